Source: an optimization exercise on an open RTL-to-GDS flow (aim: small area). Production flows keep margins and buffers that such runs may drop.
The RTL was checked by simulation tests, not by an equivalence proof against the original design.
Order is by start time. A run may have started before the one above it ended, and the first run may already hold edits.
Not every run is shown, and edits may drop behaviour that the tests do not exercise.
No activity file was given, so power comes from the tool's default toggle rates.

`design/flow/config.mk`:
```
export PLATFORM = sky130hd
export DESIGN_NAME = id_stage_pipe
export DESIGN_NICKNAME = id_stage_pipe
export VERILOG_FILES = /design/flow/design.v
export SDC_FILE = /design/flow/constraint.sdc
export NUM_CORES = 4
export LEC_CHECK = 0
export CAP_MARGIN = 20
export CORE_MARGIN = 2
export CORE_UTILIZATION = 40
export SLEW_MARGIN = 20
```
`design/flow/constraint.sdc`:
```
create_clock -name core_clock -period 4.5 [get_ports {clk}]
set_input_delay 0.9000 -clock core_clock [delete_from_list [all_inputs] [get_ports {clk}]]
set_output_delay 0.9000 -clock core_clock [all_outputs]
set_load 0.01 [all_outputs]
```
`design/flow/design.v`:
```
module id_stage_pipe #(
    parameter int XLEN      = 32,
    parameter int NREG      = 32,
    parameter int WB_BYPASS = 1
) (
    input  logic            clk,
    input  logic            rst,
    input  logic            if_valid,
    input  logic [31:0]     if_inst,
    input  logic [XLEN-1:0] if_pc,
    output logic            id_ready,
    input  logic            ex_flush,
    input  logic            wb_we,
    input  logic [4:0]      wb_rd,
    input  logic [XLEN-1:0] wb_data,
    output logic            ex_valid,
    output logic [XLEN-1:0] ex_pc,
    output logic [4:0]      ex_rs1,
    output logic [4:0]      ex_rs2,
    output logic [4:0]      ex_rd,
    output logic [XLEN-1:0] ex_rs1_data,
    output logic [XLEN-1:0] ex_rs2_data,
    output logic [XLEN-1:0] ex_imm,
    output logic [3:0]      ex_alu_ctrl,
    output logic [2:0]      ex_funct3,
    output logic            ex_regwrite,
    output logic            ex_memread,
    output logic            ex_memwrite,
    output logic            ex_alusrc,
    output logic            ex_memtoreg,
    output logic            ex_branch,
    output logic            ex_illegal
);
    localparam int AW = $clog2(NREG);
    localparam logic [5:0] NR = 6'(NREG);
    localparam logic [6:0] OP_R = 7'b0110011, OP_I = 7'b0010011, OP_LD = 7'b0000011;
    localparam logic [6:0] OP_ST = 7'b0100011, OP_BR = 7'b1100011, OP_LUI = 7'b0110111;
    localparam logic [6:0] F7_ALT = 7'b0100000;
    localparam logic [3:0] ALU_ADD = 4'd0, ALU_SUB = 4'd1, ALU_AND = 4'd2, ALU_OR = 4'd3;
    localparam logic [3:0] ALU_SLT = 4'd4, ALU_SLTU = 4'd5, ALU_XOR = 4'd6, ALU_SLL = 4'd7;
    localparam logic [3:0] ALU_SRL = 4'd8, ALU_SRA = 4'd9, ALU_PASSB = 4'd10;
    typedef struct packed {
        logic            valid;
        logic [XLEN-1:0] pc;
        logic [4:0]      rs1;
        logic [4:0]      rs2;
        logic [4:0]      rd;
        logic [XLEN-1:0] rs1_data;
        logic [XLEN-1:0] rs2_data;
        logic [XLEN-1:0] imm;
        logic [3:0]      alu;
        logic [2:0]      f3;
        logic            regwrite;
        logic            memread;
        logic            memwrite;
        logic            alusrc;
        logic            memtoreg;
        logic            branch;
        logic            illegal;
    } idex_t;
    logic [XLEN-1:0] rf_q [NREG];
    idex_t           idex_d, idex_q;
    logic [6:0]      opc, f7, sh_f7;
    logic [4:0]      rs1, rs2, rd;
    logic [2:0]      f3;
    logic [5:0]      shamt;
    logic [XLEN-1:0] i_imm, s_imm, b_imm, u_imm, rs1_data, rs2_data;
    logic            use1, use2, bad, hz;
    function automatic logic [3:0] f3_alu(input logic [2:0] f);
        case (f)
            3'b000:  f3_alu = ALU_ADD;
            3'b001:  f3_alu = ALU_SLL;
            3'b010:  f3_alu = ALU_SLT;
            3'b011:  f3_alu = ALU_SLTU;
            3'b100:  f3_alu = ALU_XOR;
            3'b101:  f3_alu = ALU_SRL;
            3'b110:  f3_alu = ALU_OR;
            default: f3_alu = ALU_AND;
        endcase
    endfunction
    assign opc   = if_inst[6:0];
    assign rd    = if_inst[11:7];
    assign f3    = if_inst[14:12];
    assign rs1   = if_inst[19:15];
    assign rs2   = if_inst[24:20];
    assign f7    = if_inst[31:25];
    assign sh_f7 = (XLEN == 64) ? {if_inst[31:26], 1'b0} : f7;
    assign shamt = (XLEN == 64) ? if_inst[25:20] : {1'b0, if_inst[24:20]};
    assign i_imm = XLEN'($signed(if_inst[31:20]));
    assign s_imm = XLEN'($signed({if_inst[31:25], if_inst[11:7]}));
    assign b_imm = XLEN'($signed({if_inst[31], if_inst[7], if_inst[30:25], if_inst[11:8], 1'b0}));
    assign u_imm = XLEN'($signed({if_inst[31:12], 12'b0}));
    assign rs1_data = (rs1 == 5'd0 || {1'b0, rs1} >= NR) ? '0 :
                      (WB_BYPASS != 0 && wb_we && wb_rd == rs1) ? wb_data : rf_q[rs1[AW-1:0]];
    assign rs2_data = (rs2 == 5'd0 || {1'b0, rs2} >= NR) ? '0 :
                      (WB_BYPASS != 0 && wb_we && wb_rd == rs2) ? wb_data : rf_q[rs2[AW-1:0]];
    assign hz = idex_q.valid && idex_q.memread && idex_q.rd != 5'd0 && if_valid &&
                ((use1 && rs1 == idex_q.rd) || (use2 && rs2 == idex_q.rd));
    assign id_ready = ex_flush || !hz;
    always_comb begin
        idex_d = '0;
        use1 = 1'b0;
        use2 = 1'b0;
        bad = 1'b0;
        idex_d.valid = if_valid;
        idex_d.pc = if_pc;
        idex_d.rs1 = rs1;
        idex_d.rs2 = rs2;
        idex_d.rd = rd;
        idex_d.f3 = f3;
        idex_d.rs1_data = rs1_data;
        idex_d.rs2_data = rs2_data;
        case (opc)
            OP_R: begin
                use1 = 1'b1;
                use2 = 1'b1;
                idex_d.regwrite = 1'b1;
                idex_d.alu = (f7 == F7_ALT) ? (f3 == 3'b000 ? ALU_SUB : ALU_SRA) : f3_alu(f3);
                bad = !(f7 == 7'b0 || (f7 == F7_ALT && (f3 == 3'b000 || f3 == 3'b101)));
            end
            OP_I: begin
                use1 = 1'b1;
                idex_d.regwrite = 1'b1;
                idex_d.alusrc = 1'b1;
                idex_d.alu = (f3 == 3'b101 && sh_f7 == F7_ALT) ? ALU_SRA : f3_alu(f3);
                idex_d.imm = (f3 == 3'b001 || f3 == 3'b101) ? XLEN'(shamt) : i_imm;
                bad = (f3 == 3'b001 && sh_f7 != 7'b0) ||
                      (f3 == 3'b101 && sh_f7 != 7'b0 && sh_f7 != F7_ALT);
            end
            OP_LD: begin
                use1 = 1'b1;
                idex_d.regwrite = 1'b1;
                idex_d.memread = 1'b1;
                idex_d.memtoreg = 1'b1;
                idex_d.alusrc = 1'b1;
                idex_d.imm = i_imm;
            end
            OP_ST: begin
                use1 = 1'b1;
                use2 = 1'b1;
                idex_d.memwrite = 1'b1;
                idex_d.alusrc = 1'b1;
                idex_d.imm = s_imm;
            end
            OP_BR: begin
                use1 = 1'b1;
                use2 = 1'b1;
                idex_d.branch = 1'b1;
                idex_d.alu = ALU_SUB;
                idex_d.imm = b_imm;
                bad = f3[1];
            end
            OP_LUI: begin
                idex_d.regwrite = 1'b1;
                idex_d.alusrc = 1'b1;
                idex_d.alu = ALU_PASSB;
                idex_d.imm = u_imm;
            end
            default: bad = 1'b1;
        endcase
        idex_d.illegal = if_valid && (bad || (use1 && {1'b0, rs1} >= NR) ||
                         (use2 && {1'b0, rs2} >= NR) || (idex_d.regwrite && {1'b0, rd} >= NR));
        if (idex_d.illegal || !if_valid) begin
            {idex_d.regwrite, idex_d.memread, idex_d.memwrite} = 3'b000;
            {idex_d.alusrc, idex_d.memtoreg, idex_d.branch} = 3'b000;
            idex_d.alu = ALU_ADD;
        end
    end
    always_ff @(posedge clk) begin
        if (rst) begin
            for (int i = 0; i < NREG; i++) rf_q[i] <= '0;
        end else if (wb_we && wb_rd != 5'd0 && {1'b0, wb_rd} < NR)
            rf_q[wb_rd[AW-1:0]] <= wb_data;
    end
    always_ff @(posedge clk) begin
        idex_q <= (rst || ex_flush || hz) ? '0 : idex_d;
    end
    assign ex_valid    = idex_q.valid;
    assign ex_pc       = idex_q.pc;
    assign ex_rs1      = idex_q.rs1;
    assign ex_rs2      = idex_q.rs2;
    assign ex_rd       = idex_q.rd;
    assign ex_rs1_data = idex_q.rs1_data;
    assign ex_rs2_data = idex_q.rs2_data;
    assign ex_imm      = idex_q.imm;
    assign ex_alu_ctrl = idex_q.alu;
    assign ex_funct3   = idex_q.f3;
    assign ex_regwrite = idex_q.regwrite;
    assign ex_memread  = idex_q.memread;
    assign ex_memwrite = idex_q.memwrite;
    assign ex_alusrc   = idex_q.alusrc;
    assign ex_memtoreg = idex_q.memtoreg;
    assign ex_branch   = idex_q.branch;
    assign ex_illegal  = idex_q.illegal;
endmodule
```
`design/flow/run.sh`:
```
#!/bin/bash
# synth_recipe.tcl (not shown) runs the flow's synth.tcl, then flattens the netlist and writes it again
# the make line also repeats each setting of config.mk as NAME=value (left out here)
make -C /OpenROAD-flow-scripts/flow DESIGN_CONFIG=/design/flow/config.mk WORK_HOME=/design/flow/orfs CLKGATE_MAP_FILE= SYNTH_SCRIPT=/design/flow/synth_recipe.tcl finish
```
==> run notes, run 1 <==
status=complete, no violations; Final Instance Count excl. Fillers=6544; Initial Util=0.404; Final period util=0.874; first-pass GRT wire length=312000 µm; cell repeated most along the worst path=clkdlybuf4s50_1; Worst Path Required=3600 ps; drt wl/cell=34.3 µm; IO Count=265; cell count after synthesis=4308; Core Box Area=0.148 mm²; synth unique cells=63; Compound-Gate Fraction of Synth Area=0.0542; gr usage total=0.292; commonest cells after routing, fill and taps aside=and2_1 (1044), edfxtp_1 (1024), mux4_2 (382); Post-Route Utilization=0.470; largest family of logic cells by synthesized area=multiplexers; 1st-iter DRT viols=6224; syn avg cell area=13.9 µm²; CTS tree=done; CP endpoint kind=output port; Longest Clk Path Bufs=3; Setup-failing EPs final=0; clock latency on the worst-skew pair=800 ps; FF+latch count, synth=1181; Slowest-stage cell, CP=clkdlybuf4s50_1; CTS Buf Count=133; setup TNS=0 ps; synthesized cell area=0.0598 mm²; DRT antenna net count=0; Leak=24.6 nW; residual DRC count=0; port buffer count=264; worst-path fanout max=3; vias per cell=6.27; share of layout cells above drive strength 1=0.193; Clock Sinks=1181; Most used DFF post-synth=edfxtp_1; CP Class=in -> out; synth warn=1; Final min period=3930 ps; Post-CTS Repair Setup Buffers=0; largest net degree at the start of global routing=72; vias=41000; CP Launch Type=input pin; number of synthesized flops with an enable pin=1024; adder-cell share of the synthesized area=0; slew margin rel.=0.211; Overflow after GRT=0; TritonRoute pass-1 iters=7; # fillers=12800; FFs w/ async S/R, synth=0; most common cell after layout, fill and taps aside=and2_1; Final Wtd Congestion=0.915; total die area=0.153 mm²; max incr delay on CP=490 ps; multiplexer share of the synthesized area=0.198; total of max-cap violations=0; Clock Pin Slew Worst Setup and Hold Paths=60 ps; CTS resizes=0; critical path's top delay family=buffers and inverters; row cnt=141; hold bufs inserted after CTS=0; final hold violations=0; htree depth=4; Nets=4600; Min Hold Slack=566 ps; arrival time worst endpoint=3030 ps; Peak Freq=254 MHz; antenna violations before repair=26; HPWL Detailed=138000 µm; RSZ-0062 raised after global routing=no; CP Buf/Inv Count=2; CP Cell Sequence=clkdlybuf4s50_1 > xor2_1 > nor4_1 > a22oi_1 > or3_1 > clkdlybuf4s50_1; clk root buf=clkbuf_16; xor and xnor area share after synthesis=0.00337; Seq/Total Area, Yosys=0.567; worst min path class=in -> reg; placed insts=6289; Layout area overhead=16.4%; Final Skew=41.7 ps; Simple-Gate Fraction of Synth Area=0.145; WL final=225000 µm; vias in the first global route=40400; final slew viol count=0; chip width=391 µm; worst-margin pin slew=1180 ps; die height=391 µm; Pwr Density=386 mW/mm²; Worst VDD drop=0.426 mV
area by class of cell:
cell class | instances | area (µm²) | share of cell area
tap | 1930 | 2410 | 0.0347
sequential | 1181 | 33900 | 0.487
multi-input combinational | 2712 | 24400 | 0.350
timing repair buffer | 460 | 4500 | 0.0647
clock inverter | 60 | 519 | 0.00746
clock buffer | 184 | 3830 | 0.0550
antenna | 11 | 27.5 | 0.000396
inverter | 6 | 22.5 | 0.000324
stage by stage:
step	cell area (µm²)	setup slack, ps	power [mW]
3_3_place_gp	65300	577	16.0
3_5_place_dp	65300	557	16.1
4_1_cts	69600	561	26.9
2_1_floorplan	59900	1620	14.7
6_report	69600	566	26.9
5_1_grt	69600	457	27.5
flip-flops by register name (all words and copies together), names as in the netlist:
signal and cells:
idex_q 157, rf_q 1024
layer usage:
metal,track usage,part of all wire,routed length [µm]
met5,0,0.00024,55
met4,0.131,0.044,9990
met3,0.0783,0.12,27800
met2,0.443,0.44,99900
met1,0.394,0.39,86800
cell usage after synthesis (8+ instances only):
library cell / number / area [µm²]
a21o_1: 10 / 75.1
a21oi_1: 60 / 300
a221oi_1: 30 / 263
a22oi_1: 200 / 1500
a32o_1: 8 / 80.1
and2_1: 1040 / 6510
and3_1: 8 / 50.1
and4_1: 9 / 78.8
buf_1: 14 / 52.6
buf_2: 80 / 400
buf_4: 27 / 203
clkbuf_1: 311 / 1170
dfxtp_1: 157 / 3140
edfxtp_1: 1024 / 30700
mux2i_1: 315 / 3150
mux4_2: 382 / 8600
nand2_1: 100 / 375
nand3_1: 57 / 285
nand3b_1: 8 / 60.1
nand4_1: 27 / 169
nor2_1: 119 / 447
nor2b_1: 11 / 68.8
nor3_1: 42 / 210
o211ai_1: 27 / 203
o21ai_0: 84 / 420
o22ai_1: 31 / 194
or2_2: 34 / 213
xor2_1: 16 / 140
logic make-up after synthesis:
family / after synthesis
AO/OA/AOI/OAI: 471
XOR/XNOR: 23
buffers and inverters: 446
flip-flops: 1181
multiplexers: 702
other: 1
AND/OR/NAND/NOR: 1484
report_power, final:
| group | internal [mW] | total [mW] | leakage, nW | switching, mW |
|---|---|---|---|---|
| sequential | 12.5 | 12.8 | 11.0 | 0.333 |
| clock | 6.36 | 11.0 | 2.14 | 4.59 |
| combinational | 1.27 | 3.12 | 11.4 | 1.85 |
| total | 20.1 | 26.9 | 24.6 | 6.77 |
tightest hold or removal path, stage by stage:
cell and delay [ps]:
buf_8 190, nand2_1 110, a21oi_1 60
final timing paths:
path                                  start          to  slack [ps]  cells past startpoint
worst max-delay path            if_inst[24]    id_ready         570                      6
worst min-delay path            if_inst[21]  idex_q[35]         570                      3
worst max register to register  idex_q[114]  idex_q[67]        1550                      8
worst min register to register  rf_q[30][1]  idex_q[47]         940                      5
==> run 2: changes to the inputs <==
==> design/flow/design.v (replaced) <==
module id_stage_pipe #(
    parameter int XLEN      = 32,
    parameter int NREG      = 32,
    parameter int WB_BYPASS = 1
) (
    input  logic            clk,
    input  logic            rst,
    input  logic            if_valid,
    input  logic [31:0]     if_inst,
    input  logic [XLEN-1:0] if_pc,
    output logic            id_ready,
    input  logic            ex_flush,
    input  logic            wb_we,
    input  logic [4:0]      wb_rd,
    input  logic [XLEN-1:0] wb_data,
    output logic            ex_valid,
    output logic [XLEN-1:0] ex_pc,
    output logic [4:0]      ex_rs1,
    output logic [4:0]      ex_rs2,
    output logic [4:0]      ex_rd,
    output logic [XLEN-1:0] ex_rs1_data,
    output logic [XLEN-1:0] ex_rs2_data,
    output logic [XLEN-1:0] ex_imm,
    output logic [3:0]      ex_alu_ctrl,
    output logic [2:0]      ex_funct3,
    output logic            ex_regwrite,
    output logic            ex_memread,
    output logic            ex_memwrite,
    output logic            ex_alusrc,
    output logic            ex_memtoreg,
    output logic            ex_branch,
    output logic            ex_illegal
);
    localparam logic [6:0] OP_R = 7'b0110011, OP_I = 7'b0010011, OP_LD = 7'b0000011;
    localparam logic [6:0] OP_ST = 7'b0100011, OP_BR = 7'b1100011, OP_LUI = 7'b0110111;
    localparam logic [3:0] ALU_ADD = 4'd0, ALU_SUB = 4'd1, ALU_AND = 4'd2, ALU_OR = 4'd3;
    localparam logic [3:0] ALU_SLT = 4'd4, ALU_SLTU = 4'd5, ALU_XOR = 4'd6, ALU_SLL = 4'd7;
    localparam logic [3:0] ALU_SRL = 4'd8, ALU_SRA = 4'd9, ALU_PASSB = 4'd10;
    localparam logic [2:0] C_OTH = 3'd0, C_R = 3'd1, C_I = 3'd2, C_SH = 3'd3;
    localparam logic [2:0] C_LD = 3'd4, C_ST = 3'd5, C_BR = 3'd6, C_LUI = 3'd7;
    logic [31:0] rf_q [1:31];
    logic        v_q;
    logic [31:0] pc_q;
    logic [31:7] in_q;
    logic [2:0]  cls_q, cls_d;
    logic [6:0]  opc;
    logic [4:0]  rs1, rs2;
    logic        use1, use2, hz;
    assign opc = if_inst[6:0];
    assign rs1 = if_inst[19:15];
    assign rs2 = if_inst[24:20];
    always_comb begin
        use1 = 1'b0;
        use2 = 1'b0;
        cls_d = C_OTH;
        case (opc)
            OP_R:   begin use1 = 1'b1; use2 = 1'b1; cls_d = C_R; end
            OP_I:   begin use1 = 1'b1; cls_d = (if_inst[13:12] == 2'b01) ? C_SH : C_I; end
            OP_LD:  begin use1 = 1'b1; cls_d = C_LD; end
            OP_ST:  begin use1 = 1'b1; use2 = 1'b1; cls_d = C_ST; end
            OP_BR:  begin use1 = 1'b1; use2 = 1'b1; cls_d = C_BR; end
            OP_LUI: cls_d = C_LUI;
            default: ;
        endcase
    end
    assign hz = ex_memread && ex_rd != 5'd0 && if_valid &&
                ((use1 && rs1 == ex_rd) || (use2 && rs2 == ex_rd));
    assign id_ready = ex_flush || !hz;
    always_ff @(posedge clk) begin
        v_q   <= if_valid && !(rst || ex_flush || hz);
        pc_q  <= if_pc;
        in_q  <= if_inst[31:7];
        cls_q <= cls_d;
    end
    logic [31:0] wd;
    assign wd = rst ? 32'd0 : wb_data;
    always_ff @(posedge clk) begin
        for (int i = 1; i < 32; i++)
            if (rst || (wb_we && wb_rd == 5'(i))) rf_q[i] <= wd;
    end
    logic [2:0] f3;
    logic [6:0] f7;
    logic       is_r, is_i, is_sh, is_ld, is_st, is_br, is_lui, is_oth, bad;
    assign f3 = in_q[14:12];
    assign f7 = in_q[31:25];
    assign is_r   = cls_q == C_R;
    assign is_i   = cls_q == C_I;
    assign is_sh  = cls_q == C_SH;
    assign is_ld  = cls_q == C_LD;
    assign is_st  = cls_q == C_ST;
    assign is_br  = cls_q == C_BR;
    assign is_lui = cls_q == C_LUI;
    assign is_oth = cls_q == C_OTH;
    assign bad = is_oth ||
                 (is_r && !(f7 == 7'b0 || (f7 == 7'b0100000 && (f3 == 3'b000 || f3 == 3'b101)))) ||
                 (is_sh && !(f7 == 7'b0 || (f3[2] && f7 == 7'b0100000))) ||
                 (is_br && f3[1]);
    function automatic logic [3:0] f3_alu(input logic [2:0] f);
        case (f)
            3'b000:  f3_alu = ALU_ADD;
            3'b001:  f3_alu = ALU_SLL;
            3'b010:  f3_alu = ALU_SLT;
            3'b011:  f3_alu = ALU_SLTU;
            3'b100:  f3_alu = ALU_XOR;
            3'b101:  f3_alu = ALU_SRL;
            3'b110:  f3_alu = ALU_OR;
            default: f3_alu = ALU_AND;
        endcase
    endfunction
    always_comb begin
        ex_alu_ctrl = ALU_ADD;
        if (!bad) begin
            if (is_r)
                ex_alu_ctrl = f7[5] ? (f3[2] ? ALU_SRA : ALU_SUB) : f3_alu(f3);
            else if (is_i || is_sh)
                ex_alu_ctrl = (is_sh && f3[2] && f7[5]) ? ALU_SRA : f3_alu(f3);
            else if (is_br)
                ex_alu_ctrl = ALU_SUB;
            else if (is_lui)
                ex_alu_ctrl = ALU_PASSB;
        end
    end
    assign ex_valid    = v_q;
    assign ex_illegal  = v_q && bad;
    assign ex_regwrite = v_q && !bad && (is_r || is_i || is_sh || is_ld || is_lui);
    assign ex_memread  = v_q && is_ld;
    assign ex_memtoreg = v_q && is_ld;
    assign ex_memwrite = v_q && is_st;
    assign ex_alusrc   = v_q && !bad && (is_i || is_sh || is_ld || is_st || is_lui);
    assign ex_branch   = v_q && !bad && is_br;
    assign ex_pc     = pc_q;
    assign ex_rd     = in_q[11:7];
    assign ex_funct3 = in_q[14:12];
    assign ex_rs1    = in_q[19:15];
    assign ex_rs2    = in_q[24:20];
    always_comb begin
        case (cls_q)
            C_I, C_LD: ex_imm = {{20{in_q[31]}}, in_q[31:20]};
            C_SH:      ex_imm = {27'd0, in_q[24:20]};
            C_ST:      ex_imm = {{20{in_q[31]}}, in_q[31:25], in_q[11:7]};
            C_BR:      ex_imm = {{20{in_q[31]}}, in_q[7], in_q[30:25], in_q[11:8], 1'b0};
            C_LUI:     ex_imm = {in_q[31:12], 12'd0};
            default:   ex_imm = 32'd0;
        endcase
    end
    always_comb begin
        ex_rs1_data = 32'd0;
        ex_rs2_data = 32'd0;
        for (int i = 1; i < 32; i++) begin
            ex_rs1_data = ex_rs1_data | (rf_q[i] & {32{ex_rs1 == 5'(i)}});
            ex_rs2_data = ex_rs2_data | (rf_q[i] & {32{ex_rs2 == 5'(i)}});
        end
    end
endmodule
==> run 2 against run 1 <==
Effect of this change:
- largest power group unchanged
- largest cell class unchanged
- sequential cell count down 128
- power down 8.6%
- clock power down about 10%
- critical endpoint is now ex_rs2_data[27]
- worst hold slack better by 43 ps
- the layout now fails its checks (setup timing)
- design area down 16%
- register-to-register slack better by 1000 ps
- die area down 24%
==> run notes, run 2 <==
Most flops, register=rf_q; vias in the first global route=37800 (-6.5%); CTS tree=done; most common cell after layout, fill and taps aside=edfxtp_1; FFs w/ async S/R, synth=0 (unchanged); cell count after synthesis=3274 (-24%); most instantiated cells after synthesis=edfxtp_1 (992), a22oi_1 (667), and3_1 (385); Overflow after GRT=0 (unchanged); Clock Sinks=1053 (-11%); commonest cells after routing, fill and taps aside=edfxtp_1 (992), a22oi_1 (665), and3_1 (383); final hold violations=0 (unchanged); stages on the worst setup path=10 (+4); Worst VDD drop=0.313 mV (-26%); Final Wtd Congestion=1.01 (+11%); most common cell in the netlist=edfxtp_1; row cnt=123 (-13%); Nets=3859 (-16%); total of max-cap violations=0 (unchanged); CP Launch Type=flip-flop; worst-margin pin slew=1180 ps (+0.403 ps); ranking of synthesized cells by area=edfxtp_1 (66%), a22oi_1 (11%), and3_1 (5.3%); cell taking the most area after synthesis=edfxtp_1; drt wl/cell=44.6 µm (+30%); port buffer count=264 (unchanged); Peak Freq=219 MHz (-14%); fin worst setup slack=-62.4 ps (-628 ps); CTS Buf Count=112 (-16%); Slowest-stage cell, CP=clkdlybuf4s50_1; Layout area overhead=28.0%; Most used DFF post-synth=edfxtp_1; max reg flops=992 (-3.1%); slew margin rel.=0.209 (-0.00197); r2r setup slk=2570 ps (+1020 ps); R2R depth=6 (-2); number of synthesized flops with an enable pin=992 (-3.1%); Crit. Startpoint=in_q[20]; adder-cell share of the synthesized area=0 (unchanged); Final min period=4560 ps (+628 ps); Worst R2R End=v_q; Worst Path Required=3600 ps (about the same); CP endpoint=ex_rs2_data[27]; worst-path fanout max=12 (+9); RSZ-0062 raised after global routing=no; Core Box Area=0.113 mm² (-24%); r2r startpoint=cls_q[1]; syn avg cell area=13.9 µm² (+0.13%); TritonRoute pass-1 iters=13 (+6); Seq/Total Area, Yosys=0.682 (+0.115); synth warn=2 (+1); HPWL Detailed=140000 µm (+0.98%); die height=341 µm (-13%); post-placement cell area=0.0526 mm² (-19%); Top Registers=rf_q x992, pc_q x32, in_q x25; clock latency on the worst-skew pair=730 ps (-70 ps); status=complete, but fails checks; CP Buf/Inv Count=5 (+3); xor and xnor area share after synthesis=0.00250 (-0.000867); worst min path class=in -> reg; CP endpoint kind=output port; arrival time worst endpoint=3660 ps (+630 ps); critical path's top delay family=buffers and inverters; Pwr Density=422 mW/mm² (+9.2%); design area=0.0582 mm² (-16%); Simple-Gate Fraction of Synth Area=0.130 (-0.0155); clk root buf=clkbuf_16; IO Count=265 (unchanged); chip width=341 µm (-13%); residual DRC count=0 (unchanged); largest net degree at the start of global routing=50 (-31%); WL final=239000 µm (+6.5%); top-area cell type share of the netlist area=0.655 (+0.140); DRT antenna net count=0 (unchanged); Min Hold Slack=609 ps (+43.4 ps); final slew viol count=0 (unchanged); Leak=21.7 nW (-12%); Final Skew=3.59 ps (-38.1 ps); synth unique cells=65 (+3.2%); htree depth=3 (-1); Longest Clk Path Bufs=3 (unchanged); first-pass GRT wire length=316000 µm (+1.3%); 1st-iter DRT viols=10600 (+70%); Setup-failing EPs final=9 (+9); multiplexer share of the synthesized area=0.00204 (-0.196); violated checks=setup timing; hold bufs inserted after CTS=0 (unchanged); Final period util=1.01 (+0.140); CP Cell Sequence=buf_12 > nand3b_1 > buf_12 > nor2_4 > buf_4 > buf_4 > a22oi_1 > nand4_1 > or4_1 > clkdlybuf4s50_1; FF+latch count, synth=1053 (-11%); max incr delay on CP=550 ps (+60 ps); synthesized cell area=0.0455 mm² (-24%); vias per cell=7.59 (+21%); # fillers=9456 (-26%); total die area=0.116 mm² (-24%); Compound-Gate Fraction of Synth Area=0.156 (+0.102); largest family of logic cells by synthesized area=compound AO/OA/AOI/OAI gates; Initial Util=0.404 (about the same); share of layout cells above drive strength 1=0.206 (+0.0136); antenna violations before repair=16 (-38%); Clock Pin Slew Worst Setup and Hold Paths=60 ps (about the same); CP Class=reg -> out; gr usage total=0.396 (+0.103); vias=40700 (-0.86%)
-- run 2: changes by cell type after synthesis, moves of 49 or more --
| cell | before | now |
|---|---|---|
| and2_1 | 1040 | 40 |
| a22oi_1 | 200 | 667 |
| mux4_2 | 382 | 0 |
| and3_1 | 8 | 385 |
| mux2i_1 | 315 | 7 |
| nand3_1 | 57 | 171 |
| a2111oi_0 | 0 | 110 |
| dfxtp_1 | 157 | 61 |
| clkbuf_1 | 311 | 219 |
| nand4_1 | 27 | 108 |
| nor2_1 | 119 | 42 |
| or4_1 | 1 | 65 |
| o21ai_0 | 84 | 27 |
| a21oi_1 | 60 | 11 |
-- run 2: how the worst min path moves through the flow --
stage | to | slack (ps) | startpoint | cells past startpoint
finish | in_q[9] | 610 | if_inst[9] | 1
global route | in_q[9] | 610 | if_inst[9] | 1
floorplan | v_q | 820 | in_q[10] | 3
global placement | v_q | 950 | in_q[10] | 3
detailed placement | v_q | 940 | in_q[10] | 3
CTS | pc_q[25] | 590 | if_pc[25] | 1
-- run 2: cell type report --
type	instances	area [µm²]	share of cell area
Multi-Input combinational cell	1938	14500	0.249
Tap cell	1500	1880	0.0322
Antenna cell	13	32.5	0.000559
Clock inverter	83	967	0.0166
Clock buffer	127	2940	0.0506
Timing Repair Buffer	642	6830	0.117
Sequential cell	1053	31000	0.533
Inverter	6	22.5	0.000387
-- run 2: cells by family after synthesis --
family | after synthesis
AO/OA/AOI/OAI | 909
flip-flops | 1053
buffers and inverters | 286
multiplexers | 9
XOR/XNOR | 13
AND/OR/NAND/NOR | 1004
-- run 2: timing repair --
action                                  4_1_cts  5_1_grt
pin swaps                                    17        5
gates cloned                                  3        2
setup buffers                                59       14
gates resized for setup                     200       63
endpoints found under the setup margin       64       35
-- run 2: report_power, final --
part           switching [mW]  internal [mW]
clock network            4.14           5.75
logic                    1.61          0.831
registers               0.582           11.6
-- run 2: per-stage QoR --
step           power [mW]  worst slack [ps]   util  TNS, ps  std cells
2_1_floorplan        12.9             -39.7      -    -2500       3274
3_5_place_dp         14.6              70.4  0.467        0       5061
4_1_cts              24.3             -20.9  0.512    -36.1       5333
6_report             24.6             -62.4  0.517     -263       5362
3_3_place_gp         14.6              74.2  0.467        0       5061
5_1_grt              24.9             0.835  0.517        0       5350
-- run 2: layer usage --
layer  global-route usage  wire length (µm)
met2                0.551             95300
met1                0.501             79500
met3                0.173             43900
met5                    0                74
met4                0.256             20200
-- run 2: worst reg2reg max path, cell delays in order, from the launching register on --
cell	delay, ps
dfxtp_1	440
buf_4	240
nand2b_1	230
nor3b_1	460
o211ai_1	150
a21oi_1	200
nor4b_1	70
==> run 3: changes to the inputs <==
--- a/design/flow/design.v
+++ b/design/flow/design.v
@@ -143,12 +143,37 @@
             default:   ex_imm = 32'd0;
         endcase
     end
+    logic [31:0] s1, s2;
+    logic [31:0] rfz [32];
+    logic [31:0] n1 [11], n2 [11];
     always_comb begin
-        ex_rs1_data = 32'd0;
-        ex_rs2_data = 32'd0;
-        for (int i = 1; i < 32; i++) begin
-            ex_rs1_data = ex_rs1_data | (rf_q[i] & {32{ex_rs1 == 5'(i)}});
-            ex_rs2_data = ex_rs2_data | (rf_q[i] & {32{ex_rs2 == 5'(i)}});
+        for (int i = 0; i < 32; i++) begin
+            s1[i] = ex_rs1 == 5'(i);
+            s2[i] = ex_rs2 == 5'(i);
+        end
+        rfz[0] = 32'd0;
+        for (int i = 1; i < 32; i++) rfz[i] = rf_q[i];
+    end
+    for (genvar g = 0; g < 11; g++) begin : grp
+        for (genvar b = 0; b < 32; b++) begin : bit_
+            if (g < 10) begin : full
+                id_sel3 u1 (.d({rfz[3*g+3][b], rfz[3*g+2][b], rfz[3*g+1][b]}), .s(s1[3*g+3:3*g+1]), .y_n(n1[g][b]));
+                id_sel3 u2 (.d({rfz[3*g+3][b], rfz[3*g+2][b], rfz[3*g+1][b]}), .s(s2[3*g+3:3*g+1]), .y_n(n2[g][b]));
+            end else begin : part
+                assign n1[g][b] = ~(rfz[31][b] & s1[31]);
+                assign n2[g][b] = ~(rfz[31][b] & s2[31]);
+            end
         end
     end
+    always_comb begin
+        ex_rs1_data = ~((n1[0] & n1[1] & n1[2] & n1[3]) & (n1[4] & n1[5] & n1[6] & n1[7]) & (n1[8] & n1[9] & n1[10]));
+        ex_rs2_data = ~((n2[0] & n2[1] & n2[2] & n2[3]) & (n2[4] & n2[5] & n2[6] & n2[7]) & (n2[8] & n2[9] & n2[10]));
+    end
 endmodule
+module id_sel3 (
+    input  logic [2:0] d,
+    input  logic [2:0] s,
+    output logic       y_n
+);
+    assign y_n = ~|(d & s);
+endmodule
--- a/design/flow/config.mk
+++ b/design/flow/config.mk
@@ -9,3 +9,5 @@
 export CORE_MARGIN = 2
 export CORE_UTILIZATION = 40
 export SLEW_MARGIN = 20
+export SYNTH_HIERARCHICAL = 1
+export SYNTH_MINIMUM_KEEP_SIZE = 0
==> run 3 against run 2 <==
Effect of this change:
- still fails the layout checks on setup timing
- worst setup slack improved by 45 ps
- clock skew is 6.2 ps higher
- non-clock buffer count decreased by 161
- highest routed layer unchanged
==> run notes, run 3 <==
status=complete, but fails checks; violated checks=setup timing; M3 GR Usage=0.0789 (-0.0938); Diodes inserted=0 (-13); WL final=162000 µm (-32%); cell count after synthesis=2299 (-30%); overall power=23.2 mW (-5.6%); Initial Util=0.404 (+0.000480); most instantiated cells after synthesis=edfxtp_1 (992), a222oi_1 (640), nand4_1 (132); drt wl/cell=37.4 µm (-16%); worst min path class=in -> reg; number of synthesized flops with an enable pin=992 (unchanged); clk root buf=clkbuf_16; final hold violations=0 (unchanged); fin worst setup slack=-17.8 ps (+44.7 ps); FFs w/ async S/R, synth=0 (unchanged); Min Hold Slack=634 ps (+25.0 ps); arrival time worst endpoint=3620 ps (-40 ps); r2r setup slk=2730 ps (+160 ps); FF+latch count, synth=1053 (unchanged); CTS Buf Count=107 (-4.5%); Final Instance Count excl. Fillers=4321 (-19%); commonest cells after routing, fill and taps aside=edfxtp_1 (992), a222oi_1 (640), clkdlybuf4s50_1 (212); ranking of synthesized cells by area=edfxtp_1 (72%), a222oi_1 (16%), dfxtp_1 (3.0%); Post-Route Utilization=0.515 (-0.00131); Top Usage Layer GRT=met2; Longest Clk Path Bufs=3 (unchanged); most common cell in the netlist=edfxtp_1; htree depth=3 (unchanged); RSZ-0062 raised after global routing=yes; residual DRC count=0 (unchanged); setup TNS=-18.8 ps (+244 ps); CP Class=reg -> out; Top Registers=rf_q x992, pc_q x32, in_q x25; Final Skew=9.82 ps (+6.22 ps); Pwr Density=441 mW/mm² (+4.5%); Final period util=1.00 (-0.00993); total of max-cap violations=0 (unchanged); CP Launch Type=flip-flop; syn avg cell area=17.9 µm² (+29%); worst-path fanout max=23 (+11); synth unique cells=52 (-20%); port buffer count=264 (unchanged); gr usage total=0.294 (-0.102); TritonRoute pass-1 iters=13 (unchanged); Final min period=4520 ps (-44.7 ps); vias=31600 (-22%); Layout area overhead=27.5%; synth warn=15 (+13); Leak=18.1 nW (-17%); largest net degree at the start of global routing=65 (+30%); Most used DFF post-synth=edfxtp_1; Final Wtd Congestion=0.918 (-9.2%); CTS tree=done; Peak Freq=221 MHz (+0.99%); pre-CTS WS=182 ps (+112 ps); HPWL Detailed=95100 µm (-32%); first-pass GRT wire length=225000 µm (-29%); vias in the first global route=30300 (-20%); most common cell after layout, fill and taps aside=edfxtp_1; cell taking the most area after synthesis=edfxtp_1; total die area=0.106 mm² (-9.2%); Overflow after GRT=0 (unchanged); clock latency on the worst-skew pair=690 ps (-40 ps); Worst VDD drop=0.346 mV (+10%); CP endpoint kind=output port; Clock Pin Slew Worst Setup and Hold Paths=60 ps (about the same); share of layout cells above drive strength 1=0.181 (-0.0255); hold bufs inserted after CTS=0 (unchanged); chip width=325 µm (-4.7%); Clock Sinks=1053 (unchanged); 1st-iter DRT viols=9175 (-13%); slew margin rel.=0.235 (+0.0263); antenna violations before repair=9 (-7); synthesized cell area=0.0412 mm² (-9.3%); Core Box Area=0.102 mm² (-9.4%); top-area cell type share of the netlist area=0.722 (+0.0673); Nets=2966 (-23%); placed insts=4053 (-20%); Setup-failing EPs final=2 (-7); DRT antenna net count=0 (unchanged); Worst Path Required=3600 ps (about the same); Seq/Total Area, Yosys=0.752 (+0.0701); die height=325 µm (-4.7%); vias per cell=7.31 (-3.7%); met1 Usage GRT=0.394 (-0.107); row cnt=117 (-4.9%); post-placement cell area=0.0480 mm² (-8.9%); final slew viol count=0 (unchanged); worst-margin pin slew=1150 ps (-35.3 ps); grt met2 use=0.445 (-0.106); design area=0.0526 mm² (-9.7%); # fillers=8308 (-12%); Most flops, register=rf_q; max reg flops=992 (unchanged); IO Count=265 (unchanged)
## run 3: cell count changes in the layout (fill, tap and decap cells not counted), moves of 24 or more
cell,change
and3_1,-382
a2111oi_0,-40
buf_4,-129
a222oi_1,+621
a22oi_1,-664
nand4_1,+24
nand3_1,-168
a2111oi_2,-47
a2111o_1,+63
nor2_4,+39
a2111oi_1,-29
or4_1,-42
buf_12,-29
## run 3: worst paths after layout
kind	end	startpoint	cells after the start
setup / recovery	ex_rs1_data[19]	in_q[19]	7
hold reg to reg	v_q	in_q[7]	3
setup reg to reg	v_q	cls_q[1]	5
hold / removal	pc_q[12]	if_pc[12]	1
## run 3: final cells by class
type | instances | area (µm²) | share of cell area
clock buffer | 135 | 2830 | 0.0537
multi-input combinational | 1210 | 11000 | 0.210
inverter | 7 | 26.3 | 0.000500
clock inverter | 67 | 731 | 0.0139
timing repair buffer | 481 | 5250 | 0.0999
tap | 1368 | 1710 | 0.0325
sequential | 1053 | 31000 | 0.590
## run 3: cell families (layout without fill, tap and decap cells)
group	Yosys count	in the layout	synth area share
xor gates and xnor gates	12	12	0.00255
and+or+nand+nor	392	402	0.0506
AOI/OAI and AO/OA	791	791	0.189
muxes	5	5	0.00121
DFF	1053	1053	0.752
buffers and inverters	46	690	0.00446
## run 3: metal layers
| metal | share of wire | vias to the layer above |
|---|---|---|
| met3 | 0.15 | 479 |
| met2 | 0.44 | 3064 |
| met4 | 0.057 | 12 |
| li1 | - | 12300 |
| met1 | 0.35 | 15700 |
| met5 | 0.00062 | - |
## run 3: per-module statistics from Yosys (local to each module, per instance)
module	times used	cells
id_stage_pipe	1	1659
id_sel3	640	1
## run 3: critical path, stage by stage (launching register included)
cell and delay (ps):
dfxtp_2 370, or2_4 370, nor2_4 760, buf_6 270
a222oi_1 100, nand2_1 110, a2111o_1 300, clkdlybuf4s50_1 620
## run 3: timing repair
action	in CTS	in global routing
cloned	10	0
resized for setup	70	41
setup endpoints to repair	64	48
pin swaps	61	75
setup buffers	39	18
## run 3: power breakdown
part	internal, mW	switching [mW]	leakage, nW
logic	0.714	1.33	6.27
registers	11.6	0.447	10.1
clock network	5.21	3.83	1.72
==> run 4: changes to the inputs <==
--- a/design/flow/design.v
+++ b/design/flow/design.v
@@ -41,8 +41,11 @@
     logic [31:0] rf_q [1:31];
     logic        v_q;
     logic [31:0] pc_q;
-    logic [31:7] in_q;
+    logic [6:0]  f7_q;           
+    logic [7:0]  lo_q;           
     logic [2:0]  cls_q, cls_d;
+    logic [3:0]  a1_q, a2_q;     
+    logic [7:0]  b1_q, b2_q;     
     logic [6:0]  opc;
     logic [4:0]  rs1, rs2;
     logic        use1, use2, hz;
@@ -69,8 +72,13 @@
     always_ff @(posedge clk) begin
         v_q   <= if_valid && !(rst || ex_flush || hz);
         pc_q  <= if_pc;
-        in_q  <= if_inst[31:7];
+        f7_q  <= if_inst[31:25];
+        lo_q  <= if_inst[14:7];
         cls_q <= cls_d;
+        a1_q  <= 4'b1 << rs1[1:0];
+        b1_q  <= 8'b1 << rs1[4:2];
+        a2_q  <= 4'b1 << rs2[1:0];
+        b2_q  <= 8'b1 << rs2[4:2];
     end
     logic [31:0] wd;
     assign wd = rst ? 32'd0 : wb_data;
@@ -81,8 +89,8 @@
     logic [2:0] f3;
     logic [6:0] f7;
     logic       is_r, is_i, is_sh, is_ld, is_st, is_br, is_lui, is_oth, bad;
-    assign f3 = in_q[14:12];
-    assign f7 = in_q[31:25];
+    assign f3 = lo_q[7:5];
+    assign f7 = f7_q;
     assign is_r   = cls_q == C_R;
     assign is_i   = cls_q == C_I;
     assign is_sh  = cls_q == C_SH;
@@ -129,17 +137,19 @@
     assign ex_alusrc   = v_q && !bad && (is_i || is_sh || is_ld || is_st || is_lui);
     assign ex_branch   = v_q && !bad && is_br;
     assign ex_pc     = pc_q;
-    assign ex_rd     = in_q[11:7];
-    assign ex_funct3 = in_q[14:12];
-    assign ex_rs1    = in_q[19:15];
-    assign ex_rs2    = in_q[24:20];
+    assign ex_rd     = lo_q[4:0];
+    assign ex_funct3 = lo_q[7:5];
+    assign ex_rs1    = {b1_q[7] | b1_q[6] | b1_q[5] | b1_q[4], b1_q[7] | b1_q[6] | b1_q[3] | b1_q[2],
+                        b1_q[7] | b1_q[5] | b1_q[3] | b1_q[1], a1_q[3] | a1_q[2], a1_q[3] | a1_q[1]};
+    assign ex_rs2    = {b2_q[7] | b2_q[6] | b2_q[5] | b2_q[4], b2_q[7] | b2_q[6] | b2_q[3] | b2_q[2],
+                        b2_q[7] | b2_q[5] | b2_q[3] | b2_q[1], a2_q[3] | a2_q[2], a2_q[3] | a2_q[1]};
     always_comb begin
         case (cls_q)
-            C_I, C_LD: ex_imm = {{20{in_q[31]}}, in_q[31:20]};
-            C_SH:      ex_imm = {27'd0, in_q[24:20]};
-            C_ST:      ex_imm = {{20{in_q[31]}}, in_q[31:25], in_q[11:7]};
-            C_BR:      ex_imm = {{20{in_q[31]}}, in_q[7], in_q[30:25], in_q[11:8], 1'b0};
-            C_LUI:     ex_imm = {in_q[31:12], 12'd0};
+            C_I, C_LD: ex_imm = {{20{f7_q[6]}}, f7_q, ex_rs2};
+            C_SH:      ex_imm = {27'd0, ex_rs2};
+            C_ST:      ex_imm = {{20{f7_q[6]}}, f7_q, lo_q[4:0]};
+            C_BR:      ex_imm = {{20{f7_q[6]}}, lo_q[0], f7_q[5:0], lo_q[4:1], 1'b0};
+            C_LUI:     ex_imm = {f7_q, ex_rs2, ex_rs1, lo_q[7:5], 12'd0};
             default:   ex_imm = 32'd0;
         endcase
     end
@@ -148,8 +158,8 @@
     logic [31:0] n1 [11], n2 [11];
     always_comb begin
         for (int i = 0; i < 32; i++) begin
-            s1[i] = ex_rs1 == 5'(i);
-            s2[i] = ex_rs2 == 5'(i);
+            s1[i] = a1_q[i % 4] & b1_q[i / 4];
+            s2[i] = a2_q[i % 4] & b2_q[i / 4];
         end
         rfz[0] = 32'd0;
         for (int i = 1; i < 32; i++) rfz[i] = rf_q[i];
==> design/flow/flow/run.sh (new file) <==
#!/bin/bash
# Own flow: the standard layout (standard.sh, unchanged synthesis and steps), except that
# the port buffers that global placement inserts on every input and output are buf_1 cells.
set -euo pipefail
cd "$(dirname "$0")/.."
export BUFFER_PORTS_ARGS="-buffer_cell sky130_fd_sc_hd__buf_1"
bash standard.sh finish > orfs_make.log 2>&1
==> design/flow/standard.sh (new file) <==
#!/bin/bash
# synth_recipe.tcl (not shown) runs the flow's synth.tcl, then flattens the netlist and writes it again
# the make line also repeats each setting of config.mk as NAME=value (left out here)
make -C /OpenROAD-flow-scripts/flow DESIGN_CONFIG=/design/flow/config.mk WORK_HOME=/design/flow/orfs CLKGATE_MAP_FILE= SYNTH_SCRIPT=/design/flow/synth_recipe.tcl "${@:-finish}"
removed: design/flow/run.sh
==> run 4 against run 3 <==
Effect of this change:
- now clean on timing, DRC and antenna
- worst hold slack got worse by 360 ps
- synthesized area grew 0.82%
- sequential cell count rose by 14
- synthesized cell count is 2.1% higher
- design area fell by 6.1%
- global-route usage down 1.2 points
- via count down 1.3%
- worst setup slack better by 81 ps
- critical path type unchanged
- critical endpoint is now ex_rs1_data[16]
- largest cell class unchanged
==> run notes, run 4 <==
HPWL Detailed=95000 µm (-0.12%); Leak=15.8 nW (-12%); ranking of synthesized cells by area=edfxtp_1 (72%), a222oi_1 (15%), dfxtp_1 (3.6%); clk root buf=clkbuf_16; total die area=0.107 mm² (+0.81%); TritonRoute pass-1 iters=14 (+1); Worst VDD drop=0.287 mV (-17%); vias=31200 (-1.3%); CP endpoint kind=output port; vias in the first global route=29900 (-1.2%); chip width=326 µm (+0.40%); FFs w/ async S/R, synth=0 (unchanged); status=complete, no violations; cell repeated most along the worst path=nand4_1; synth unique cells=53 (+1.9%); Peak Freq=225 MHz (+1.8%); Final period util=0.986 (-0.0181); worst-margin pin slew=1220 ps (+77.6 ps); post-placement cell area=0.0457 mm² (-4.6%); final hold violations=0 (unchanged); Layout area overhead=18.7%; top-area cell type share of the netlist area=0.716 (-0.00589); drt wl/cell=36.2 µm (-3.3%); clock latency on the worst-skew pair=720 ps (+30 ps); Diodes inserted=0 (unchanged); commonest cells after routing, fill and taps aside=edfxtp_1 (992), a222oi_1 (640), buf_1 (263); Most used DFF post-synth=edfxtp_1; synth warn=15 (unchanged); die height=326 µm (+0.40%); Multi-input gate area=0.0105 mm² (-4.7%); register area=0.0313 mm² (+0.85%); Slowest-stage cell, CP=and2_1; slew margin rel.=0.184 (-0.0509); Final Skew=8.84 ps (-0.981 ps); Worst R2R End=v_q; number of synthesized flops with an enable pin=992 (unchanged); share of layout cells above drive strength 1=0.134 (-0.0473); Initial Util=0.402 (-0.00186); Final min period=4440 ps (-81.5 ps); setup TNS=0 ps (+18.8 ps); hold_sp=if_pc[21]; total of max-cap violations=0 (unchanged); worst min path class=in -> reg; Pwr Density=467 mW/mm² (+6.0%); row cnt=118 (+0.85%); Overflow after GRT=0 (unchanged); Clock Sinks=1067 (+1.3%); FF+latch count, synth=1067 (+1.3%); # fillers=8906 (+7.2%); Top Registers=rf_q x992, pc_q x32; port buffer count=264 (unchanged); worst-path fanout max=22 (-4.3%); design area=0.0494 mm² (-6.1%); CP Cell Sequence=and2_1 > buf_4 > a222oi_1 > nand4_1 > a21oi_1 > nand4_1 > buf_1; RSZ-0062 raised after global routing=no; htree depth=3 (unchanged); overall power=23.1 mW (-0.51%); Most flops, register=rf_q; arrival time worst endpoint=3540 ps (-80 ps); residual DRC count=0 (unchanged); Post-CTS Repair Setup Buffers=0 (-100%); 1st-iter DRT viols=8877 (-3.2%); CP Buf/Inv Count=2 (unchanged); Seq/Total Area, Yosys=0.753 (about the same); r2r startpoint=cls_q[2]; Worst Hold Depth=1 (unchanged); synthesized cell area=0.0416 mm² (+0.82%); Longest Clk Path Bufs=3 (unchanged); CTS Buf Count=110 (+2.8%); critical path's top delay family=simple AND/OR/NAND/NOR gates; Setup-failing EPs final=0 (-2); most common cell in the netlist=edfxtp_1; Worst Path Required=3600 ps (about the same); Final Wtd Congestion=0.936 (+1.9%); gr usage total=0.282 (-0.0119); syn avg cell area=17.7 µm² (-1.2%); Post-Route Utilization=0.478 (-0.0378); final slew viol count=0 (unchanged); max incr delay on CP=590 ps (-170 ps); Clock Pin Slew Worst Setup and Hold Paths=60 ps (about the same); Core Box Area=0.103 mm² (+1.3%); Nets=2948 (-0.61%); CP Launch Type=flip-flop; antenna violations before repair=0 (-9); cell count after synthesis=2347 (+2.1%); max reg flops=992 (unchanged); fin worst setup slack=63.7 ps (+81.5 ps); vias per cell=7.23 (-1.1%); R2R depth=4 (-1); most common cell after layout, fill and taps aside=edfxtp_1; DRT antenna net count=0 (unchanged); Worst Hold Endpoint=pc_q[21]; CTS tree=done; pre-CTS WS=894 ps (+712 ps); largest net degree at the start of global routing=37 (-43%); cell taking the most area after synthesis=edfxtp_1; IO Count=265 (unchanged); r2r setup slk=2720 ps (about the same); first-pass GRT wire length=218000 µm (-3.1%); most instantiated cells after synthesis=edfxtp_1 (992), a222oi_1 (640), nand4_1 (132); CP Class=reg -> out; WL final=156000 µm (-3.5%)
run 4: per-stage QoR:
step,instances,hold WS (ps)
after floorplan,2347,749
after global placement,4109,873
after detailed placement,4110,895
after CTS,4315,234
after global routing,4315,249
final,4315,273
run 4: logic make-up (layout without fill, tap and decap cells):
logic type             count (synthesis)  count (layout)  synth area share
multiplexers                           2               2          0.000481
flip-flops                          1067            1067             0.753
buffers and inverters                 42             630           0.00442
AO/OA/AOI/OAI                        775             775             0.173
XOR/XNOR                              12              12           0.00253
AND/OR/NAND/NOR                      449             449            0.0669
run 4: report_power, final:
part           internal (mW)  leakage, nW  switching [mW]
clock                   5.23         1.76            3.89
combinational          0.419         3.86            1.28
sequential              11.8         10.2           0.457
total                   17.4         15.8            5.63
run 4: how the worst max path moves through the flow:
stage / from / slack, ps / end / depth (start not counted)
after global placement: a1_q[0] / 890 / ex_rs1_data[0] / 7
final: a1_q[1] / 60 / ex_rs1_data[16] / 7
after detailed placement: wb_rd[1] / 890 / rf_q[11][27] / 5
after floorplan: wb_rd[3] / -40 / rf_q[24][0] / 4
after global routing: a1_q[2] / 4 / ex_rs1_data[5] / 7
after CTS: b2_q[1] / 120 / ex_rs2_data[11] / 7
run 4: layout make-up:
cell class / instances / area share
inverters: 9 / 0.000684
clock buffers: 127 / 0.0571
flip-flops and latches: 1067 / 0.634
well taps: 1380 / 0.0350
repair buffers: 416 / 0.0446
multi-input cells: 1238 / 0.213
clock inverters: 78 / 0.0159
run 4: routing by layer:
metal  global-route usage  vias up  wire (µm)
met3               0.0658      346      22600
met5                    0        -          0
met4                0.126        0       6970
met1                0.390    15600      56900
met2                0.427     2904      69600
li1                     -    12300          -
run 4: per-module statistics from Yosys, one instance, submodules excluded:
module	cell area [µm²]	times used	cells inside	flops+latches
id_sel3	10.0	640	1	0
id_stage_pipe	35200	1	1707	1067
run 4: timing repair:
action	CTS	global route
hold buffers	0	0
gates resized for setup	0	1
endpoints found under the setup margin	0	3
run 4: worst reg2reg max path, stage by stage (launching register included):
cell and delay (ps):
dfxtp_1 650, nand2_1 190, nor3_1 480, o211a_1 260, a21oi_1 80
==> run 5: changes to the inputs <==
--- a/design/flow/config.mk
+++ b/design/flow/config.mk
@@ -8,6 +8,8 @@
 export CAP_MARGIN = 20
 export CORE_MARGIN = 2
 export CORE_UTILIZATION = 40
+export CTS_CLUSTER_DIAMETER = 90
+export CTS_CLUSTER_SIZE = 25
 export SLEW_MARGIN = 20
 export SYNTH_HIERARCHICAL = 1
 export SYNTH_MINIMUM_KEEP_SIZE = 0
==> run 5 against run 4 <==
Effect of this change:
- still clean
- clock-buffer cell count shrank 58
- synthesized area is the same
- first-iteration DRC count shrank 3.2%
- critical path type unchanged
- critical endpoint is now ex_rs1_data[24]
==> run notes, run 5 <==
status=complete, no violations; Top Registers=rf_q x992, pc_q x32; Overflow after GRT=0 (unchanged); NetSw=4.99 mW (-11%); commonest cells after routing, fill and taps aside=edfxtp_1 (992), a222oi_1 (640), buf_1 (263); largest net degree at the start of global routing=37 (unchanged); Seq/Total Area, Yosys=0.753 (unchanged); HPWL Detailed=95000 µm (unchanged); Leak=14.8 nW (-6.3%); most common cell after layout, fill and taps aside=edfxtp_1; Worst Path Required=3600 ps (about the same); r2r startpoint=cls_q[2]; Worst VDD drop=0.314 mV (+9.6%); clk root buf=clkbuf_16; total of max-cap violations=0 (unchanged); combinational share of power=0.087 (+0.013); CTS tree=done; sw frac=0.257 (+0.0124); most instantiated cells after synthesis=edfxtp_1 (992), a222oi_1 (640), nand4_1 (132); Worst Hold Endpoint=pc_q[5]; Pint=14.4 mW (-17%); port buffer count=264 (unchanged); ranking of synthesized cells by area=edfxtp_1 (72%), a222oi_1 (15%), dfxtp_1 (3.6%); htree depth=2 (-1); worst min path class=in -> reg; WL final=154000 µm (-1.2%); CP Class=reg -> out; Final Instance Count excl. Fillers=4195 (-2.8%); overall power=19.4 mW (-16%); Flop pwr share=0.628 (+0.098); CTS Buf Count=52 (-53%); vias in the first global route=29300 (-1.9%); Final Skew=6.58 ps (-2.26 ps); Most used DFF post-synth=edfxtp_1; TritonRoute pass-1 iters=14 (unchanged); worst-path fanout max=22 (unchanged); Clock Pin Slew Worst Setup and Hold Paths=100 ps (+40 ps); RSZ-0062 raised after global routing=no; synth warn=15 (unchanged); Longest Clk Path Bufs=3 (unchanged); synthesized cell area=0.0416 mm² (unchanged); cell count after synthesis=2347 (unchanged); row cnt=118 (unchanged); Initial Util=0.402 (unchanged); cell taking the most area after synthesis=edfxtp_1; clock power share=0.285 (-0.111); Setup-failing EPs final=0 (unchanged); vias=30800 (-1.3%); Nets=2890 (-2.0%); Worst R2R End=v_q; arrival time worst endpoint=3520 ps (-20 ps); CTS resizes=0 (unchanged); hold bufs inserted after CTS=0 (unchanged); hold_sp=if_pc[5]; Final period util=0.982 (-0.00429); final slew viol count=0 (unchanged); first-pass GRT wire length=216000 µm (-1.3%); placed insts=4110 (unchanged); worst-margin pin slew=1240 ps (+18.1 ps); clock latency on the worst-skew pair=680 ps (-40 ps); Peak Freq=226 MHz (+0.44%); gr usage total=0.278 (-0.00409); syn avg cell area=17.7 µm² (unchanged); residual DRC count=0 (unchanged); Final Wtd Congestion=0.936 (unchanged); r2r setup slk=2700 ps (-20 ps); synth unique cells=53 (unchanged); Pwr Density=410 mW/mm² (-12%); Core Box Area=0.103 mm² (unchanged); CP Launch Type=flip-flop; Post-CTS Repair Setup Buffers=0 (unchanged); Final min period=4420 ps (-19.3 ps); die height=326 µm (unchanged); chip width=326 µm (unchanged); max reg flops=992 (unchanged); FFs w/ async S/R, synth=0 (unchanged); DRT antenna net count=0 (unchanged); number of synthesized flops with an enable pin=992 (unchanged); total die area=0.107 mm² (unchanged); Most flops, register=rf_q; antenna violations before repair=1 (+1); top-area cell type share of the netlist area=0.716 (unchanged); most common cell in the netlist=edfxtp_1; Clock Sinks=1067 (unchanged); Layout area overhead=13.8%; Worst Hold Depth=1 (unchanged); slew margin rel.=0.172 (-0.0120); share of layout cells above drive strength 1=0.106 (-0.0277); vias per cell=7.34 (+1.5%); 1st-iter DRT viols=8595 (-3.2%); drt wl/cell=36.8 µm (+1.7%); final hold violations=0 (unchanged); CP endpoint kind=output port; IO Count=265 (unchanged); R2R depth=4 (unchanged); FF+latch count, synth=1067 (unchanged)
## run 5: cell counts after synthesis
Identical to the previous run, type by type.
## run 5: modules after synthesis, one instance, submodules excluded
module / flip-flops and latches / times used / cells inside
id_stage_pipe: 1067 / 1 / 1707
id_sel3: 0 / 640 / 1
## run 5: per-stage QoR
| stage | cell area, µm² | util | TNS, ps | hold slack [ps] | worst slack (ps) |
|---|---|---|---|---|---|
| after floorplan | 41600 | - | -2500 | 749 | -39.7 |
| after global routing | 47300 | 0.458 | 0 | 242 | 15.8 |
| after detailed placement | 45700 | 0.442 | 0 | 895 | 894 |
| after CTS | 47300 | 0.458 | 0 | 229 | 168 |
| final | 47300 | 0.458 | 0 | 260 | 83.0 |
| after global placement | 45700 | 0.442 | 0 | 873 | 893 |
## run 5: cell type report
class,count,area [µm²]
Clock inverter,15,204
Sequential cell,1067,31300
Multi-Input combinational cell,1238,10500
Fill cell,9045,56000
Clock buffer,69,1370
Inverter,9,33.8
Timing Repair Buffer,416,2200
Tap cell,1380,1730
Antenna cell,1,2.50
## run 5: worst max path at each step
stage / startpoint / end / slack (ps) / cells after the start
6_report: a1_q[1] / ex_rs1_data[24] / 80 / 7
2_1_floorplan: wb_rd[3] / rf_q[24][0] / -40 / 4
3_5_place_dp: wb_rd[1] / rf_q[11][27] / 890 / 5
3_3_place_gp: a1_q[0] / ex_rs1_data[0] / 890 / 7
4_1_cts: a2_q[3] / ex_rs2_data[11] / 170 / 8
5_1_grt: a1_q[2] / ex_rs1_data[5] / 20 / 7
## run 5: power by group through the flow
stage	Clock (mW)	Combinational (mW)	Sequential, mW
after floorplan	0	0.724	12.3
after global placement	0	1.64	12.3
after detailed placement	0	1.66	12.4
after CTS	5.60	1.66	12.2
after global routing	5.92	1.75	12.3
final	5.53	1.70	12.2
## run 5: worst max-delay path: stages, from the launching register on
cell and delay [ps]:
dfxtp_1 400, and2_1 590, buf_4 420, a222oi_1 510
nand4_1 270, a21oi_1 260, nand4_1 170, buf_1 170
## run 5: logic make-up after synthesis
family                 after synthesis  share of synthesized area
AO/OA/AOI/OAI                      775                      0.173
multiplexers                         2                   0.000481
XOR/XNOR                            12                    0.00253
AND/OR/NAND/NOR                    449                     0.0669
buffers and inverters               42                    0.00442
flip-flops                        1067                      0.753
## run 5: metal layers
metal,wire length (µm),share of wire,global-route usage
met5,0,0,0
met4,6890,0.045,0.117
met3,22400,0.15,0.0602
met2,68800,0.45,0.426
met1,56200,0.36,0.385
==> run 6: changes to the inputs <==
--- a/design/flow/config.mk
+++ b/design/flow/config.mk
@@ -7,7 +7,7 @@
 export LEC_CHECK = 0
 export CAP_MARGIN = 20
 export CORE_MARGIN = 2
-export CORE_UTILIZATION = 40
+export CORE_UTILIZATION = 55
 export CTS_CLUSTER_DIAMETER = 90
 export CTS_CLUSTER_SIZE = 25
 export SLEW_MARGIN = 20
==> run 6 against run 5 <==
Effect of this change:
- highest routed layer unchanged
- via count shrank 1.7%
- critical endpoint is now ex_rs1_data[12]
- synthesized area is the same
- clock-buffer cell count grew 8
- power shrank 2.0%
- sequential share of layout area grew 0.96 points
- still clean on timing, DRC and antenna
- routed wire length shrank 5.2%
==> run notes, run 6 <==
synth unique cells=53 (unchanged); FF+latch count, synth=1067 (unchanged); drt wl/cell=38.8 µm (+5.6%); slew margin rel.=0.189 (+0.0172); Worst Path Required=3600 ps (about the same); Top Usage Layer GRT=met2; Most flops, register=rf_q; TritonRoute pass-1 iters=15 (+1); CTS Buf Count=49 (-5.8%); cell count after synthesis=2347 (unchanged); Diodes inserted=0 (-1); Final min period=4390 ps (-27.0 ps); port buffer count=264 (unchanged); met1 Usage GRT=0.520 (+0.135); most common cell in the netlist=edfxtp_1; residual DRC count=0 (unchanged); final slew viol count=0 (unchanged); number of synthesized flops with an enable pin=992 (unchanged); commonest cells after routing, fill and taps aside=edfxtp_1 (992), a222oi_1 (640), buf_1 (263); Final Wtd Congestion=0.974 (+4.1%); top-area cell type share of the netlist area=0.716 (unchanged); Clock Sinks=1067 (unchanged); Final period util=0.976 (-0.00601); chip width=279 µm (-15%); clk root buf=clkbuf_16; Longest Clk Path Bufs=3 (unchanged); die height=279 µm (-15%); synth warn=15 (unchanged); first-pass GRT wire length=204000 µm (-5.4%); IO Count=265 (unchanged); Initial Util=0.557 (+0.154); final hold violations=0 (unchanged); WL final=146000 µm (-5.2%); Setup-failing EPs final=0 (unchanged); ranking of synthesized cells by area=edfxtp_1 (72%), a222oi_1 (15%), dfxtp_1 (3.6%); total die area=0.0778 mm² (-27%); most instantiated cells after synthesis=edfxtp_1 (992), a222oi_1 (640), nand4_1 (132); Worst VDD drop=0.356 mV (+13%); cell taking the most area after synthesis=edfxtp_1; htree depth=2 (unchanged); row cnt=100 (-15%); HPWL Detailed=88500 µm (-6.9%); FFs w/ async S/R, synth=0 (unchanged); Leak=14.7 nW (-0.77%); synthesized cell area=0.0416 mm² (unchanged); CP endpoint kind=output port; Core Box Area=0.0747 mm² (-28%); arrival time worst endpoint=3490 ps (-30 ps); vias per cell=8.03 (+9.5%); clock latency on the worst-skew pair=630 ps (-50 ps); largest net degree at the start of global routing=37 (unchanged); syn avg cell area=17.7 µm² (unchanged); Nets=2872 (-0.62%); placed insts=3683 (-10%); worst min path class=in -> reg; hold bufs inserted after CTS=0 (unchanged); most common cell after layout, fill and taps aside=edfxtp_1; CTS tree=done; gr usage total=0.365 (+0.0864); CTS resizes=0 (unchanged); Clock Pin Slew Worst Setup and Hold Paths=100 ps (about the same); Seq/Total Area, Yosys=0.753 (unchanged); RSZ-0062 raised after global routing=no; vias in the first global route=28500 (-2.7%); vias=30300 (-1.7%); worst-margin pin slew=1220 ps (-25.8 ps); max reg flops=992 (unchanged); total of max-cap violations=0 (unchanged); share of layout cells above drive strength 1=0.0979 (-0.00797); DRT antenna net count=0 (unchanged); Top Registers=rf_q x992, pc_q x32; grt met2 use=0.555 (+0.129); 1st-iter DRT viols=8388 (-2.4%); antenna violations before repair=1 (unchanged); Final Skew=12.3 ps (+5.75 ps); Overflow after GRT=0 (unchanged); M3 GR Usage=0.0777 (+0.0175); Post-Route Utilization=0.625 (+0.167); Layout area overhead=12.2%; worst-path fanout max=13 (-41%); Peak Freq=228 MHz (+0.62%); Post-CTS Repair Setup Buffers=0 (unchanged); CP Launch Type=flip-flop; Pwr Density=408 mW/mm² (-0.54%); Final Instance Count excl. Fillers=3767 (-10%); Most used DFF post-synth=edfxtp_1; CP Class=reg -> out; status=complete, no violations
## run 6: cell counts after synthesis
Identical to the previous run, type by type.
## run 6: final timing paths
check	slack, ps	start	to	depth (start not counted)
setup / recovery	110	b1_q[2]	ex_rs1_data[12]	7
hold / removal	330	if_pc[26]	pc_q[26]	1
setup reg to reg	2910	cls_q[2]	v_q	4
hold reg to reg	850	lo_q[0]	v_q	2
## run 6: power breakdown
part           leakage, nW  switching [mW]  internal, mW  total [mW]
Sequential            10.2           0.448          11.7        12.2
Combinational         3.81            1.23         0.420        1.65
Clock                0.696            3.03          2.17        5.20
## run 6: through the flow
| step | total power, mW | hold WS (ps) | setup WS [ps] | instance area (µm²) | TNS [ps] |
|---|---|---|---|---|---|
| floorplan | 13.0 | 749 | -39.7 | 41600 | -2500 |
| global placement | 13.9 | 788 | 976 | 45100 | 0 |
| detailed placement | 14.0 | 798 | 938 | 45200 | 0 |
| CTS | 19.0 | 306 | 238 | 46600 | 0 |
| global route | 19.5 | 314 | 121 | 46700 | 0 |
| finish | 19.0 | 332 | 110 | 46700 | 0 |
## run 6: layout make-up
type | instances | area [µm²]
flip-flops and latches | 1067 | 31300
fillers | 5494 | 28000
multi-input cells | 1238 | 10500
repair buffers | 401 | 2170
clock buffers | 77 | 1370
well taps | 969 | 1210
clock inverters | 6 | 66.3
inverters | 9 | 33.8
## run 6: cell families (layout without fill, tap and decap cells)
group                     Yosys count  in the layout  synth area share
AOI/OAI and AO/OA                 775            775             0.173
xor gates and xnor gates           12             12           0.00253
buffers and inverters              42            493           0.00442
DFF                              1067           1067             0.753
muxes                               2              2          0.000481
and+or+nand+nor                   449            449            0.0669
## run 6: per-module statistics from Yosys (local to each module, per instance)
module / cells inside / cell area (µm²) / flip-flops and latches
id_stage_pipe: 1707 / 35200 / 1067
id_sel3: 1 / 10.0 / 0
## run 6: critical path: stages, from the launching register on
cell and delay, ps:
dfxtp_1 390, and2_1 500, buf_4 380, a222oi_1 420, nand4_1 180, a21oi_1 520
nand4_1 250, buf_1 180
## run 6: per-layer routing
metal / part of all wire / vias up
li1: - / 12100
met1: 0.36 / 15100
met2: 0.45 / 2789
met3: 0.15 / 298
met4: 0.043 / 0
met5: 0 / -
==> run 7: changes to the inputs <==
==> design/flow/config.mk (replaced) <==
export PLATFORM = sky130hd
export DESIGN_NAME = id_stage_pipe
export DESIGN_NICKNAME = id_stage_pipe
export VERILOG_FILES = /design/flow/design.v
export SDC_FILE = /design/flow/constraint.sdc
export NUM_CORES = 4
export LEC_CHECK = 0
export CAP_MARGIN = 5
export CORE_MARGIN = 2
export CORE_UTILIZATION = 40
export CTS_CLUSTER_DIAMETER = 90
export CTS_CLUSTER_SIZE = 25
export SLEW_MARGIN = 5
export SYNTH_HIERARCHICAL = 1
export SYNTH_MINIMUM_KEEP_SIZE = 0
==> run 7 against run 6 <==
Effect of this change:
- clock-buffer cell count increased by 5
- sequential cell count unchanged
- via count increased by 0.98%
- first-iteration DRC count increased by 2.6%
- sequential power about the same
- worst hold slack got worse by 53 ps
- synthesized area unchanged
- clock power increased by 3%
- global-route usage decreased by 8.8 points
- sequential share of layout area decreased by 0.81 points
- worst setup slack got worse by 17 ps
- routed wire length increased by 5.4%
- highest routed layer is now met5
==> run notes, run 7 <==
status=complete, no violations; Pwr Density=408 mW/mm² (-0.11%); Setup-failing EPs final=0 (unchanged); Final min period=4410 ps (+17.0 ps); cell count after synthesis=2347 (unchanged); residual DRC count=0 (unchanged); TritonRoute pass-1 iters=14 (-1); pre-CTS WS=887 ps (-50.9 ps); port buffer count=264 (unchanged); cell taking the most area after synthesis=edfxtp_1; die height=326 µm (+17%); vias in the first global route=29200 (+2.4%); gr usage total=0.277 (-0.0876); first-pass GRT wire length=214000 µm (+5.0%); Leak=14.8 nW (+0.30%); Longest Clk Path Bufs=3 (unchanged); total die area=0.107 mm² (+37%); most common cell in the netlist=edfxtp_1; Initial Util=0.402 (-0.154); row cnt=118 (+18%); Top Registers=rf_q x992, pc_q x32; Clock Sinks=1067 (unchanged); number of synthesized flops with an enable pin=992 (unchanged); Nets=2887 (+0.52%); htree depth=2 (unchanged); Core Box Area=0.103 mm² (+38%); CP endpoint kind=output port; setup TNS=0 ps (unchanged); syn avg cell area=17.7 µm² (unchanged); fin worst setup slack=93.0 ps (-17.0 ps); FF+latch count, synth=1067 (unchanged); synth unique cells=53 (unchanged); cell repeated most along the worst path=nand4_1; worst min path class=in -> reg; DRT antenna net count=0 (unchanged); 1st-iter DRT viols=8602 (+2.6%); max reg flops=992 (unchanged); ranking of synthesized cells by area=edfxtp_1 (72%), a222oi_1 (15%), dfxtp_1 (3.6%); Final Skew=6.51 ps (-5.82 ps); Final Wtd Congestion=0.936 (-3.9%); RSZ-0062 raised after global routing=no; share of layout cells above drive strength 1=0.102 (+0.00445); hold_sp=if_pc[21]; Most flops, register=rf_q; synth warn=15 (unchanged); vias per cell=7.27 (-9.5%); Clock Pin Slew Worst Setup and Hold Paths=100 ps (about the same); CP Class=reg -> out; design area=0.0472 mm² (+1.2%); Crit. Startpoint=a1_q[1]; total of max-cap violations=0 (unchanged); clk root buf=clkbuf_16; final slew viol count=0 (unchanged); most common cell after layout, fill and taps aside=edfxtp_1; FFs w/ async S/R, synth=0 (unchanged); Slowest-stage cell, CP=and2_1; CP Cell Sequence=and2_1 > buf_4 > a222oi_1 > nand4_1 > a21oi_1 > nand4_1 > buf_1; largest net degree at the start of global routing=37 (unchanged); IO Count=265 (unchanged); final hold violations=0 (unchanged); worst-margin pin slew=1290 ps (+70.7 ps); top-area cell type share of the netlist area=0.716 (unchanged); CTS Buf Count=50 (+2.0%); post-placement cell area=0.0457 mm² (+1.2%); most instantiated cells after synthesis=edfxtp_1 (992), a222oi_1 (640), nand4_1 (132); synthesized cell area=0.0416 mm² (unchanged); worst-path fanout max=22 (+9); Final period util=0.979 (+0.00378); Most used DFF post-synth=edfxtp_1; max incr delay on CP=590 ps (+70 ps); CP Launch Type=flip-flop; slew margin rel.=0.134 (-0.0551); arrival time worst endpoint=3510 ps (+20 ps); drt wl/cell=36.7 µm (-5.6%); Overflow after GRT=0 (unchanged); Peak Freq=227 MHz (-0.39%); antenna violations before repair=3 (+2); WL final=154000 µm (+5.4%); clock latency on the worst-skew pair=670 ps (+40 ps); r2r startpoint=cls_q[2]; HPWL Detailed=94800 µm (+7.2%); vias=30600 (+0.98%); Worst Path Required=3600 ps (about the same); # fillers=9083 (+65%); chip width=326 µm (+17%); Seq/Total Area, Yosys=0.753 (unchanged); Min Hold Slack=279 ps (-52.9 ps); Layout area overhead=13.6%; CTS tree=done; Worst VDD drop=0.302 mV (-15%); commonest cells after routing, fill and taps aside=edfxtp_1 (992), a222oi_1 (640), buf_1 (263)
## run 7: cell counts after synthesis
No cell type changed its count.
## run 7: kinds of logic (layout without fill, tap and decap cells)
| kind of cell | Yosys count | in the layout | share of synthesized area |
|---|---|---|---|
| other cells | 0 | 1 | 0 |
| flops | 1067 | 1067 | 0.753 |
| simple gates | 449 | 449 | 0.0669 |
| xor+xnor | 12 | 12 | 0.00253 |
| compound gates | 775 | 775 | 0.173 |
| buf+inv | 42 | 518 | 0.00442 |
| mux | 2 | 2 | 0.000481 |
## run 7: worst paths after layout
check	endpoint	slack [ps]	cells after the start
worst max-delay path	ex_rs1_data[16]	90	7
worst min-delay path	pc_q[21]	280	1
worst max register to register	v_q	2670	4
worst min register to register	v_q	910	2
## run 7: routing by layer
layer	up-vias	part of all wire	track usage
met1	15400	0.36	0.380
met3	344	0.14	0.0667
li1	12100	-	-
met4	2	0.046	0.113
met5	-	0.000045	0
met2	2728	0.45	0.425
## run 7: modules after synthesis (local to each module, per instance)
module,copies in the design,cells,cell area [µm²],flip-flops and latches
id_sel3,640,1,10.0,0
id_stage_pipe,1,1707,35200,1067
## run 7: what timing repair did
action                                  in CTS  in global routing
hold buffers                                 0                  0
setup buffers                                0                  0
hold endpoints to repair                     0                  0
gates resized for setup                      0                  1
endpoints found under the setup margin       0                  1
## run 7: worst max-delay path: cells and delay by family, from the launching register on
kind,cells,cell delay (ps)
buffers and inverters,2,640
AO/OA/AOI/OAI,2,700
AND/OR/NAND/NOR,3,1060
flip-flops,1,400
## run 7: report_power, final
group | switching, mW | internal, mW | total [mW]
logic | 1.27 | 0.417 | 1.69
clock network | 3.20 | 2.16 | 5.36
registers | 0.454 | 11.7 | 12.2
total | 4.93 | 14.3 | 19.3
## run 7: cell type report
| type | count | area [µm²] | area share |
|---|---|---|---|
| Antenna cell | 1 | 2.50 | 0.0000530 |
| Clock buffer | 82 | 1370 | 0.0290 |
| Clock inverter | 12 | 136 | 0.00289 |
| Inverter | 9 | 33.8 | 0.000715 |
| Multi-Input combinational cell | 1238 | 10500 | 0.222 |
| Sequential cell | 1067 | 31300 | 0.663 |
| Tap cell | 1380 | 1730 | 0.0366 |
| Timing Repair Buffer | 415 | 2190 | 0.0463 |
## run 7: per-stage QoR
step	util	cells	power [mW]
after floorplan	-	2347	13.0
after global placement	0.442	4109	14.0
after detailed placement	0.442	4109	14.1
after CTS	0.457	4203	19.2
after global routing	0.457	4203	19.7
final	0.457	4204	19.3
==> run 8: changes to the inputs <==
==> design/flow/design.v: back to that of run 3 <==
==> design/flow/config.mk (replaced) <==
export PLATFORM = sky130hd
export DESIGN_NAME = id_stage_pipe
export DESIGN_NICKNAME = id_stage_pipe
export VERILOG_FILES = /design/flow/design.v
export SDC_FILE = /design/flow/constraint.sdc
export NUM_CORES = 4
export LEC_CHECK = 0
export CAP_MARGIN = 20
export CORE_MARGIN = 2
export CORE_UTILIZATION = 55
export CTS_CLUSTER_DIAMETER = 90
export CTS_CLUSTER_SIZE = 25
export SLEW_MARGIN = 20
export SYNTH_HIERARCHICAL = 1
export SYNTH_MINIMUM_KEEP_SIZE = 0
==> run 8 against run 7 <==
Effect of this change:
- now fails the layout checks on setup timing
- sequential share of layout area is 0.73 points lower
- global-route usage is 13 points higher
- power is 1.4% lower
- worst setup slack worse by 120 ps
- non-clock buffer count is 2 higher
- worst hold slack better by 54 ps
- first-iteration DRC count is 6.0% higher
- synthesized cell count is 2.0% lower
- utilization is 18 points higher
- critical path type unchanged
- fmax is 2.6% lower
- critical endpoint is now ex_rs1_data[0]
- sequential cell count is 14 lower
==> run notes, run 8 <==
Worst Path Required=3600 ps (about the same); Clock Sinks=1053 (-1.3%); Final Wtd Congestion=0.945 (+1.0%); Peak Freq=221 MHz (-2.6%); final hold violations=0 (unchanged); R2R depth=5 (+1); share of layout cells above drive strength 1=0.130 (+0.0272); worst-margin pin slew=1180 ps (-104 ps); slew margin rel.=0.211 (+0.0770); CP Cell Sequence=nand2_1 > nor2_4 > buf_4 > a222oi_1 > nand4_1 > a2111o_1 > buf_1; FFs w/ async S/R, synth=0 (unchanged); CP Buf/Inv Count=2 (unchanged); Final Instance Count excl. Fillers=3727 (-11%); CP Class=reg -> out; clk root buf=clkbuf_16; Crit. Startpoint=in_q[18]; residual DRC count=0 (unchanged); die height=278 µm (-15%); gr usage total=0.412 (+0.135); Overflow after GRT=0 (unchanged); # fillers=5337 (-41%); CTS Buf Count=49 (-2.0%); critical path's top delay family=simple AND/OR/NAND/NOR gates; RSZ-0062 raised after global routing=no; r2r startpoint=cls_q[0]; Most flops, register=rf_q; Worst R2R End=v_q; worst min path class=in -> reg; most common cell in the netlist=edfxtp_1; Longest Clk Path Bufs=3 (unchanged); antenna violations before repair=5 (+2); Worst VDD drop=0.284 mV (-6.2%); r2r setup slk=2620 ps (-50 ps); HPWL Detailed=102000 µm (+7.3%); CTS tree=done; register area=0.0310 mm² (-0.88%); largest net degree at the start of global routing=54 (+46%); synth unique cells=52 (-1.9%); CP endpoint kind=output port; syn avg cell area=17.9 µm² (+1.3%); Setup-failing EPs final=2 (+2); placed insts=3632 (-12%); violated checks=setup timing; port buffer count=264 (unchanged); synthesized cell area=0.0412 mm² (-0.82%); Core Box Area=0.0743 mm² (-28%); fin worst setup slack=-26.9 ps (-120 ps); chip width=278 µm (-15%); CP Launch Type=flip-flop; vias=31200 (+2.1%); Final period util=1.01 (+0.0267); clock latency on the worst-skew pair=640 ps (-30 ps); Layout area overhead=14.8%; total die area=0.0772 mm² (-28%); total of max-cap violations=0 (unchanged); Final min period=4530 ps (+120 ps); status=complete, but fails checks; Clock Pin Slew Worst Setup and Hold Paths=100 ps (about the same); vias per cell=8.38 (+15%); Seq/Total Area, Yosys=0.752 (about the same); cell taking the most area after synthesis=edfxtp_1; arrival time worst endpoint=3630 ps (+120 ps); TritonRoute pass-1 iters=15 (+1); ranking of synthesized cells by area=edfxtp_1 (72%), a222oi_1 (16%), dfxtp_1 (3.0%); final slew viol count=0 (unchanged); drt wl/cell=43.8 µm (+19%); pre-CTS WS=616 ps (-271 ps); stages on the worst setup path=7 (unchanged); IO Count=265 (unchanged); first-pass GRT wire length=222000 µm (+3.7%); max incr delay on CP=770 ps (+180 ps); vias in the first global route=30000 (+2.7%); synth warn=15 (unchanged); row cnt=100 (-15%); htree depth=2 (unchanged); Leak=15.6 nW (+5.4%); Initial Util=0.555 (+0.153); hold_sp=if_pc[14]; WL final=163000 µm (+5.8%); 1st-iter DRT viols=9117 (+6.0%); Slowest-stage cell, CP=nor2_4; FF+latch count, synth=1053 (-1.3%); most common cell after layout, fill and taps aside=edfxtp_1; top-area cell type share of the netlist area=0.722 (+0.00589); max reg flops=992 (unchanged); Top Registers=rf_q x992, pc_q x32, in_q x25; DRT antenna net count=0 (unchanged); worst-path fanout max=18 (-18%); most instantiated cells after synthesis=edfxtp_1 (992), a222oi_1 (640), nand4_1 (132); cell count after synthesis=2299 (-2.0%); commonest cells after routing, fill and taps aside=edfxtp_1 (992), a222oi_1 (640), buf_1 (263); Nets=2835 (-1.8%); number of synthesized flops with an enable pin=992 (unchanged); Multi-input gate area=0.0109 mm² (+4.4%); Final Skew=5.40 ps (-1.11 ps); CP endpoint=ex_rs1_data[0]; Most used DFF post-synth=edfxtp_1; Pwr Density=401 mW/mm² (-1.6%)
==> run 8: cell types whose count changed after synthesis, sizes merged, moves of 6 or more <==
cell,previous run,this run
a2111o,0,64
a21o,3,30
a21oi,77,7
and2,73,7
and4,64,0
dfxtp,75,61
nand2,69,88
nand3b,2,8
nor2,18,76
nor3b,9,3
o21ai,26,8
o21bai,0,16
o31ai,7,0
==> run 8: metrics by stage <==
step           setup TNS, ps  hold WS [ps]  power [mW]   util  area, µm²
2_1_floorplan              0           679        12.9      -      41200
3_3_place_gp               0           770        13.8  0.613      45600
3_5_place_dp               0           787        13.9  0.614      45600
4_1_cts                    0           319        18.9  0.633      47100
5_1_grt                    0           320        19.4  0.637      47300
6_report               -28.7           334        19.0  0.637      47300
==> run 8: worst register-to-register path, cell delays in order (launching register included) <==
cell,delay (ps)
dfxtp_1,450
buf_4,250
nand2b_1,220
nor3_1,220
nor4bb_1,460
a21oi_1,140
==> run 8: worst min path at each step <==
| stage | slack [ps] | to | depth (start not counted) |
|---|---|---|---|
| after detailed placement | 790 | v_q | 3 |
| after CTS | 320 | pc_q[22] | 1 |
| final | 330 | pc_q[14] | 1 |
| after global routing | 320 | pc_q[28] | 1 |
| after floorplan | 680 | v_q | 3 |
| after global placement | 770 | v_q | 3 |
==> run 8: layout make-up <==
| class | count | share of cell area |
|---|---|---|
| Clock buffer | 71 | 0.0286 |
| Multi-Input combinational cell | 1201 | 0.231 |
| Clock inverter | 7 | 0.00193 |
| Sequential cell | 1053 | 0.655 |
| Tap cell | 969 | 0.0256 |
| Inverter | 7 | 0.000555 |
| Antenna cell | 2 | 0.000106 |
| Timing Repair Buffer | 417 | 0.0569 |
==> run 8: modules after synthesis, one instance, submodules excluded <==
| module | cells inside | flops+latches | area [µm²] |
|---|---|---|---|
| id_sel3 | 1 | 0 | 10.0 |
| id_stage_pipe | 1659 | 1053 | 34800 |
==> run 8: logic make-up (layout without fill, tap and decap cells) <==
family	after synthesis	in the layout	synth area share
AOI/OAI and AO/OA	791	791	0.189
buffers and inverters	46	502	0.00446
DFF	1053	1053	0.752
other	0	2	0
muxes	5	5	0.00121
xor gates and xnor gates	12	12	0.00255
and+or+nand+nor	392	393	0.0506
==> run 8: timing repair <==
item,4_1_cts,5_1_grt
hold buffers,0,0
setup buffers,2,11
resized for setup,3,6
pin swaps,3,7
endpoints found under the setup margin,9,37
cloned,0,1
==> run 8: power breakdown <==
part           internal, mW  total [mW]  switching [mW]  leakage, nW
Sequential             11.6        12.1           0.452         10.1
Clock                  2.18        5.20            3.02        0.692
Combinational         0.465        1.71            1.25         4.77
Total                  14.3        19.0            4.72         15.6
==> run 8: metal layers <==
| layer | part of all wire | wire length [µm] | vias up | GRT usage |
|---|---|---|---|---|
| met5 | 0.00021 | 35 | - | 0.00563 |
| met4 | 0.066 | 10800 | 6 | 0.235 |
| met3 | 0.16 | 25800 | 558 | 0.120 |
| met2 | 0.43 | 70900 | 3249 | 0.604 |
| met1 | 0.34 | 55600 | 15400 | 0.553 |
| li1 | - | - | 12000 | - |
==> run 9: changes to the inputs <==
==> design/flow/design.v: back to that of run 4 <==
==> design/flow/config.mk (replaced) <==
export PLATFORM = sky130hd
export DESIGN_NAME = id_stage_pipe
export DESIGN_NICKNAME = id_stage_pipe
export VERILOG_FILES = /design/flow/design.v
export SDC_FILE = /design/flow/constraint.sdc
export NUM_CORES = 4
export LEC_CHECK = 0
export CAP_MARGIN = 5
export CORE_MARGIN = 2
export CORE_UTILIZATION = 55
export CTS_CLUSTER_DIAMETER = 80
export CTS_CLUSTER_SIZE = 30
export SLEW_MARGIN = 5
export SYNTH_HIERARCHICAL = 1
export SYNTH_MINIMUM_KEEP_SIZE = 0
==> run 9 against run 8 <==
Effect of this change:
- the run now finishes clean
- clock-buffer cell count fell by 10
- global-route usage is 4.6 points lower
- synthesized area is 0.82% higher
- final cell count grew 0.99%
- register-to-register slack better by 310 ps
- highest routed layer unchanged
==> run notes, run 9 <==
top-area cell type share of the netlist area=0.716 (-0.00589); clock power share=0.278 (+0.004); Leak=14.7 nW (-5.3%); Worst R2R End=v_q; HPWL Detailed=88500 µm (-13%); WL final=146000 µm (-10%); max reg flops=992 (unchanged); sw frac=0.251 (+0.00241); CP endpoint kind=output port; NetSw=4.81 mW (+1.9%); row cnt=100 (unchanged); status=complete, no violations; CTS Buf Count=46 (-6.1%); drt wl/cell=38.8 µm (-11%); # fillers=5511 (+3.3%); Worst VDD drop=0.406 mV (+43%); die height=279 µm (+0.40%); Peak Freq=226 MHz (+2.4%); CP Launch Type=flip-flop; Longest Clk Path Bufs=3 (unchanged); vias per cell=8.01 (-4.4%); DRT antenna net count=0 (unchanged); Post-CTS Repair Setup Buffers=0 (-2); vias in the first global route=28600 (-4.8%); setup TNS=0 ps (+28.7 ps); FFs w/ async S/R, synth=0 (unchanged); combinational share of power=0.086 (-0.004); register area=0.0313 mm² (+0.89%); Pint=14.4 mW (+0.58%); RSZ-0062 raised after global routing=no; CP Class=reg -> out; antenna violations before repair=2 (-3); Seq/Total Area, Yosys=0.753 (about the same); total die area=0.0778 mm² (+0.81%); largest net degree at the start of global routing=37 (-31%); FF+latch count, synth=1067 (+1.3%); worst-path fanout max=20 (+2); residual DRC count=0 (unchanged); syn avg cell area=17.7 µm² (-1.2%); cell count after synthesis=2347 (+2.1%); Final min period=4420 ps (-105 ps); gr usage total=0.366 (-0.0460); Top Registers=rf_q x992, pc_q x32; vias=30100 (-3.5%); number of synthesized flops with an enable pin=992 (unchanged); share of layout cells above drive strength 1=0.103 (-0.0269); synthesized cell area=0.0416 mm² (+0.82%); Most flops, register=rf_q; CP endpoint=ex_rs2_data[16]; Post-Route Utilization=0.625 (-0.0117); synth unique cells=53 (+1.9%); clk root buf=clkbuf_16; synth warn=15 (unchanged); IO Count=265 (unchanged); Initial Util=0.557 (+0.00175); overall power=19.2 mW (+0.91%); Flop pwr share=0.636 (about the same); Diodes inserted=0 (-2); 1st-iter DRT viols=8120 (-11%); Clock Sinks=1067 (+1.3%); port buffer count=264 (unchanged); clock latency on the worst-skew pair=650 ps (about the same); r2r setup slk=2930 ps (+310 ps); Multi-input gate area=0.0105 mm² (-4.2%); arrival time worst endpoint=3520 ps (-110 ps); Pwr Density=410 mW/mm² (+2.3%); first-pass GRT wire length=205000 µm (-8.0%); r2r startpoint=cls_q[2]; Worst Path Required=3600 ps (about the same); commonest cells after routing, fill and taps aside=edfxtp_1 (992), a222oi_1 (640), buf_1 (263); cell taking the most area after synthesis=edfxtp_1; Layout area overhead=12.3%; TritonRoute pass-1 iters=12 (-3); Core Box Area=0.0747 mm² (+0.50%); worst min path class=in -> reg; Nets=2869 (+1.2%); chip width=279 µm (+0.40%); final hold violations=0 (unchanged); most instantiated cells after synthesis=edfxtp_1 (992), a222oi_1 (640), nand4_1 (132); htree depth=2 (unchanged); Final period util=0.983 (-0.0232); ranking of synthesized cells by area=edfxtp_1 (72%), a222oi_1 (15%), dfxtp_1 (3.6%); slew margin rel.=0.0299 (-0.181); most common cell after layout, fill and taps aside=edfxtp_1; Final Skew=19.2 ps (+13.8 ps); total of max-cap violations=0 (unchanged); final slew viol count=0 (unchanged); Overflow after GRT=0 (unchanged); Final Wtd Congestion=0.974 (+3.0%); Crit. Startpoint=a2_q[0]; R2R depth=4 (-1); Clock Pin Slew Worst Setup and Hold Paths=120 ps (+20 ps); Setup-failing EPs final=0 (-2); worst-margin pin slew=1460 ps (+272 ps); hold bufs inserted after CTS=0 (unchanged); CTS tree=done; Most used DFF post-synth=edfxtp_1; most common cell in the netlist=edfxtp_1; CTS resizes=0 (-3)
[run 9: changes by cell type in the layout (fill, tap and decap cells not counted), moves of 27 or more]
cell	before	now
a2111o_1	64	0
a21oi_1	7	77
and2_1	7	68
and4_1	0	64
buf_12	44	10
nand2_1	87	60
nor2_4	63	0
[run 9: how the worst min path moves through the flow]
stage                     slack (ps)       end         from  cells after the start
after floorplan                  750       v_q      lo_q[0]                      2
after global placement           790       v_q      lo_q[0]                      2
after detailed placement         800       v_q      lo_q[0]                      2
after CTS                        300   f7_q[6]  if_inst[31]                      1
after global routing             320   f7_q[1]  if_inst[26]                      1
final                            330  pc_q[23]    if_pc[23]                      1
[run 9: logic make-up after synthesis]
group	count (synthesis)	share of synthesized area
xor gates and xnor gates	12	0.00253
DFF	1067	0.753
and+or+nand+nor	449	0.0669
AOI/OAI and AO/OA	775	0.173
muxes	2	0.000481
buffers and inverters	42	0.00442
[run 9: per-stage QoR]
stage	instance area (µm²)	hold WS, ps	setup WS (ps)	cells
after floorplan	41600	749	-39.7	2347
after global placement	45100	788	976	3683
after detailed placement	45100	795	949	3683
after CTS	46700	304	252	3763
after global routing	46700	321	28.4	3764
final	46700	327	77.7	3764
[run 9: per-module statistics from Yosys, one instance, submodules excluded]
module / cells inside / copies in the design
id_sel3: 1 / 640
id_stage_pipe: 1707 / 1
[run 9: metal layers]
layer,vias to the layer above,GRT usage,share of wire
met2,2760,0.557,0.45
li1,12100,-,-
met3,314,0.0779,0.15
met4,2,0.145,0.044
met1,15000,0.520,0.36
met5,-,0.00750,0.00058
[run 9: critical path, stage by stage, from the launching register on]
cell and delay (ps):
dfxtp_1 420, and2_1 1130, buf_4 420, a222oi_1 140
nand4_1 160, a21oi_1 80, nand4_1 290, buf_1 200
[run 9: cell type report]
class | instances | area share
clock buffer | 61 | 0.0286
clock inverter | 19 | 0.00407
inverter | 9 | 0.000724
multi-input combinational | 1238 | 0.224
sequential | 1067 | 0.670
tap | 969 | 0.0260
timing repair buffer | 401 | 0.0461
[run 9: power groups by stage]
stage	logic, mW	clock network [mW]	registers (mW)
floorplan	0.724	0	12.3
global placement	1.58	0	12.3
detailed placement	1.60	0	12.4
CTS	1.60	5.36	12.2
global route	1.69	5.66	12.3
finish	1.64	5.33	12.2
==> run 10: changes to the inputs <==
--- a/design/flow/config.mk
+++ b/design/flow/config.mk
@@ -8,8 +8,8 @@
 export CAP_MARGIN = 5
 export CORE_MARGIN = 2
 export CORE_UTILIZATION = 55
-export CTS_CLUSTER_DIAMETER = 80
-export CTS_CLUSTER_SIZE = 30
+export CTS_CLUSTER_DIAMETER = 90
+export CTS_CLUSTER_SIZE = 25
 export SLEW_MARGIN = 5
 export SYNTH_HIERARCHICAL = 1
 export SYNTH_MINIMUM_KEEP_SIZE = 0
==> run 10 against run 9 <==
Effect of this change:
- synthesized cell count unchanged
- clock power fell by 3%
- critical endpoint is now ex_rs2_data[12]
- clock-buffer cell count up 15
- largest power group unchanged
==> run notes, run 10 <==
Longest Clk Path Bufs=3 (unchanged); Final Skew=9.75 ps (-9.40 ps); most common cell in the netlist=edfxtp_1; synth unique cells=53 (unchanged); row cnt=100 (unchanged); share of layout cells above drive strength 1=0.0979 (-0.00479); Top Usage Layer GRT=met2; design area=0.0466 mm² (-0.14%); commonest cells after routing, fill and taps aside=edfxtp_1 (992), a222oi_1 (640), buf_1 (263); Post-CTS Repair Setup Buffers=0 (unchanged); Peak Freq=226 MHz (-0.13%); number of synthesized flops with an enable pin=992 (unchanged); syn avg cell area=17.7 µm² (unchanged); Overflow after GRT=0 (unchanged); synthesized cell area=0.0416 mm² (unchanged); Top Registers=rf_q x992, pc_q x32; Core Box Area=0.0747 mm² (unchanged); largest net degree at the start of global routing=37 (unchanged); status=complete, no violations; Min Hold Slack=325 ps (-1.94 ps); HPWL Detailed=88500 µm (unchanged); Final period util=0.984 (+0.00127); Seq/Total Area, Yosys=0.753 (unchanged); arrival time worst endpoint=3530 ps (about the same); max reg flops=992 (unchanged); final slew viol count=0 (unchanged); Worst VDD drop=0.418 mV (+2.8%); DRT antenna net count=0 (unchanged); cell taking the most area after synthesis=edfxtp_1; CTS tree=done; top-area cell type share of the netlist area=0.716 (unchanged); Nets=2873 (+0.14%); RSZ-0062 raised after global routing=no; total die area=0.0778 mm² (unchanged); Layout area overhead=12.1%; Most flops, register=rf_q; grt met2 use=0.561 (+0.00396); CTS resizes=0 (unchanged); CP endpoint kind=output port; CTS Buf Count=49 (+6.5%); Most used DFF post-synth=edfxtp_1; FFs w/ async S/R, synth=0 (unchanged); setup TNS=0 ps (unchanged); htree depth=2 (unchanged); Worst Path Required=3600 ps (about the same); IO Count=265 (unchanged); worst-path fanout max=20 (unchanged); Setup-failing EPs final=0 (unchanged); worst min path class=in -> reg; TritonRoute pass-1 iters=14 (+2); met1 Usage GRT=0.519 (-0.000590); 1st-iter DRT viols=8466 (+4.3%); antenna violations before repair=3 (+1); hold bufs inserted after CTS=0 (unchanged); post-placement cell area=0.0451 mm² (unchanged); most instantiated cells after synthesis=edfxtp_1 (992), a222oi_1 (640), nand4_1 (132); residual DRC count=0 (unchanged); chip width=279 µm (unchanged); drt wl/cell=38.8 µm (about the same); first-pass GRT wire length=205000 µm (+0.20%); CP Launch Type=flip-flop; FF+latch count, synth=1067 (unchanged); gr usage total=0.367 (+0.000926); final hold violations=0 (unchanged); r2r setup slk=2940 ps (about the same); cell count after synthesis=2347 (unchanged); clock latency on the worst-skew pair=660 ps (about the same); Final Wtd Congestion=0.974 (unchanged); Clock Pin Slew Worst Setup and Hold Paths=100 ps (-20 ps); die height=279 µm (unchanged); Clock Sinks=1067 (unchanged); total of max-cap violations=0 (unchanged); most common cell after layout, fill and taps aside=edfxtp_1; vias per cell=8.03 (+0.27%); worst-margin pin slew=1450 ps (-5.71 ps); Pwr Density=408 mW/mm² (-0.56%); slew margin rel.=0.0337 (+0.00381); synth warn=15 (unchanged); M3 GR Usage=0.0842 (+0.00628); vias=30300 (+0.40%); WL final=146000 µm (+0.11%); CP Class=reg -> out; clk root buf=clkbuf_16; Final min period=4430 ps (+5.72 ps); vias in the first global route=28500 (-0.15%); Leak=14.7 nW (-0.26%); Initial Util=0.557 (unchanged); port buffer count=264 (unchanged); ranking of synthesized cells by area=edfxtp_1 (72%), a222oi_1 (15%), dfxtp_1 (3.6%); # fillers=5521 (+0.18%)
-- run 10: cell counts after synthesis --
Identical to the previous run, type by type.
-- run 10: critical path: stages, from the launching register on --
cell and delay [ps]:
dfxtp_1 360, and2_1 660, buf_4 450, a222oi_1 230, nand4_1 160, a21oi_1 530, nand4_1 270, buf_1 190
-- run 10: final cells by class --
| class | count | area, µm² | area share |
|---|---|---|---|
| Antenna cell | 1 | 2.50 | 0.0000537 |
| Clock inverter | 7 | 70.1 | 0.00150 |
| Clock buffer | 76 | 1370 | 0.0294 |
| Multi-Input combinational cell | 1238 | 10500 | 0.225 |
| Sequential cell | 1067 | 31300 | 0.671 |
| Inverter | 9 | 33.8 | 0.000725 |
| Tap cell | 969 | 1210 | 0.0260 |
| Timing Repair Buffer | 402 | 2170 | 0.0465 |
-- run 10: cell families after synthesis --
| kind of cell | share of synthesized area |
|---|---|
| xor gates and xnor gates | 0.00253 |
| AOI/OAI and AO/OA | 0.173 |
| buffers and inverters | 0.00442 |
| and+or+nand+nor | 0.0669 |
| muxes | 0.000481 |
| DFF | 0.753 |
-- run 10: path summary, 6_finish.rpt --
path / start / endpoint / depth (start not counted)
hold / removal: if_inst[31] / f7_q[6] / 1
setup / recovery: a2_q[0] / ex_rs2_data[12] / 7
hold reg to reg: lo_q[0] / v_q / 2
setup reg to reg: cls_q[2] / v_q / 4
-- run 10: stage by stage --
stage,instances,setup WS [ps],utilization,total power [mW]
6_report,3769,71.9,0.624,19.0
5_1_grt,3768,33.5,0.624,19.5
4_1_cts,3766,249,0.624,19.0
3_5_place_dp,3683,949,0.604,14.0
3_3_place_gp,3683,976,0.604,13.9
2_1_floorplan,2347,-39.7,-,13.0
-- run 10: layer usage --
layer | wire length [µm] | part of all wire
met5 | 124 | 0.00085
met4 | 6190 | 0.042
met3 | 21400 | 0.15
met2 | 65700 | 0.45
met1 | 52900 | 0.36
-- run 10: per-module statistics from Yosys (local to each module, per instance) --
module	cells inside	flops+latches
id_stage_pipe	1707	1067
id_sel3	1	0
-- run 10: where the power goes --
part | switching (mW) | internal (mW)
Sequential | 0.446 | 11.7
Clock | 3.02 | 2.16
Combinational | 1.23 | 0.418
==> run 11: changes to the inputs <==
--- a/design/flow/config.mk
+++ b/design/flow/config.mk
@@ -10,6 +10,7 @@
 export CORE_UTILIZATION = 55
 export CTS_CLUSTER_DIAMETER = 90
 export CTS_CLUSTER_SIZE = 25
+export GPL_TIMING_DRIVEN = 0
 export SLEW_MARGIN = 5
 export SYNTH_HIERARCHICAL = 1
 export SYNTH_MINIMUM_KEEP_SIZE = 0
==> run 11 against run 10 <==
Effect of this change:
- still clean on timing, DRC and antenna
- clock skew decreased by 6.9 ps
- first-iteration DRC count increased by 1.5%
- critical path depth unchanged
- synthesized cell count unchanged
- worst hold slack got worse by 1.1 ps
- non-clock buffer count increased by 22
- global-route usage increased by 2.0 points
- final cell count increased by 0.64%
- critical path type unchanged
==> run notes, run 11 <==
Worst Hold Depth=1 (unchanged); CTS Buf Count=49 (unchanged); htree depth=2 (unchanged); max layer used=met4; Most used DFF post-synth=edfxtp_1; Clock Pin Slew Worst Setup and Hold Paths=100 ps (about the same); vias in the first global route=29600 (+3.9%); CTS resizes=0 (unchanged); IO Count=265 (unchanged); worst min path class=in -> reg; Post-CTS Repair Setup Buffers=0 (unchanged); fin worst setup slack=268 ps (+196 ps); vias per cell=8.15 (+1.5%); arrival time worst endpoint=3330 ps (-200 ps); Worst VDD drop=0.424 mV (+1.5%); port buffer count=254 (-3.8%); r2r setup slk=2890 ps (-50 ps); antenna violations before repair=1 (-2); cell repeated most along the worst path=nand4_1; gr usage total=0.387 (+0.0199); HPWL Detailed=99100 µm (+12%); clk root buf=clkbuf_16; final hold violations=0 (unchanged); cell taking the most area after synthesis=edfxtp_1; Peak Freq=236 MHz (+4.6%); clock latency on the worst-skew pair=630 ps (-30 ps); Setup-failing EPs final=0 (unchanged); Final Wtd Congestion=0.960 (-1.4%); design area=0.0482 mm² (+3.5%); Seq/Total Area, Yosys=0.753 (unchanged); Slowest-stage cell, CP=and2_2; cell count after synthesis=2347 (unchanged); setup TNS=0 ps (unchanged); CP Buf/Inv Count=2 (unchanged); share of layout cells above drive strength 1=0.119 (+0.0208); total die area=0.0778 mm² (unchanged); critical path's top delay family=simple AND/OR/NAND/NOR gates; detailed-routed wire length on met2=68200 µm (+3.8%); final slew viol count=0 (unchanged); number of synthesized flops with an enable pin=992 (unchanged); synth unique cells=53 (unchanged); TritonRoute pass-1 iters=13 (-1); top-area cell type share of the netlist area=0.716 (unchanged); most common cell after layout, fill and taps aside=edfxtp_1; Min Hold Slack=324 ps (-1.15 ps); Most flops, register=rf_q; Worst Path Required=3600 ps (about the same); slew margin rel.=0.139 (+0.105); CP Cell Sequence=and2_2 > buf_16 > a222oi_1 > nand4_1 > a21oi_1 > nand4_1 > buf_1; R2R depth=5 (+1); CP Launch Type=flip-flop; Clock Sinks=1067 (unchanged); Nets=2895 (+0.77%); CTS tree=done; Top Registers=rf_q x992, pc_q x32; Core Box Area=0.0747 mm² (unchanged); overall power=19.3 mW (+1.3%); CP Class=reg -> out; met3 wire len=25200 µm (+18%); Worst Hold Endpoint=pc_q[29]; largest net degree at the start of global routing=33 (-11%); max reg flops=992 (unchanged); hold_sp=if_pc[29]; Final min period=4230 ps (-196 ps); die height=279 µm (unchanged); Crit. Startpoint=a1_q[2]; drt wl/cell=40.6 µm (+4.6%); Leak=15.2 nW (+3.5%); most common cell in the netlist=edfxtp_1; r2r startpoint=cls_q[2]; Worst R2R End=v_q; 1st-iter DRT viols=8591 (+1.5%); row cnt=100 (unchanged); max incr delay on CP=510 ps (-150 ps); vias=30900 (+2.2%); ranking of synthesized cells by area=edfxtp_1 (72%), a222oi_1 (15%), dfxtp_1 (3.6%); hold bufs inserted after CTS=0 (unchanged); Initial Util=0.557 (unchanged); residual DRC count=0 (unchanged); CP endpoint kind=output port; DRT antenna net count=0 (unchanged); Pwr Density=399 mW/mm² (-2.1%); first-pass GRT wire length=213000 µm (+3.9%); FF+latch count, synth=1067 (unchanged); post-placement cell area=0.0468 mm² (+3.6%); Longest Clk Path Bufs=3 (unchanged); Final period util=0.940 (-0.0435); FFs w/ async S/R, synth=0 (unchanged); WL final=154000 µm (+5.2%); Final Skew=2.81 ps (-6.95 ps); Layout area overhead=16.0%; chip width=279 µm (unchanged); total of max-cap violations=0 (unchanged); synth warn=15 (unchanged); metal1 wirelength=53500 µm (+1.1%); pre-CTS WS=-266 ps (-1210 ps); most instantiated cells after synthesis=edfxtp_1 (992), a222oi_1 (640), nand4_1 (132); syn avg cell area=17.7 µm² (unchanged); status=complete, no violations; Overflow after GRT=0 (unchanged); RSZ-0062 raised after global routing=no; worst-path fanout max=18 (-10%); worst-margin pin slew=1290 ps (-158 ps); synthesized cell area=0.0416 mm² (unchanged); commonest cells after routing, fill and taps aside=edfxtp_1 (992), a222oi_1 (640), buf_1 (254)
==> run 11: cell types whose count changed in the layout (fill, tap and decap cells not counted), moves of 2 or more <==
cell / delta
buf_8: +44
buf_4: -122
buf_6: +14
buf_1: -9
buf_12: +43
buf_2: +3
buf_16: +25
and2_1: -56
clkinv_4: -2
and2_2: +56
clkinv_1: +2
clkbuf_1: +27
==> run 11: how the worst max path moves through the flow <==
| stage | endpoint | slack, ps | depth (start not counted) |
|---|---|---|---|
| final | ex_rs1_data[7] | 270 | 7 |
| after global routing | ex_rs1_data[8] | 240 | 7 |
| after CTS | ex_rs1_data[4] | 370 | 7 |
| after detailed placement | rf_q[15][20] | -270 | 7 |
| after global placement | rf_q[20][18] | -3710 | 4 |
| after floorplan | rf_q[24][0] | -40 | 4 |
==> run 11: through the flow <==
stage,util,cells
floorplan,-,2347
global placement,0.586,3570
detailed placement,0.626,3707
CTS,0.646,3792
global route,0.646,3792
finish,0.646,3793
==> run 11: area by class of cell <==
cell class                      instances  area [µm²]
Inverter                                9        33.8
Clock inverter                          6        70.1
Fill cell                            5272       26500
Sequential cell                      1067       31300
Tap cell                              969        1210
Multi-Input combinational cell       1238       10500
Buffer                                 33         150
Clock buffer                           79        1400
Timing Repair Buffer                  391        3540
Antenna cell                            1        2.50
==> run 11: cells by family after synthesis <==
| kind of cell | count (synthesis) | share of synthesized area |
|---|---|---|
| flops | 1067 | 0.753 |
| compound gates | 775 | 0.173 |
| simple gates | 449 | 0.0669 |
| buf+inv | 42 | 0.00442 |
| xor+xnor | 12 | 0.00253 |
| mux | 2 | 0.000481 |
==> run 11: layer usage <==
metal	up-vias	track usage
li1	12100	-
met1	15400	0.541
met2	3049	0.584
met3	355	0.0973
met4	0	0.160
met5	-	0
==> run 11: Yosys stat by module, one instance, submodules excluded <==
module | area (µm²) | cells inside | flops+latches | times used
id_stage_pipe | 35200 | 1707 | 1067 | 1
id_sel3 | 10.0 | 1 | 0 | 640
==> run 11: report_power, final <==
group | internal [mW] | total, mW | switching (mW)
sequential | 11.7 | 12.2 | 0.436
clock | 2.23 | 5.28 | 3.05
combinational | 0.523 | 1.82 | 1.29
total | 14.5 | 19.3 | 4.78
==> run 12: changes to the inputs <==
--- a/design/flow/config.mk
+++ b/design/flow/config.mk
@@ -7,10 +7,9 @@
 export LEC_CHECK = 0
 export CAP_MARGIN = 5
 export CORE_MARGIN = 2
-export CORE_UTILIZATION = 55
+export CORE_UTILIZATION = 65
 export CTS_CLUSTER_DIAMETER = 90
 export CTS_CLUSTER_SIZE = 25
-export GPL_TIMING_DRIVEN = 0
 export SLEW_MARGIN = 5
 export SYNTH_HIERARCHICAL = 1
 export SYNTH_MINIMUM_KEEP_SIZE = 0
==> run 12 against run 11 <==
Effect of this change:
- sequential share of layout area increased by 2.8 points
- die area decreased by 15%
- still clean on timing, DRC and antenna
- final cell count decreased by 4.2%
- highest routed layer unchanged
- via count decreased by 0.38%
- combinational power decreased by 12%
==> run notes, run 12 <==
status=complete, no violations; CP endpoint kind=output port; critical path's top delay family=simple AND/OR/NAND/NOR gates; Setup-failing EPs final=0 (unchanged); post-placement cell area=0.0449 mm² (-4.1%); final hold violations=0 (unchanged); worst-margin pin slew=1330 ps (+43.3 ps); Top Registers=rf_q x992, pc_q x32; synth warn=15 (unchanged); design area=0.0463 mm² (-4.1%); RSZ-0062 raised after global routing=no; Most used DFF post-synth=edfxtp_1; CTS Buf Count=48 (-2.0%); Longest Clk Path Bufs=3 (unchanged); Final min period=4330 ps (+95.6 ps); TritonRoute pass-1 iters=15 (+2); HPWL Detailed=83400 µm (-16%); FF+latch count, synth=1067 (unchanged); IO Count=265 (unchanged); DRT antenna net count=0 (unchanged); most common cell after layout, fill and taps aside=edfxtp_1; Clock Pin Slew Worst Setup and Hold Paths=100 ps (about the same); max reg flops=992 (unchanged); drt wl/cell=38.2 µm (-5.8%); row cnt=92 (-8.0%); hold_sp=if_pc[4]; placed insts=3554 (-4.1%); synthesized cell area=0.0416 mm² (unchanged); pre-CTS WS=701 ps (+967 ps); cell taking the most area after synthesis=edfxtp_1; chip width=257 µm (-7.9%); CP Class=reg -> out; share of layout cells above drive strength 1=0.0922 (-0.0265); R2R depth=4 (-1); syn avg cell area=17.7 µm² (unchanged); cell count after synthesis=2347 (unchanged); Worst R2R End=v_q; most common cell in the netlist=edfxtp_1; Final Instance Count excl. Fillers=3635 (-4.2%); fin worst setup slack=172 ps (-95.6 ps); 1st-iter DRT viols=10100 (+18%); final slew viol count=0 (unchanged); CP Buf/Inv Count=2 (unchanged); synth unique cells=53 (unchanged); antenna violations before repair=1 (unchanged); Worst Path Required=3600 ps (about the same); Worst VDD drop=0.425 mV (+0.37%); commonest cells after routing, fill and taps aside=edfxtp_1 (992), a222oi_1 (640), buf_1 (263); worst min path class=in -> reg; r2r setup slk=2900 ps (about the same); number of synthesized flops with an enable pin=992 (unchanged); r2r startpoint=cls_q[2]; Nets=2864 (-1.1%); port buffer count=264 (+3.9%); CTS tree=done; vias per cell=8.47 (+3.9%); cell repeated most along the worst path=nand4_1; worst-path fanout max=17 (-1); CP Cell Sequence=and2_1 > buf_4 > a222oi_1 > nand4_1 > a21oi_1 > nand4_1 > buf_1; FFs w/ async S/R, synth=0 (unchanged); Initial Util=0.658 (+0.101); WL final=139000 µm (-9.7%); Final period util=0.962 (+0.0212); most instantiated cells after synthesis=edfxtp_1 (992), a222oi_1 (640), nand4_1 (132); ranking of synthesized cells by area=edfxtp_1 (72%), a222oi_1 (15%), dfxtp_1 (3.6%); max incr delay on CP=550 ps (+40 ps); top-area cell type share of the netlist area=0.716 (unchanged); slew margin rel.=0.107 (-0.0322); clock latency on the worst-skew pair=630 ps (about the same); Clock Sinks=1067 (unchanged); largest net degree at the start of global routing=37 (+12%); Peak Freq=231 MHz (-2.2%); htree depth=2 (unchanged); Final Skew=3.03 ps (+0.221 ps); Leak=14.6 nW (-4.1%); Post-Route Utilization=0.732 (+0.0861); CP Launch Type=flip-flop; gr usage total=0.412 (+0.0254); hold bufs inserted after CTS=0 (unchanged); Overflow after GRT=0 (unchanged); Worst Hold Endpoint=pc_q[4]; Post-CTS Repair Setup Buffers=0 (unchanged); Most flops, register=rf_q; vias in the first global route=29300 (-1.3%); Slowest-stage cell, CP=and2_1; die height=257 µm (-7.9%); arrival time worst endpoint=3430 ps (+100 ps); Pwr Density=408 mW/mm² (+2.2%); clk root buf=clkbuf_16; vias=30800 (-0.38%); Layout area overhead=11.2%; Worst Hold Depth=1 (unchanged); Core Box Area=0.0632 mm² (-15%); residual DRC count=0 (unchanged); CTS resizes=0 (unchanged); total of max-cap violations=0 (unchanged); first-pass GRT wire length=198000 µm (-7.2%); Final Wtd Congestion=0.966 (+0.64%); Seq/Total Area, Yosys=0.753 (unchanged); total die area=0.0660 mm² (-15%)
==> run 12: cell counts after synthesis <==
Identical to the previous run, type by type.
==> run 12: how the worst max path moves through the flow <==
stage	startpoint	to	depth (start not counted)
5_1_grt	b2_q[1]	ex_rs2_data[3]	7
3_5_place_dp	wb_rd[2]	rf_q[21][25]	5
6_report	a1_q[1]	ex_rs1_data[14]	7
4_1_cts	b2_q[1]	ex_rs2_data[3]	7
3_3_place_gp	wb_rd[2]	rf_q[21][5]	5
2_1_floorplan	wb_rd[3]	rf_q[24][0]	4
==> run 12: cells by family (layout without fill, tap and decap cells) <==
kind of cell,Yosys count,after routing,share of synthesized area
XOR/XNOR,12,12,0.00253
other,0,1,0
multiplexers,2,2,0.000481
buffers and inverters,42,483,0.00442
AND/OR/NAND/NOR,449,449,0.0669
AO/OA/AOI/OAI,775,775,0.173
flip-flops,1067,1067,0.753
==> run 12: worst register-to-register path, cell delays in order, from the launching register on <==
cell and delay (ps):
dfxtp_1 630, nand2_1 240, nor3_1 340, o211a_1 220
a21oi_1 60
==> run 12: layout make-up <==
class	count	area (µm²)
Inverter	9	33.8
Multi-Input combinational cell	1238	10500
Clock inverter	2	25.0
Tap cell	846	1060
Sequential cell	1067	31300
Antenna cell	1	2.50
Timing Repair Buffer	394	2020
Fill cell	3969	16900
Clock buffer	78	1360
==> run 12: metal layers <==
metal  global-route usage  share of wire  vias to the layer above
met1                0.575           0.33                    14900
li1                     -              -                    12100
met2                0.619           0.44                     3335
met4                0.200          0.060                        0
met5                    0              0                        -
met3                0.100           0.17                      448
==> run 12: power breakdown <==
part / leakage, nW / total (mW) / switching, mW / internal, mW
logic: 3.71 / 1.61 / 1.20 / 0.406
clock network: 0.661 / 5.06 / 2.97 / 2.09
registers: 10.2 / 12.2 / 0.466 / 11.7
total: 14.6 / 18.9 / 4.64 / 14.2
==> run 12: stage by stage <==
stage,total power [mW],setup TNS [ps],hold WS (ps)
global placement,13.8,0,791
finish,18.9,0,340
global route,19.3,0,319
floorplan,13.0,-2500,749
detailed placement,13.9,0,802
CTS,18.8,0,315
==> run 12: per-module statistics from Yosys, one instance, submodules excluded <==
module / area (µm²) / cells / flops+latches / copies in the design
id_stage_pipe: 35200 / 1707 / 1067 / 1
id_sel3: 10.0 / 1 / 0 / 640
==> run 13: changes to the inputs <==
--- a/design/flow/config.mk
+++ b/design/flow/config.mk
@@ -7,7 +7,7 @@
 export LEC_CHECK = 0
 export CAP_MARGIN = 5
 export CORE_MARGIN = 2
-export CORE_UTILIZATION = 65
+export CORE_UTILIZATION = 72
 export CTS_CLUSTER_DIAMETER = 90
 export CTS_CLUSTER_SIZE = 25
 export SLEW_MARGIN = 5
==> run 13 against run 12 <==
Effect of this change:
- highest routed layer unchanged
- via count increased by 1.7%
- design area decreased by 0.36%
- sequential power about the same
==> run notes, run 13 <==
status=complete, no violations; Clock Sinks=1067 (unchanged); Final period util=0.963 (+0.00160); xor and xnor area share after synthesis=0.00253 (unchanged); CP Launch Type=flip-flop; Simple-Gate Fraction of Synth Area=0.0669 (unchanged); adder-cell share of the synthesized area=0 (unchanged); R2R depth=4 (unchanged); Clock Pin Slew Worst Setup and Hold Paths=100 ps (about the same); Worst Path Required=3600 ps (about the same); Final min period=4330 ps (+7.20 ps); cell taking the most area after synthesis=edfxtp_1; Worst VDD drop=0.396 mV (-7.0%); FFs w/ async S/R, synth=0 (unchanged); commonest cells after routing, fill and taps aside=edfxtp_1 (992), a222oi_1 (640), buf_1 (263); Diodes inserted=0 (-1); most common cell in the netlist=edfxtp_1; FF+latch count, synth=1067 (unchanged); multiplexer share of the synthesized area=0.000481 (unchanged); TritonRoute pass-1 iters=23 (+8); CP Class=reg -> out; total die area=0.0597 mm² (-9.6%); Core Box Area=0.0574 mm² (-9.2%); # fillers=3029 (-24%); RSZ-0062 raised after global routing=no; Initial Util=0.725 (+0.0669); vias per cell=8.83 (+4.2%); Final Skew=5.03 ps (+2.00 ps); share of layout cells above drive strength 1=0.0902 (-0.00202); CTS tree=done; clk root buf=clkbuf_16; WL final=138000 µm (-0.43%); top-area cell type share of the netlist area=0.716 (unchanged); Multi-input gate area=0.0105 mm² (about the same); arrival time worst endpoint=3430 ps (about the same); most instantiated cells after synthesis=edfxtp_1 (992), a222oi_1 (640), nand4_1 (132); chip width=244 µm (-4.9%); 1st-iter DRT viols=11400 (+12%); hold_sp=if_pc[27]; Seq/Total Area, Yosys=0.753 (unchanged); htree depth=2 (unchanged); Worst Hold Depth=1 (unchanged); overall power=18.9 mW (+0.24%); Final Wtd Congestion=1.00 (+3.6%); Most used DFF post-synth=edfxtp_1; largest net degree at the start of global routing=37 (unchanged); Nets=2858 (-0.21%); CP endpoint kind=output port; slew margin rel.=0.118 (+0.0117); Overflow after GRT=0 (unchanged); vias=31300 (+1.7%); Top Registers=rf_q x992, pc_q x32; synthesized cell area=0.0416 mm² (unchanged); vias in the first global route=29300 (+0.11%); drt wl/cell=39.0 µm (+2.0%); residual DRC count=0 (unchanged); worst min path class=in -> reg; row cnt=88 (-4.3%); antenna violations before repair=0 (-1); clock latency on the worst-skew pair=640 ps (about the same); r2r startpoint=cls_q[2]; ranking of synthesized cells by area=edfxtp_1 (72%), a222oi_1 (15%), dfxtp_1 (3.6%); Compound-Gate Fraction of Synth Area=0.173 (unchanged); CTS Buf Count=49 (+2.1%); Post-Route Utilization=0.803 (+0.0715); gr usage total=0.456 (+0.0435); worst-margin pin slew=1320 ps (-12.4 ps); max reg flops=992 (unchanged); Most flops, register=rf_q; register area=0.0313 mm² (unchanged); final slew viol count=0 (unchanged); Peak Freq=231 MHz (-0.17%); synth unique cells=53 (unchanged); IO Count=265 (unchanged); number of synthesized flops with an enable pin=992 (unchanged); hold bufs inserted after CTS=0 (unchanged); die height=244 µm (-4.9%); HPWL Detailed=83500 µm (+0.14%); Leak=14.6 nW (-0.13%); cell count after synthesis=2347 (unchanged); Post-CTS Repair Setup Buffers=0 (unchanged); syn avg cell area=17.7 µm² (unchanged); Pwr Density=411 mW/mm² (+0.61%); synth warn=15 (unchanged); CTS resizes=0 (unchanged); first-pass GRT wire length=196000 µm (-0.55%); final hold violations=0 (unchanged); Layout area overhead=10.8%; DRT antenna net count=0 (unchanged); port buffer count=264 (unchanged); total of max-cap violations=0 (unchanged); Setup-failing EPs final=0 (unchanged); most common cell after layout, fill and taps aside=edfxtp_1; Longest Clk Path Bufs=3 (unchanged); worst-path fanout max=20 (+3); Crit. Startpoint=b2_q[2]; largest family of logic cells by synthesized area=compound AO/OA/AOI/OAI gates
==> run 13: cell counts after synthesis <==
Identical to the previous run, type by type.
==> run 13: path summary, 6_finish.rpt <==
path / endpoint / slack, ps
max: ex_rs2_data[5] / 170
min: pc_q[27] / 330
max reg2reg: v_q / 2890
min reg2reg: v_q / 850
==> run 13: per-stage QoR <==
| stage | hold slack [ps] | setup TNS, ps | setup slack [ps] | area (µm²) | instances |
|---|---|---|---|---|---|
| global placement | 809 | 0 | 1030 | 44700 | 3466 |
| finish | 325 | 0 | 165 | 46100 | 3549 |
| floorplan | 749 | -2500 | -39.7 | 41600 | 2347 |
| CTS | 313 | 0 | 378 | 46100 | 3549 |
| global route | 314 | 0 | 217 | 46100 | 3549 |
| detailed placement | 828 | 0 | 977 | 44700 | 3466 |
==> run 13: cell families (layout without fill, tap and decap cells) <==
family	Yosys count	count (layout)
AND/OR/NAND/NOR	449	449
multiplexers	2	2
XOR/XNOR	12	12
AO/OA/AOI/OAI	775	775
buffers and inverters	42	479
flip-flops	1067	1067
==> run 13: metal layers <==
layer  share of wire  vias up  GRT usage
met5               0        -          0
met4           0.066        0      0.228
met3            0.19      571      0.130
met2            0.44     3926      0.682
met1            0.31    14800      0.624
li1                -    12100          -
==> run 13: layout make-up <==
class / instances / area share
clock inverters: 5 / 0.00100
multi-input cells: 1238 / 0.227
inverters: 9 / 0.000733
clock buffers: 78 / 0.0299
repair buffers: 387 / 0.0416
flip-flops and latches: 1067 / 0.679
well taps: 765 / 0.0208
==> run 13: per-module statistics from Yosys (local to each module, per instance) <==
module	flip-flops and latches	cells	copies in the design	cell area [µm²]
id_stage_pipe	1067	1707	1	35200
id_sel3	0	1	640	10.0
==> run 13: critical path, stage by stage, from the launching register on <==
cell and delay, ps:
dfxtp_1 430, and2_1 1030, buf_4 400, a222oi_1 100, nand4_1 310, a21oi_1 80
nand4_1 220, buf_1 210
==> run 13: where the power goes <==
part | switching (mW) | internal [mW] | total (mW)
registers | 0.485 | 11.8 | 12.2
logic | 1.19 | 0.398 | 1.59
clock network | 2.97 | 2.14 | 5.10
total | 4.64 | 14.3 | 18.9
==> run 14: changes to the inputs <==
--- a/design/flow/config.mk
+++ b/design/flow/config.mk
@@ -7,9 +7,10 @@
 export LEC_CHECK = 0
 export CAP_MARGIN = 5
 export CORE_MARGIN = 2
-export CORE_UTILIZATION = 72
+export CORE_UTILIZATION = 65
 export CTS_CLUSTER_DIAMETER = 90
 export CTS_CLUSTER_SIZE = 25
+export PLACE_DENSITY = 0.8
 export SLEW_MARGIN = 5
 export SYNTH_HIERARCHICAL = 1
 export SYNTH_MINIMUM_KEEP_SIZE = 0
==> run 14 against run 13 <==
Effect of this change:
- critical path type unchanged
- largest power group unchanged
- clock skew is 4.2 ps higher
- synthesized area stayed put
- now fails the layout checks on setup timing
- clock-buffer cell count grew 10
- final cell count rose by 2.8%
- worst hold slack worse by 1.5 ps
- highest routed layer is now met5
==> run notes, run 14 <==
worst-path fanout max=22 (+10%); vias=31100 (-0.70%); Top Registers=rf_q x992, pc_q x32; CP endpoint kind=output port; Leak=14.6 nW (+0.33%); CP Buf/Inv Count=2 (unchanged); syn avg cell area=17.7 µm² (unchanged); FFs w/ async S/R, synth=0 (unchanged); vias in the first global route=29200 (-0.40%); violated checks=setup timing; arrival time worst endpoint=3630 ps (+200 ps); Peak Freq=221 MHz (-4.2%); setup TNS=-26.9 ps (-26.9 ps); pre-CTS WS=930 ps (-47.6 ps); cell count after synthesis=2347 (unchanged); cell repeated most along the worst path=nand4_1; most instantiated cells after synthesis=edfxtp_1 (992), a222oi_1 (640), nand4_1 (132); Clock Pin Slew Worst Setup and Hold Paths=100 ps (about the same); commonest cells after routing, fill and taps aside=edfxtp_1 (992), a222oi_1 (640), buf_1 (263); synthesized cell area=0.0416 mm² (unchanged); final hold violations=0 (unchanged); placed insts=3553 (+2.5%); vias per cell=8.53 (-3.4%); gr usage total=0.407 (-0.0487); Final Wtd Congestion=1.03 (+2.9%); overall power=19.0 mW (+0.35%); CP Launch Type=flip-flop; 1st-iter DRT viols=10400 (-8.7%); top-area cell type share of the netlist area=0.716 (unchanged); largest net degree at the start of global routing=33 (-11%); share of layout cells above drive strength 1=0.0918 (+0.00163); Min Hold Slack=324 ps (-1.48 ps); Final Instance Count excl. Fillers=3648 (+2.8%); port buffer count=264 (unchanged); status=complete, but fails checks; Final Skew=9.26 ps (+4.23 ps); total of max-cap violations=0 (unchanged); design area=0.0463 mm² (+0.48%); register area=0.0313 mm² (unchanged); residual DRC count=0 (unchanged); Worst Path Required=3600 ps (about the same); worst-margin pin slew=1290 ps (-35.6 ps); TritonRoute pass-1 iters=15 (-35%); synth warn=15 (unchanged); FF+latch count, synth=1067 (unchanged); antenna violations before repair=3 (+3); Core Box Area=0.0632 mm² (+10%); Nets=2865 (+0.24%); clock latency on the worst-skew pair=650 ps (about the same); RSZ-0062 raised after global routing=no; slew margin rel.=0.138 (+0.0199); DRT antenna net count=0 (unchanged); chip width=257 µm (+5.2%); IO Count=265 (unchanged); Seq/Total Area, Yosys=0.753 (unchanged); final slew viol count=0 (unchanged); Setup-failing EPs final=1 (+1); max reg flops=992 (unchanged); first-pass GRT wire length=196000 µm (about the same); Multi-input gate area=0.0105 mm² (about the same); die height=257 µm (+5.2%); Worst VDD drop=0.393 mV (-0.77%); drt wl/cell=37.6 µm (-3.6%); Post-CTS Repair Setup Buffers=0 (unchanged); HPWL Detailed=85200 µm (+2.0%); Most flops, register=rf_q; Longest Clk Path Bufs=3 (unchanged); total die area=0.0660 mm² (+11%); r2r setup slk=3030 ps (+140 ps); # fillers=3908 (+29%); Initial Util=0.658 (-0.0669); WL final=137000 µm (-0.95%); CP Cell Sequence=and2_1 > buf_4 > a222oi_1 > nand4_1 > a21oi_1 > nand4_1 > buf_1; cell taking the most area after synthesis=edfxtp_1; row cnt=92 (+4.5%); fin worst setup slack=-26.9 ps (-192 ps); most common cell in the netlist=edfxtp_1; htree depth=2 (unchanged); CTS Buf Count=49 (unchanged); CTS resizes=0 (unchanged); critical path's top delay family=simple AND/OR/NAND/NOR gates; hold bufs inserted after CTS=0 (unchanged); synth unique cells=53 (unchanged); Pwr Density=410 mW/mm² (-0.13%); most common cell after layout, fill and taps aside=edfxtp_1; Final min period=4530 ps (+192 ps); Layout area overhead=11.4%; Overflow after GRT=0 (unchanged); number of synthesized flops with an enable pin=992 (unchanged); CTS tree=done; max incr delay on CP=580 ps (-450 ps); worst min path class=in -> reg; Clock Sinks=1067 (unchanged); Most used DFF post-synth=edfxtp_1; Slowest-stage cell, CP=and2_1; post-placement cell area=0.0448 mm² (+0.38%); Post-Route Utilization=0.733 (-0.0706); ranking of synthesized cells by area=edfxtp_1 (72%), a222oi_1 (15%), dfxtp_1 (3.6%); CP Class=reg -> out; clk root buf=clkbuf_16; Final period util=1.01 (+0.0427)
run 14: path summary, 6_finish.rpt:
check | startpoint | endpoint | cells after the start
min reg2reg | lo_q[0] | v_q | 2
max | a2_q[1] | ex_rs2_data[13] | 7
max reg2reg | lo_q[4] | v_q | 3
min | if_pc[31] | pc_q[31] | 1
run 14: worst reg2reg max path, stage by stage (launching register included):
cell and delay [ps]:
dfxtp_1 440, or4_1 600, o211a_1 240, a21oi_1 130
run 14: power by group:
part           switching [mW]  total (mW)  leakage [nW]  internal (mW)
Combinational            1.20        1.61          3.70          0.404
Clock                    2.99        5.16         0.695           2.17
Sequential              0.480        12.2          10.2           11.7
Total                    4.67        19.0          14.6           14.3
run 14: area by class of cell:
cell class	instances	area share
diodes	2	0.000108
repair buffers	394	0.0432
flip-flops and latches	1067	0.676
well taps	846	0.0229
clock inverters	4	0.000973
multi-input cells	1238	0.226
clock buffers	88	0.0306
inverters	9	0.000729
run 14: cell families after synthesis:
family	count (synthesis)	synth area share
flops	1067	0.753
mux	2	0.000481
xor+xnor	12	0.00253
compound gates	775	0.173
buf+inv	42	0.00442
simple gates	449	0.0669
run 14: metal layers:
layer,up-vias,global-route usage,part of all wire
met5,-,0,0.000036
met4,2,0.208,0.067
met3,579,0.0959,0.17
met2,3634,0.624,0.45
met1,14800,0.552,0.32
li1,12100,-,-
run 14: per-module statistics from Yosys (local to each module, per instance):
module	times used	flops+latches	area, µm²	cells inside
id_sel3	640	0	10.0	1
id_stage_pipe	1	1067	35200	1707
==> run 15: changes to the inputs <==
--- a/design/flow/design.v
+++ b/design/flow/design.v
@@ -153,25 +153,32 @@
             default:   ex_imm = 32'd0;
         endcase
     end
-    logic [31:0] s1, s2;
+    logic [31:0] s1, s2, s1h, s2h;
+    logic [31:0] sa1 [32], sa2 [32];     
     logic [31:0] rfz [32];
     logic [31:0] n1 [11], n2 [11];
     always_comb begin
-        for (int i = 0; i < 32; i++) begin
-            s1[i] = a1_q[i % 4] & b1_q[i / 4];
-            s2[i] = a2_q[i % 4] & b2_q[i / 4];
+        for (int b = 0; b < 32; b++) begin
+            sa1[b] = (b < 16) ? s1 : s1h;
+            sa2[b] = (b < 16) ? s2 : s2h;
         end
         rfz[0] = 32'd0;
         for (int i = 1; i < 32; i++) rfz[i] = rf_q[i];
     end
+    id_sdec d1l (.a(a1_q), .b(b1_q), .s(s1));
+    id_sdec d1h (.a(a1_q), .b(b1_q), .s(s1h));
+    id_sdec d2l (.a(a2_q), .b(b2_q), .s(s2));
+    id_sdec d2h (.a(a2_q), .b(b2_q), .s(s2h));
     for (genvar g = 0; g < 11; g++) begin : grp
         for (genvar b = 0; b < 32; b++) begin : bit_
             if (g < 10) begin : full
-                id_sel3 u1 (.d({rfz[3*g+3][b], rfz[3*g+2][b], rfz[3*g+1][b]}), .s(s1[3*g+3:3*g+1]), .y_n(n1[g][b]));
-                id_sel3 u2 (.d({rfz[3*g+3][b], rfz[3*g+2][b], rfz[3*g+1][b]}), .s(s2[3*g+3:3*g+1]), .y_n(n2[g][b]));
+                id_sel3 u1 (.d({rfz[3*g+3][b], rfz[3*g+2][b], rfz[3*g+1][b]}),
+                            .s(sa1[b][3*g+3:3*g+1]), .y_n(n1[g][b]));
+                id_sel3 u2 (.d({rfz[3*g+3][b], rfz[3*g+2][b], rfz[3*g+1][b]}),
+                            .s(sa2[b][3*g+3:3*g+1]), .y_n(n2[g][b]));
             end else begin : part
-                assign n1[g][b] = ~(rfz[31][b] & s1[31]);
-                assign n2[g][b] = ~(rfz[31][b] & s2[31]);
+                assign n1[g][b] = ~(rfz[31][b] & sa1[b][31]);
+                assign n2[g][b] = ~(rfz[31][b] & sa2[b][31]);
             end
         end
     end
@@ -187,3 +194,13 @@
 );
     assign y_n = ~|(d & s);
 endmodule
+module id_sdec (
+    input  logic [3:0]  a,
+    input  logic [7:0]  b,
+    output logic [31:0] s
+);
+    always_comb begin
+        s[0] = 1'b0;
+        for (int i = 1; i < 32; i++) s[i] = a[i % 4] & b[i / 4];
+    end
+endmodule
--- a/design/flow/config.mk
+++ b/design/flow/config.mk
@@ -10,7 +10,6 @@
 export CORE_UTILIZATION = 65
 export CTS_CLUSTER_DIAMETER = 90
 export CTS_CLUSTER_SIZE = 25
-export PLACE_DENSITY = 0.8
 export SLEW_MARGIN = 5
 export SYNTH_HIERARCHICAL = 1
 export SYNTH_MINIMUM_KEEP_SIZE = 0
==> run 15 against run 14 <==
Effect of this change:
- now clean on timing, DRC and antenna
- fmax rose by 2.6%
- utilization fell by 1.3 points
- clock skew fell by 2.7 ps
- global-route usage rose by 0.52 points
- synthesized cell count rose by 2.8%
- non-clock buffer count fell by 72
- sequential share of layout area rose by 0.24 points
- sequential power barely moved
- combinational power barely moved
- first-iteration DRC count fell by 6.5%
- via count fell by 0.17%
==> run notes, run 15 <==
total die area=0.0667 mm² (+1.0%); Post-CTS Repair Setup Buffers=0 (unchanged); arrival time worst endpoint=3510 ps (-120 ps); total of max-cap violations=0 (unchanged); max reg flops=992 (unchanged); hold bufs inserted after CTS=0 (unchanged); Worst VDD drop=0.410 mV (+4.4%); slew margin rel.=0.0555 (-0.0827); WL final=141000 µm (+2.6%); Leak=15.2 nW (+3.8%); worst-margin pin slew=1410 ps (+123 ps); Peak Freq=227 MHz (+2.6%); port buffer count=264 (unchanged); DRT antenna net count=0 (unchanged); clk root buf=clkbuf_16; CP endpoint=ex_rs2_data[3]; Worst Path Required=3600 ps (about the same); fin worst setup slack=88.2 ps (+115 ps); r2r setup slk=2620 ps (-410 ps); Worst R2R End=v_q; cell count after synthesis=2412 (+2.8%); Final period util=0.980 (-0.0256); vias=31100 (-0.17%); Core Box Area=0.0641 mm² (+1.5%); commonest cells after routing, fill and taps aside=edfxtp_1 (992), a222oi_1 (640), buf_1 (263); status=complete, no violations; Final Skew=6.53 ps (-2.73 ps); syn avg cell area=17.4 µm² (-1.7%); CP Launch Type=flip-flop; Final min period=4410 ps (-115 ps); share of layout cells above drive strength 1=0.0645 (-0.0273); worst min path class=in -> reg; Nets=2857 (-0.28%); CTS Buf Count=48 (-2.0%); IO Count=265 (unchanged); Setup-failing EPs final=0 (-1); r2r startpoint=cls_q[2]; final hold violations=0 (unchanged); drt wl/cell=38.5 µm (+2.5%); Top Registers=rf_q x992, pc_q x32; worst-path fanout max=16 (-27%); Final Wtd Congestion=0.975 (-5.2%); Clock Pin Slew Worst Setup and Hold Paths=100 ps (about the same); largest net degree at the start of global routing=33 (unchanged); die height=258 µm (+0.50%); RSZ-0062 raised after global routing=no; htree depth=2 (unchanged); chip width=258 µm (+0.50%); Overflow after GRT=0 (unchanged); Initial Util=0.655 (-0.00278); vias per cell=8.50 (-0.34%); synth warn=20 (+5); Pwr Density=409 mW/mm² (-0.27%); Most flops, register=rf_q; gr usage total=0.412 (+0.00515); 1st-iter DRT viols=9714 (-6.5%); Post-Route Utilization=0.720 (-0.0131); Longest Clk Path Bufs=3 (unchanged); Layout area overhead=9.86%; Crit. Startpoint=a2_q[0]; HPWL Detailed=85600 µm (+0.51%); most common cell after layout, fill and taps aside=edfxtp_1; Clock Sinks=1067 (unchanged); vias in the first global route=29400 (+0.71%); CP Class=reg -> out; row cnt=93 (+1.1%); pre-CTS WS=908 ps (-21.9 ps); TritonRoute pass-1 iters=22 (+7); residual DRC count=0 (unchanged); antenna violations before repair=6 (+3); R2R depth=5 (+2); first-pass GRT wire length=198000 µm (+1.0%); final slew viol count=0 (unchanged); CTS tree=done; CTS resizes=0 (unchanged); CP endpoint kind=output port; synthesized cell area=0.0420 mm² (+1.0%); clock latency on the worst-skew pair=630 ps (-20 ps)
-- run 15: cell types whose count changed in the layout (fill, tap and decap cells not counted), moves of 6 or more --
cell      change
buf_4        -72
a21oi_1      -65
a2111o_1     +64
and4_1       -64
nand2_1      +63
and2_1       +59
nor2_1       +10
o21ai_0       +8
xnor2_1       -7
xor2_1        +7
diode_2       +6
-- run 15: worst min-delay path by stage --
stage	start	to	slack [ps]	cells past startpoint
global route	if_pc[19]	pc_q[19]	330	1
floorplan	lo_q[2]	v_q	840	4
detailed placement	if_inst[8]	lo_q[1]	990	1
finish	if_pc[4]	pc_q[4]	330	1
global placement	lo_q[2]	v_q	970	4
CTS	if_pc[21]	pc_q[21]	320	1
-- run 15: cell type report --
| type | count | area (µm²) |
|---|---|---|
| Inverter | 11 | 41.3 |
| Tap cell | 855 | 1070 |
| Multi-Input combinational cell | 1301 | 10900 |
| Antenna cell | 8 | 20.0 |
| Clock buffer | 87 | 1370 |
| Sequential cell | 1067 | 31300 |
| Timing Repair Buffer | 322 | 1460 |
| Clock inverter | 3 | 25.0 |
| Fill cell | 4033 | 18000 |
-- run 15: worst max-delay path: stages, from the launching register on --
cell	delay, ps
dfxtp_1	820
and2_1	1080
a222oi_1	250
nand4_1	300
a2111o_1	220
buf_1	190
-- run 15: power breakdown --
| part | internal [mW] | total, mW | switching (mW) |
|---|---|---|---|
| clock network | 2.09 | 5.05 | 2.96 |
| registers | 11.7 | 12.2 | 0.497 |
| logic | 0.409 | 1.59 | 1.18 |
| total | 14.2 | 18.9 | 4.63 |
-- run 15: stage by stage --
stage                     power [mW]  TNS (ps)  hold WS, ps  std cells  cell area [µm²]
after global routing            19.3         0          334       3646            46100
final                           18.9         0          333       3654            46100
after CTS                       18.8         0          322       3645            46100
after floorplan                 13.0     -2500          843       2412            42000
after detailed placement        14.0         0          993       3555            44700
after global placement          13.8         0          975       3555            44700
-- run 15: per-layer routing --
layer,global-route usage,vias to the layer above,part of all wire
met5,0,-,0.00038
met3,0.139,477,0.18
met4,0.129,8,0.042
met2,0.627,3344,0.44
li1,-,12100,-
met1,0.571,15100,0.33

## re-timing with driven ports
In the flow no input, the clock included, has a driving cell. The finished layouts below were timed again as built, in two steps. Step 1, drivers: a clkbuf_16 drives clk and a buf_2 each remaining input, both assumed. Step 2 adds t to the input delays and takes it off the output delays; t is the mean of the earliest and latest rising clock arrival at the registers after step 1. Input paths then give back, and output paths get back, about the clock's delay inside the block. a / b / c = no drivers / after step 1 / after step 2; a / b = the first two.
run	shift t [ns]	setup slack, ns	worst setup path at the end	slew at the worst register clock pin (ns)	worst slew at a driven data input, ns
run 1	0.862	0.566 / 0.510 / 0.451	input to register	0.07 / 0.07	0.23
run 2	0.790	-0.062 / -0.133 / 0.494	input to output	0.07 / 0.07	0.07
run 3	0.758	-0.018 / -0.084 / 0.674	register to output	0.07 / 0.07	0.11
run 4	0.762	0.064 / -0.008 / 0.753	register to output	0.07 / 0.07	0.07
run 5	0.772	0.083 / 0.010 / 0.783	register to output	0.11 / 0.11	0.07
run 6	0.712	0.110 / 0.038 / 0.750	register to output	0.10 / 0.10	0.06
run 7	0.756	0.093 / 0.021 / 0.777	register to output	0.11 / 0.11	0.06
run 8	0.702	-0.027 / -0.092 / 0.610	register to output	0.10 / 0.10	0.12
run 9	0.712	0.078 / 0.004 / 0.716	register to output	0.12 / 0.12	0.06
run 10	0.724	0.072 / 0.000 / 0.724	register to output	0.10 / 0.10	0.06
run 11	0.712	0.268 / 0.195 / -0.332	input to register	0.11 / 0.11	0.07
run 12	0.704	0.172 / 0.106 / 0.610	input to register	0.11 / 0.11	0.08
run 13	0.705	0.165 / 0.100 / 0.805	register to output	0.10 / 0.10	0.07
run 14	0.716	-0.027 / -0.092 / 0.624	register to output	0.11 / 0.11	0.07
run 15	0.708	0.088 / 0.020 / 0.728	register to output	0.11 / 0.11	0.10
Met with ideal ports but missed after step 2: setup timing in run 11. The setup slack of run 11, which loses most, moves by -0.073 ns with the drivers and by -0.600 ns with both steps.
